What follows belongs to an exercise in optimizing a design on an open flow for a short achievable clock period and few clock cycles; a production flow would make more cautious choices.
At most, simulation tests tie the RTL to the original design; equivalence was not proved.
The runs stand in the order in which they began. Some may have run side by side, so a run need not build on the results above it, and the first need not be the original design.
Some runs may be left out. An edit can pass the tests and still lose a function that they never use.
Only the layout flow was run in runs 2 and 3; the RTL was not checked for function there.
Power figures rest on the tool's default switching activity, not on a simulated workload.

<file path="flow/run.sh">
#!/bin/bash
# synth_recipe.tcl (not shown) runs the flow's synth.tcl, then flattens the netlist and writes it again
# the make line also repeats each setting of config.mk as NAME=value (left out here)
make -C /OpenROAD-flow-scripts/flow DESIGN_CONFIG=/design/flow/config.mk WORK_HOME=/design/flow/orfs CLKGATE_MAP_FILE= SYNTH_SCRIPT=/design/flow/synth_recipe.tcl finish
</file>
<file path="flow/design.v">
module aes_noc_feeder #(
  parameter int         KEY_WORDS      = 22,
  parameter logic [7:0] CMD_KEY        = 8'd0,
  parameter logic [7:0] CMD_IV         = 8'd1,
  parameter logic [7:0] CMD_PT         = 8'd2,
  parameter logic [7:0] CMD_RSP        = 8'hFF,
  parameter int         TIMEOUT_CYCLES = 1023
) (
  input  logic         clk,
  input  logic         reset,
  input  logic         key_wr_en,
  input  logic [4:0]   key_wr_addr,
  input  logic [63:0]  key_wr_data,
  input  logic         key_load,
  input  logic [127:0] iv_data,
  input  logic         iv_load,
  input  logic         pt_valid,
  output logic         pt_ready,
  input  logic [127:0] pt_data,
  output logic         ct_valid,
  input  logic         ct_ready,
  output logic [127:0] ct_data,
  output logic [63:0]  noc_tx_lo,
  output logic [7:0]   noc_tx_cmd,
  output logic         noc_tx_valid,
  input  logic         noc_tx_rdy,
  input  logic [63:0]  noc_rx_lo,
  input  logic [7:0]   noc_rx_cmd,
  input  logic         noc_rx_valid,
  output logic         noc_rx_rdy,
  output logic         busy,
  output logic         timeout,
  output logic [15:0]  blocks_done
);
  localparam int TW = $clog2(TIMEOUT_CYCLES + 1);
  typedef enum logic [2:0] {
    S_IDLE, S_KEY, S_IV, S_PT_LO, S_PT_HI, S_WAIT_LO, S_WAIT_HI, S_OUT
  } state_t;
  state_t         state_q, state_d;
  logic [63:0]    key_buf_q [KEY_WORDS];
  logic [127:0]   iv_q;
  logic [127:0]   pt_q, pt_d;
  logic [127:0]   ct_q, ct_d;
  logic [4:0]     beat_q, beat_d;
  logic           key_pend_q, key_pend_d;
  logic           iv_pend_q, iv_pend_d;
  logic [TW-1:0]  timer_q, timer_d;
  logic           timeout_q, timeout_d;
  logic [15:0]    blocks_q, blocks_d;
  logic           tx_fire, rsp_fire, in_wait, expire;
  assign tx_fire  = noc_tx_valid && noc_tx_rdy;
  assign rsp_fire = noc_rx_rdy && noc_rx_valid && (noc_rx_cmd == CMD_RSP);
  assign in_wait  = (state_q == S_WAIT_LO) || (state_q == S_WAIT_HI);
  assign expire   = in_wait && (timer_q == TW'(TIMEOUT_CYCLES - 1));
  always_ff @(posedge clk) begin
    if (key_wr_en && (key_wr_addr < 5'(KEY_WORDS))) key_buf_q[key_wr_addr] <= key_wr_data;
    if (iv_load) iv_q <= iv_data;
  end
  always_ff @(posedge clk) begin
    if (reset) state_q <= S_IDLE;
    else       state_q <= state_d;
  end
  always_comb begin
    state_d = state_q;
    case (state_q)
      S_IDLE: begin
        if (key_pend_q)     state_d = S_KEY;
        else if (iv_pend_q) state_d = S_IV;
        else if (pt_valid)  state_d = S_PT_LO;
      end
      S_KEY:     if (tx_fire && (beat_q == 5'(KEY_WORDS - 1))) state_d = S_IDLE;
      S_IV:      if (tx_fire && beat_q[0]) state_d = S_IDLE;
      S_PT_LO:   if (tx_fire) state_d = S_PT_HI;
      S_PT_HI:   if (tx_fire) state_d = S_WAIT_LO;
      S_WAIT_LO: begin
        if (expire)        state_d = S_IDLE;
        else if (rsp_fire) state_d = S_WAIT_HI;
      end
      S_WAIT_HI: begin
        if (expire)        state_d = S_IDLE;
        else if (rsp_fire) state_d = S_OUT;
      end
      S_OUT:     if (ct_ready) state_d = S_IDLE;
      default:   state_d = S_IDLE;
    endcase
  end
  always_comb begin
    beat_d     = (state_q == S_IDLE) ? 5'd0 : (tx_fire ? beat_q + 5'd1 : beat_q);
    key_pend_d = key_load || (key_pend_q && (state_q != S_IDLE));
    iv_pend_d  = iv_load || (iv_pend_q && !((state_q == S_IDLE) && !key_pend_q));
    pt_d       = (pt_valid && pt_ready) ? pt_data : pt_q;
    timer_d    = in_wait ? timer_q + TW'(1) : '0;
    timeout_d  = timeout_q || expire;
    blocks_d   = blocks_q + 16'((state_q == S_OUT) && ct_ready);
    ct_d       = ct_q;
    if (rsp_fire && !expire) begin
      if (state_q == S_WAIT_LO) ct_d[63:0]   = noc_rx_lo;
      else                      ct_d[127:64] = noc_rx_lo;
    end
  end
  always_ff @(posedge clk) begin
    if (reset) begin
      beat_q     <= '0;
      key_pend_q <= 1'b0;
      iv_pend_q  <= 1'b0;
      pt_q       <= '0;
      ct_q       <= '0;
      timer_q    <= '0;
      timeout_q  <= 1'b0;
      blocks_q   <= '0;
    end else begin
      beat_q     <= beat_d;
      key_pend_q <= key_pend_d;
      iv_pend_q  <= iv_pend_d;
      pt_q       <= pt_d;
      ct_q       <= ct_d;
      timer_q    <= timer_d;
      timeout_q  <= timeout_d;
      blocks_q   <= blocks_d;
    end
  end
  always_comb begin
    noc_tx_valid = 1'b0;
    noc_tx_cmd   = 8'd0;
    noc_tx_lo    = 64'd0;
    noc_rx_rdy   = 1'b0;
    ct_valid     = 1'b0;
    pt_ready     = 1'b0;
    case (state_q)
      S_IDLE:  pt_ready = !reset && !key_pend_q && !iv_pend_q;
      S_KEY: begin
        noc_tx_valid = 1'b1;
        noc_tx_cmd   = CMD_KEY;
        noc_tx_lo    = key_buf_q[beat_q];
      end
      S_IV: begin
        noc_tx_valid = 1'b1;
        noc_tx_cmd   = CMD_IV;
        noc_tx_lo    = beat_q[0] ? iv_q[127:64] : iv_q[63:0];
      end
      S_PT_LO: begin
        noc_tx_valid = 1'b1;
        noc_tx_cmd   = CMD_PT;
        noc_tx_lo    = pt_q[63:0];
      end
      S_PT_HI: begin
        noc_tx_valid = 1'b1;
        noc_tx_cmd   = CMD_PT;
        noc_tx_lo    = pt_q[127:64];
      end
      S_WAIT_LO, S_WAIT_HI: noc_rx_rdy = 1'b1;
      S_OUT:   ct_valid = 1'b1;
      default: ;
    endcase
  end
  assign busy        = (state_q != S_IDLE);
  assign ct_data     = ct_q;
  assign timeout     = timeout_q;
  assign blocks_done = blocks_q;
endmodule
</file>
<file path="flow/config.mk">
export PLATFORM = sky130hd
export DESIGN_NAME = aes_noc_feeder
export DESIGN_NICKNAME = aes_noc_feeder
export VERILOG_FILES = /design/flow/design.v
export SDC_FILE = /design/flow/constraint.sdc
export NUM_CORES = 4
export LEC_CHECK = 0
export CAP_MARGIN = 20
export CORE_MARGIN = 2
export CORE_UTILIZATION = 40
export SLEW_MARGIN = 20
</file>
<file path="flow/constraint.sdc">
create_clock -name core_clock -period 5.5 [get_ports {clk}]
set_input_delay 1.1000 -clock core_clock [delete_from_list [all_inputs] [get_ports {clk}]]
set_output_delay 1.1000 -clock core_clock [all_outputs]
set_load 0.01 [all_outputs]
</file>
==> summary.txt, run 1 <==
Status
  – Status: no timing/DRC/antenna violations

Drt
  – DR WL met3: 15.3 mm
  – # DRC: 0
  – Metal2 WL: 107 mm
  – Routed len/inst: 28.6 um
  – Final WL: 217 mm
  – Metal1 wirelength: 89.4 mm
  – Iteration-0 DRC Markers: 4109
  – Drt pass-1 iters: 5
  – Final ANT Viol Nets: 0
  – Vias per inst: 5.58
  – Via count: 42304
  – DR top layer: met5

Synthesis
  – Proportion of synthesized area in mux cells: 0.128
  – Mean Syn Cell Area: 16.1 um2
  – Xor/xnor share of the synthesized area: 0.00296
  – Post-synth EDFFs: 1536
  – Simple-gate share of the synthesized area: 0.0449
  – Main synth FF type: edfxtp_1
  – Syn Inst Count: 4399
  – Yosys cell types: 49
  – Syn Std Cell Area: 71000 um2
  – Sequential share of the synthesized area: 0.734
  – Asr flop ratio synth: 0
  – Post-synthesis adder-cell area fraction: 0.00106
  – Complex-gate fraction of the synthesized area: 0.0679
  – #FFs+latches synth: 1834
  – YS warnings: 1
  – Largest family of logic cells by synthesized area: multiplexers

Die
  – DIE AREA: 181000 um2
  – Rows: 154
  – I/O pins: 628
  – Core Region: 176000 um2
  – Die height: 425 um
  – Starting density of the core: 0.403
  – Die X: 425 um

Power
  – Cell Pwr Density: 387 nW/um2
  – Leak: 26.6 nW
  – Internal Power: 24.7 mW
  – Sw Pwr: 8.91 mW
  – Max VDD drop: 0.290 mV
  – Logic pwr share: 0.166
  – Sequential Power Share: 0.464
  – Clk network pwr share: 0.370
  – Sw Ratio: 0.265

Global routing
  – Antenna violations before repair: 35
  – Global-route wire length before repair: 304 mm
  – Overflow after GRT: 0
  – Tot GR Track Use: 0.235
  – Largest net degree at the start of global routing: 145
  – Vias in the first global route: 41785

Clock network
  – CTS tree: done
  – Skew-Pair Late Insertion Delay: 840 ps
  – Clk buf depth: 3
  – CTS Hold Bufs: 0
  – Clock-pin slew of the registers on the worst-case setup and hold paths: 60 ps
  – Htree depth: 4
  – Post-CTS setup buffer count: 0
  – Number of buffers created by CTS: 189
  – Post_cts resized: 2
  – Clock root buffer: clkbuf_16
  – CTS Sinks: 1834

Placed design
  – Hpwl dp: 134 mm
  – RePlAce Congestion: 0.803
  – PortBufs: 621

STA
  – Final Max Tran Viols: 0
  – Worst slew margin: 0.306
  – Max Fclk: 187 MHz
  – Final hold vios: 0
  – RSZ-0062 raised after global routing: false
  – WHS: 451 ps
  – Setup violators final: 0
  – Fin crit share: 0.972
  – Worst Skew: 22.8 ps
  – Tmin final: 5340 ps
  – TNS Setup: 0 ps
  – Slew @ Worst Pin: 1030 ps

Cells and area
  – Nets: 5491
  – Most common cell after layout, fill and taps aside: edfxtp_1
  – Area Growth Syn to Fin: 22.1%
  – Ratio of cells with drive above 1 in the final layout: 0.159
  – Commonest cells after routing, fill and taps aside: 1536 x edfxtp_1, 617 x clkdlybuf4s50_1, 616 x nand2_1

Worst hold path
  – Min-delay worst type: register to register

Job
  – Max Cap Viol: 0

Critical path
  – CP max FO: 51
  – Worst setup SP type: register
  – Critical Path End Type: output pin
  – Critical Path RT: 4400 ps
  – Arr. time, crit path: 4240 ps
  – Critical path class: register to output pin
critical path, stage by stage, from the launching register on:
cell             delay (ps)
dfxtp_1                 610
inv_4                   320
o31ai_1                 560
a22oi_1                 350
a211oi_1                850
clkdlybuf4s50_1         710
cells by family (layout without fill, tap and decap cells):
logic type / count (synthesis) / in the layout
flops: 1834 / 1834
mux: 632 / 632
buf+inv: 304 / 1134
simple gates: 796 / 796
compound gates: 802 / 802
xor+xnor: 24 / 24
other cells: 1 / 14
fa+ha+maj: 6 / 6
per-layer routing:
metal | vias to the layer above | GRT usage
met4 | 24 | 0.0579
met1 | 21902 | 0.312
met2 | 1673 | 0.399
met3 | 297 | 0.0432
met5 | - | 0
li1 | 18408 | -
state kept, by name, summed over array words and instances (netlist names), named ones only:
name / flops
beat_q: 5
blocks_q: 16
ct_q: 128
iv_pend_q: 1
iv_q: 128
key_buf_q: 1408
key_pend_q: 1
pt_q: 128
state_q: 3
timeout_q: 1
timer_q: 10
worst paths after layout:
| path | cells past startpoint | endpoint | slack (ps) | from |
|---|---|---|---|---|
| worst max-delay path | 5 | noc_tx_lo[31] | 160 | state_q[1]$_SDFFE_PP0P_ |
| worst min-delay path | 2 | ct_q[102]$_SDFFE_PP0P_ | 450 | ct_q[102]$_SDFFE_PP0P_ |
| worst max register to register | 5 | pt_q[81]$_SDFFE_PP0P_ | 2460 | state_q[0]$_SDFFE_PP0P_ |
| worst min register to register | 2 | ct_q[102]$_SDFFE_PP0P_ | 450 | ct_q[102]$_SDFFE_PP0P_ |
layout make-up:
cell class              instances  area [um2]
inverters                       8        33.8
diodes                          8        20.0
flip-flops and latches       1834       52100
well taps                    2340        2930
clock buffers                 260        5200
fillers                     14862       89600
clock inverters                86         773
repair buffers                780        7990
multi-input cells            2266       17700
cell usage after synthesis, types with 2 or more instances:
library cell	instances	share of area
a211o_1	8	0.00099
a211oi_1	59	0.0062
a21oi_1	357	0.025
a21oi_2	10	0.0012
a221oi_1	34	0.0042
a22oi_1	56	0.0059
a311oi_1	24	0.0030
a31oi_1	2	0.00018
and2_1	4	0.00035
and3_1	8	0.00070
and4_1	5	0.00062
buf_1	23	0.0012
buf_2	78	0.0055
buf_4	36	0.0038
buf_6	18	0.0029
clkbuf_1	141	0.0075
dfxtp_1	298	0.084
edfxtp_1	1536	0.65
ha_1	6	0.0011
inv_1	7	0.00037
mux2_2	145	0.023
mux2i_1	279	0.039
mux4_2	208	0.066
nand2_1	617	0.033
nand2b_1	6	0.00053
nand3_1	18	0.0013
nand4_1	7	0.00062
nor2_1	100	0.0053
nor2b_1	9	0.00079
nor3_1	8	0.00056
o21ai_0	127	0.0090
o22ai_1	64	0.0056
o31ai_1	57	0.0060
or2_2	3	0.00026
or3_1	5	0.00044
xnor2_1	9	0.0011
xor2_1	15	0.0019
power by group through the flow:
stage	combinational (mW)	clock, mW	sequential [mW]
after floorplan	2.76	0	15.7
after global placement	5.60	0	15.9
after detailed placement	5.62	0	15.9
after CTS	5.66	12.6	15.6
after global routing	5.88	13.2	15.6
final	5.58	12.4	15.6
stage by stage:
stage	utilization	area [um2]	setup WS [ps]	instances	total power, mW
final	0.492	86700	156	7582	33.6
after floorplan	-	71000	785	4404	18.5
after global placement	0.458	80700	452	7223	21.5
after detailed placement	0.458	80700	728	7228	21.5
after global routing	0.492	86700	72.8	7578	34.7
after CTS	0.492	86700	4.59	7574	33.9
Testbench counts, summed over its fixed seeds: cycles 3,820.
==> run 2, diff against run 1 <==
==> flow/design.v (replaced) <==
module aes_noc_feeder (
  input  logic         clk,
  input  logic         reset,
  input  logic         key_wr_en,
  input  logic [4:0]   key_wr_addr,
  input  logic [63:0]  key_wr_data,
  input  logic         key_load,
  input  logic [127:0] iv_data,
  input  logic         iv_load,
  input  logic         pt_valid,
  output logic         pt_ready,
  input  logic [127:0] pt_data,
  output logic         ct_valid,
  input  logic         ct_ready,
  output logic [127:0] ct_data,
  output logic [63:0]  noc_tx_lo,
  output logic [7:0]   noc_tx_cmd,
  output logic         noc_tx_valid,
  input  logic         noc_tx_rdy,
  input  logic [63:0]  noc_rx_lo,
  input  logic [7:0]   noc_rx_cmd,
  input  logic         noc_rx_valid,
  output logic         noc_rx_rdy,
  output logic         busy,
  output logic         timeout,
  output logic [15:0]  blocks_done
);
  localparam int KEY_WORDS = 22;
  logic [63:0]  key_buf_q [KEY_WORDS];
  logic [127:0] iv_q;
  logic [127:0] pt_q;
  logic [63:0]  ct_lo_q, ct_hi_q;
  logic [63:0]  key_word_q;        
  logic b_lo_q;     
  logic b_hi_q;     
  logic b_wait_q;   
  logic b_got1_q;   
  logic b_ct_q;     
  logic exp_q;      
  logic [9:0] timer_q;
  logic       key_pend_q, iv_pend_q, iv_beat_q;
  logic [4:0] key_cnt_q;
  logic       timeout_q;
  logic [15:0] blocks_q;
  logic rsp_now, rsp1, rsp2, handoff, abandon, blk_free, ldp, last_ld, hs;
  logic pt_sel, key_sel, iv_sel, key_fire, iv_fire;
  assign rsp_now  = noc_rx_valid & (&noc_rx_cmd);
  assign rsp1     = b_wait_q & ~exp_q & ~b_got1_q & rsp_now;
  assign rsp2     = b_wait_q & ~exp_q &  b_got1_q & rsp_now;
  assign ct_valid = b_ct_q | rsp2;
  assign handoff  = ct_valid & ct_ready;
  assign abandon  = b_wait_q & exp_q;
  assign blk_free = ~(b_wait_q | b_ct_q) | handoff | abandon;
  assign ldp      = key_pend_q | iv_pend_q;
  assign last_ld  = key_pend_q ? (~iv_pend_q & (key_cnt_q == 5'(KEY_WORDS - 1))) : iv_beat_q;
  assign pt_sel  = b_lo_q | b_hi_q;
  assign key_sel = ~pt_sel & key_pend_q;
  assign iv_sel  = ~pt_sel & ~key_pend_q & iv_pend_q;
  assign pt_ready     = blk_free & ~pt_sel & (~ldp | (last_ld & noc_tx_rdy));
  assign hs           = pt_valid & pt_ready;
  assign noc_tx_valid = pt_sel | (blk_free & (ldp | pt_valid));
  assign noc_tx_cmd   = {6'd0, ~key_sel & ~iv_sel, iv_sel};
  always_comb begin
    if (b_lo_q)          noc_tx_lo = pt_q[63:0];
    else if (b_hi_q)     noc_tx_lo = pt_q[127:64];
    else if (key_pend_q) noc_tx_lo = key_word_q;
    else if (iv_pend_q)  noc_tx_lo = iv_beat_q ? iv_q[127:64] : iv_q[63:0];
    else                 noc_tx_lo = pt_data[63:0];
  end
  assign key_fire = key_sel & blk_free & noc_tx_rdy;
  assign iv_fire  = iv_sel & blk_free & noc_tx_rdy;
  assign noc_rx_rdy  = b_wait_q;
  assign ct_data     = {b_ct_q ? ct_hi_q : noc_rx_lo, ct_lo_q};
  assign busy        = pt_sel | b_wait_q | b_ct_q | ldp | pt_valid;
  assign timeout     = timeout_q;
  assign blocks_done = blocks_q;
  always_ff @(posedge clk) begin
    if (key_wr_en && (key_wr_addr < 5'(KEY_WORDS))) key_buf_q[key_wr_addr] <= key_wr_data;
    if (iv_load) iv_q <= iv_data;
    if (hs) pt_q <= pt_data;
    if (rsp1) ct_lo_q <= noc_rx_lo;
    if (rsp2) ct_hi_q <= noc_rx_lo;
    if (key_load) key_word_q <= (key_wr_en && key_wr_addr == 5'd0) ? key_wr_data : key_buf_q[0];
    else if (key_fire && key_cnt_q != 5'(KEY_WORDS - 1)) key_word_q <= key_buf_q[key_cnt_q + 5'd1];
  end
  always_ff @(posedge clk) begin
    if (reset) begin
      b_lo_q     <= 1'b0;
      b_hi_q     <= 1'b0;
      b_wait_q   <= 1'b0;
      b_got1_q   <= 1'b0;
      b_ct_q     <= 1'b0;
      exp_q      <= 1'b0;
      timer_q    <= '0;
      key_pend_q <= 1'b0;
      key_cnt_q  <= '0;
      iv_pend_q  <= 1'b0;
      iv_beat_q  <= 1'b0;
      timeout_q  <= 1'b0;
      blocks_q   <= '0;
    end else begin
      b_lo_q   <= b_lo_q ? ~noc_tx_rdy : (hs & (ldp | ~noc_tx_rdy));
      b_hi_q   <= b_hi_q ? ~noc_tx_rdy : ((b_lo_q & noc_tx_rdy) | (hs & ~ldp & noc_tx_rdy));
      b_wait_q <= (b_hi_q & noc_tx_rdy) | (b_wait_q & ~rsp2 & ~exp_q);
      b_got1_q <= b_wait_q & ~exp_q & (b_got1_q ^ rsp_now);
      b_ct_q   <= ct_valid & ~ct_ready;
      exp_q    <= b_wait_q & (timer_q == 10'd1021);
      timer_q  <= b_wait_q ? timer_q + 10'd1 : 10'd0;
      key_pend_q <= key_load | (key_pend_q & ~(key_fire & (key_cnt_q == 5'(KEY_WORDS - 1))));
      if (key_load) key_cnt_q <= '0;
      else if (key_fire) key_cnt_q <= key_cnt_q + 5'd1;
      iv_pend_q <= iv_load | (iv_pend_q & ~(iv_fire & iv_beat_q));
      if (iv_load) iv_beat_q <= 1'b0;
      else if (iv_fire) iv_beat_q <= ~iv_beat_q;
      timeout_q <= timeout_q | abandon;
      blocks_q  <= blocks_q + 16'(handoff);
    end
  end
endmodule
==> run 2 against run 1 <==
  * Largest cell class unchanged
  * Critical path depth grew 1
  * Cell area grew 3.7%
  * Synthesized area grew 4.3%
  * Clock skew grew 3.0 ps
  * Clock power hardly changed
  * Highest routed layer unchanged
  * Sequential share of layout area up 2.8 points
  * Register-to-register slack got worse by 500 ps
  * Hold slack better by 17 ps
  * Sequential power rose by 5%
  * First-iteration DRC count shrank 12%
==> summary.txt, run 2 <==
Global routing
  – Largest net degree at the start of global routing: 129
  – Overflow after GRT: 0
  – Antenna violations before repair: 57
  – Vias in the first global route: 38890
  – Tot GR Track Use: 0.213
  – Global-route wire length before repair: 286 mm

Critical path
  – CP max FO: 6
  – Worst reg-to-reg path cell count: 7
  – FF-to-FF Start: b_hi_q$_SDFF_PP0_
  – Worst setup SP type: primary input
  – Critical path class: primary input to output pin
  – Arr. time, crit path: 3730 ps
  – Critical Path RT: 4400 ps
  – R2R setup slack: 1960 ps
  – RR Endpoint: key_word_q[19]$_DFFE_PP_
  – Critical Path End Type: output pin

Status
  – Status: no timing/DRC/antenna violations

STA
  – Tmin final: 4830 ps
  – Setup violators final: 0
  – RSZ-0062 raised after global routing: false
  – Final Max Tran Viols: 0
  – TNS Setup: 0 ps
  – Final WS setup: 671 ps
  – WHS: 468 ps
  – Max Fclk: 207 MHz
  – Fin crit share: 0.878
  – Slew @ Worst Pin: 1090 ps
  – Final hold vios: 0
  – Worst Skew: 25.8 ps
  – Worst slew margin: 0.271

Clock network
  – Clk buf depth: 3
  – Post-CTS setup buffer count: 0
  – Skew-Pair Late Insertion Delay: 840 ps
  – CTS Hold Bufs: 0
  – Htree depth: 4
  – Number of buffers created by CTS: 189
  – CTS tree: done
  – CTS Sinks: 1897
  – Clock root buffer: clkbuf_16
  – Clock-pin slew of the registers on the worst-case setup and hold paths: 60 ps
  – Post_cts resized: 0

Synthesis
  – Syn Std Cell Area: 74000 um2
  – YS warnings: 1
  – Post-synth EDFFs: 1856
  – Main synth FF type: edfxtp_1
  – Cell taking the most area after synthesis: edfxtp_1
  – Asr flop ratio synth: 0
  – Synth cell count leaders: 1856 x edfxtp_1, 320 x mux4_2, 275 x nand2_1, 193 x mux2i_1, 181 x nor2_1
  – Most common cell in the netlist: edfxtp_1
  – #FFs+latches synth: 1897
  – Post-synth top area share: 0.753
  – Sequential share of the synthesized area: 0.764
  – Top cells by area, synth: edfxtp_1 75%, mux4_2 9.7%, mux2i_1 2.6%
  – Mean Syn Cell Area: 19.4 um2
  – Syn Inst Count: 3824
  – Yosys cell types: 52

Power
  – Leak: 28.1 nW
  – Max VDD drop: 0.273 mV
  – Cell Pwr Density: 340 nW/um2
  – Pwr Total: 30.6 mW

Placed design
  – Area after DPL: 84000 um2
  – PortBufs: 621
  – Hpwl dp: 123 mm
  – RePlAce Congestion: 0.856
  – Number of instances in the placed design: 6789
  – Pre-CTS worst setup slack: 579 ps

Drt
  – # DRC: 0
  – Via count: 39275
  – Drt pass-1 iters: 6
  – Final WL: 204 mm
  – Final ANT Viol Nets: 0
  – Routed len/inst: 28.4 um
  – Iteration-0 DRC Markers: 3603
  – Vias per inst: 5.48

Die
  – Core Region: 183000 um2
  – Die X: 434 um
  – Die height: 434 um
  – I/O pins: 628
  – Starting density of the core: 0.404
  – Rows: 157
  – DIE AREA: 189000 um2

Cells and area
  – Register area: 56600 um2
  – Multi-input logic area: 16600 um2
  – Commonest cells after routing, fill and taps aside: 1856 x edfxtp_1, 619 x clkdlybuf4s50_1, 320 x mux4_2
  – Final Cell Area: 89900 um2
  – Fin util: 0.490
  – Non-Filler Instances: 7166
  – Nets: 4928
  – Area Growth Syn to Fin: 21.4%
  – Filler instances: 15071
  – Largest register FFs: 1408
  – Top flop regs: key_buf_q: 1408 flops, iv_q: 128 flops, pt_q: 128 flops
  – Most common cell after layout, fill and taps aside: edfxtp_1
  – Ratio of cells with drive above 1 in the final layout: 0.183
  – Most flop-heavy register: key_buf_q

Job
  – Max Cap Viol: 0

Worst hold path
  – Hold Path Origin: timeout_q$_SDFF_PP0_
  – Min-delay worst type: register to register
  – Worst hold path stage count: 2
  – Worst min-delay path endpoint: timeout_q$_SDFF_PP0_
-- run 2: cell count changes after synthesis, sizes merged, moves of 86 or more --
cell	previous run	this run
nand2	617	275
edfxtp	1536	1856
a21oi	367	72
dfxtp	298	41
mux4	208	320
mux2i	279	193
-- run 2: how the worst max path moves through the flow --
| stage | start | slack (ps) | cells after the start | to |
|---|---|---|---|---|
| 6_report | noc_rx_valid | 670 | 6 | pt_ready |
| 5_1_grt | noc_rx_valid | 570 | 6 | pt_ready |
| 4_1_cts | noc_rx_valid | 580 | 6 | pt_ready |
| 3_5_place_dp | noc_rx_valid | 580 | 6 | pt_ready |
| 3_3_place_gp | noc_rx_valid | 520 | 6 | pt_ready |
| 2_1_floorplan | key_wr_addr[3] | 610 | 2 | key_buf_q[1][0]$_DFFE_PP_ |
-- run 2: cell type report --
type,instances,area share
flip-flops and latches,1897,0.629
multi-input cells,1688,0.185
repair buffers,736,0.0855
clock buffers,244,0.0556
well taps,2464,0.0343
clock inverters,100,0.00936
diodes,33,0.000918
inverters,4,0.000167
-- run 2: kinds of logic after synthesis --
group | after synthesis | share of synthesized area
flops | 1897 | 0.764
compound gates | 476 | 0.0439
fa+ha+maj | 6 | 0.00101
mux | 642 | 0.143
xor+xnor | 26 | 0.00308
buf+inv | 244 | 0.0153
simple gates | 532 | 0.0299
other cells | 1 | 0.0000506
-- run 2: worst max-delay path, cell delays in order --
cell and delay [ps]:
clkdlybuf4s50_1 530, nand4_1 150, or4_4 570, a21oi_1 530, and3_1 280, clkdlybuf4s50_1 550
-- run 2: power breakdown --
| part | leakage, nW | switching (mW) | internal [mW] |
|---|---|---|---|
| combinational | 8.02 | 1.01 | 0.926 |
| sequential | 17.3 | 0.193 | 16.2 |
| clock | 2.84 | 5.45 | 6.81 |
| total | 28.1 | 6.66 | 23.9 |
-- run 2: routing by layer --
| metal | up-vias | global-route usage | wire, um |
|---|---|---|---|
| met5 | - | 0 | 73 |
| met4 | 12 | 0.0908 | 7850 |
| met3 | 338 | 0.0486 | 14900 |
| met2 | 1407 | 0.353 | 101000 |
| met1 | 20558 | 0.269 | 80400 |
| li1 | 16960 | - | - |
==> run 3, diff against run 2 <==
==> flow/design.v (replaced) <==
module aes_noc_feeder (
  input  logic         clk,
  input  logic         reset,
  input  logic         key_wr_en,
  input  logic [4:0]   key_wr_addr,
  input  logic [63:0]  key_wr_data,
  input  logic         key_load,
  input  logic [127:0] iv_data,
  input  logic         iv_load,
  input  logic         pt_valid,
  output logic         pt_ready,
  input  logic [127:0] pt_data,
  output logic         ct_valid,
  input  logic         ct_ready,
  output logic [127:0] ct_data,
  output logic [63:0]  noc_tx_lo,
  output logic [7:0]   noc_tx_cmd,
  output logic         noc_tx_valid,
  input  logic         noc_tx_rdy,
  input  logic [63:0]  noc_rx_lo,
  input  logic [7:0]   noc_rx_cmd,
  input  logic         noc_rx_valid,
  output logic         noc_rx_rdy,
  output logic         busy,
  output logic         timeout,
  output logic [15:0]  blocks_done
);
  localparam int KEY_WORDS = 22;
  logic [63:0]  key_buf_q [KEY_WORDS];
  logic [127:0] iv_q;
  logic [127:0] pt_q;
  logic [63:0]  ct_lo_q, ct_hi_q;
  logic [63:0]  tx_q;              
  logic [1:0]   tx_cmd_q;
  logic b_lo_q;     
  logic b_hi_q;     
  logic b_wait_q;   
  logic b_got1_q;   
  logic b_ct_q;     
  logic exp_q;      
  logic [9:0] timer_q;
  logic       key_pend_q, iv_pend_q, iv_beat_q;
  logic [4:0] key_cnt_q;
  logic       timeout_q;
  logic [15:0] blocks_q;
  logic free_q;     
  logic w2_q;       
  logic ptsel_q;    
  logic nold_q;     
  logic lastld_q;   
  logic txc_q;      
  logic busy_q;     
  logic b_lo_d, b_hi_d, b_wait_d, b_got1_d, b_ct_d, exp_d;
  logic key_pend_d, iv_pend_d, iv_beat_d;
  logic [4:0] key_cnt_d;
  logic rsp_now, rsp1, rsp2, handoff, abandon, blk_free, ldp, hs;
  logic key_sel, iv_sel, key_fire, iv_fire, tx_ld;
  logic [63:0] kb0;
  assign rsp_now  = noc_rx_valid & (&noc_rx_cmd);
  assign rsp1     = b_wait_q & ~exp_q & ~b_got1_q & rsp_now;
  assign rsp2     = w2_q & rsp_now;
  assign ct_valid = b_ct_q | rsp2;
  assign handoff  = ct_valid & ct_ready;
  assign abandon  = b_wait_q & exp_q;
  assign blk_free = free_q | (ct_ready & (b_ct_q | rsp2));
  assign ldp      = key_pend_q | iv_pend_q;
  assign pt_ready     = blk_free & (nold_q | (lastld_q & noc_tx_rdy));
  assign hs           = pt_valid & pt_ready;
  assign noc_tx_valid = blk_free & txc_q;
  assign noc_tx_cmd   = {6'd0, tx_cmd_q};
  assign noc_tx_lo    = tx_q;
  assign key_sel  = ~ptsel_q & key_pend_q;
  assign iv_sel   = ~ptsel_q & ~key_pend_q & iv_pend_q;
  assign key_fire = key_sel & blk_free & noc_tx_rdy;
  assign iv_fire  = iv_sel & blk_free & noc_tx_rdy;
  assign noc_rx_rdy  = b_wait_q;
  assign ct_data     = {b_ct_q ? ct_hi_q : noc_rx_lo, ct_lo_q};
  assign busy        = busy_q;
  assign timeout     = timeout_q;
  assign blocks_done = blocks_q;
  always_comb begin
    b_lo_d   = b_lo_q ? ~noc_tx_rdy : (hs & (ldp | ~txc_q | ~noc_tx_rdy));
    b_hi_d   = b_hi_q ? ~noc_tx_rdy : ((b_lo_q & noc_tx_rdy) | (hs & ~ldp & txc_q & noc_tx_rdy));
    b_wait_d = (b_hi_q & noc_tx_rdy) | (b_wait_q & ~rsp2 & ~exp_q);
    b_got1_d = b_wait_q & ~exp_q & (b_got1_q ^ rsp_now);
    b_ct_d   = ct_valid & ~ct_ready;
    exp_d    = b_wait_q & (timer_q == 10'd1021);
    key_pend_d = key_load | (key_pend_q & ~(key_fire & (key_cnt_q == 5'(KEY_WORDS - 1))));
    key_cnt_d  = key_load ? 5'd0 : (key_fire ? key_cnt_q + 5'd1 : key_cnt_q);
    iv_pend_d  = iv_load | (iv_pend_q & ~(iv_fire & iv_beat_q));
    iv_beat_d  = iv_load ? 1'b0 : (iv_fire ? ~iv_beat_q : iv_beat_q);
  end
  assign kb0 = (key_wr_en && key_wr_addr == 5'd0) ? key_wr_data : key_buf_q[0];
  always_ff @(posedge clk) begin
    if (key_wr_en && (key_wr_addr < 5'(KEY_WORDS))) key_buf_q[key_wr_addr] <= key_wr_data;
    if (iv_load) iv_q <= iv_data;
    if (hs) pt_q <= pt_data;
    if (rsp1) ct_lo_q <= noc_rx_lo;
    if (rsp2) ct_hi_q <= noc_rx_lo;
    if (b_lo_d) begin
      tx_q <= b_lo_q ? pt_q[63:0] : pt_data[63:0];
      tx_cmd_q <= 2'd2;
    end else if (b_hi_d) begin
      tx_q <= b_hi_q | b_lo_q ? pt_q[127:64] : pt_data[127:64];
      tx_cmd_q <= 2'd2;
    end else if (key_pend_d) begin
      tx_q <= key_load ? kb0 : key_buf_q[key_cnt_d];
      tx_cmd_q <= 2'd0;
    end else if (iv_pend_d) begin
      tx_q <= iv_load ? iv_data[63:0] : (iv_beat_d ? iv_q[127:64] : iv_q[63:0]);
      tx_cmd_q <= 2'd1;
    end else begin
      tx_q <= pt_data[63:0];
      tx_cmd_q <= 2'd2;
    end
  end
  always_ff @(posedge clk) begin
    if (reset) begin
      b_lo_q     <= 1'b0;
      b_hi_q     <= 1'b0;
      b_wait_q   <= 1'b0;
      b_got1_q   <= 1'b0;
      b_ct_q     <= 1'b0;
      exp_q      <= 1'b0;
      timer_q    <= '0;
      key_pend_q <= 1'b0;
      key_cnt_q  <= '0;
      iv_pend_q  <= 1'b0;
      iv_beat_q  <= 1'b0;
      timeout_q  <= 1'b0;
      blocks_q   <= '0;
      free_q     <= 1'b1;
      w2_q       <= 1'b0;
      ptsel_q    <= 1'b0;
      nold_q     <= 1'b1;
      lastld_q   <= 1'b0;
      txc_q      <= 1'b0;
      busy_q     <= 1'b0;
    end else begin
      b_lo_q     <= b_lo_d;
      b_hi_q     <= b_hi_d;
      b_wait_q   <= b_wait_d;
      b_got1_q   <= b_got1_d;
      b_ct_q     <= b_ct_d;
      exp_q      <= exp_d;
      timer_q    <= b_wait_q ? timer_q + 10'd1 : 10'd0;
      key_pend_q <= key_pend_d;
      key_cnt_q  <= key_cnt_d;
      iv_pend_q  <= iv_pend_d;
      iv_beat_q  <= iv_beat_d;
      timeout_q  <= timeout_q | abandon;
      blocks_q   <= blocks_q + 16'(handoff);
      free_q     <= ~(b_wait_d | b_ct_d) | (b_wait_d & exp_d);
      w2_q       <= b_wait_d & b_got1_d & ~exp_d;
      ptsel_q    <= b_lo_d | b_hi_d;
      nold_q     <= ~(b_lo_d | b_hi_d | key_pend_d | iv_pend_d);
      lastld_q   <= ~(b_lo_d | b_hi_d) &
                    (key_pend_d ? (~iv_pend_d & (key_cnt_d == 5'(KEY_WORDS - 1))) : (iv_pend_d & iv_beat_d));
      txc_q      <= b_lo_d | b_hi_d | key_pend_d | iv_pend_d | (pt_valid & ~hs);
      busy_q     <= b_lo_d | b_hi_d | b_wait_d | b_ct_d | key_pend_d | iv_pend_d | (pt_valid & ~hs);
    end
  end
endmodule
--- a/flow/config.mk
+++ b/flow/config.mk
@@ -8,4 +8,5 @@
 export CAP_MARGIN = 20
 export CORE_MARGIN = 2
 export CORE_UTILIZATION = 40
+export SETUP_SLACK_MARGIN = 3.0
 export SLEW_MARGIN = 20
==> run 3 against run 2 <==
  * Count of clock-buffer cells in the layout grew 29
  * Final cell count grew 21%
  * Die area grew 4.2%
  * Sequential share of layout area shrank 7.5 points
  * Combinational power grew 45%
  * Clock skew grew 21 ps
  * Critical path type is now primary input to register
==> summary.txt, run 3 <==
Critical path
  – R2R setup slack: 2230 ps
  – CP max FO: 6
  – Critical Path End Type: register
  – Critical Path RT: 6230 ps
  – Critical path class: primary input to register
  – Worst setup SP type: primary input
  – Arr. time, crit path: 4060 ps
  – Worst reg-to-reg path cell count: 14

Cells and area
  – Commonest cells after routing, fill and taps aside: 1792 x edfxtp_1, 561 x mux2i_1, 379 x clkdlybuf4s50_1
  – Top flop regs: key_buf_q: 1408 flops, iv_q: 128 flops, pt_q: 128 flops
  – Final Cell Area: 102000 um2
  – Ratio of cells with drive above 1 in the final layout: 0.262
  – Nets: 6405
  – Area Growth Syn to Fin: 31.7%
  – Fin util: 0.529
  – Most flop-heavy register: key_buf_q
  – Largest register FFs: 1408
  – Most common cell after layout, fill and taps aside: edfxtp_1

Status
  – Status: no timing/DRC/antenna violations

Die
  – Starting density of the core: 0.401
  – Core Region: 192000 um2
  – Die height: 443 um
  – I/O pins: 628
  – Die X: 443 um
  – Rows: 161
  – DIE AREA: 196000 um2

Drt
  – Drt pass-1 iters: 8
  – Iteration-0 DRC Markers: 6485
  – Final ANT Viol Nets: 0
  – Vias per inst: 6.06
  – Via count: 52729
  – # DRC: 0
  – Final WL: 291 mm
  – Routed len/inst: 33.4 um

Synthesis
  – Synth cell count leaders: 1792 x edfxtp_1, 575 x mux2i_1, 269 x a21oi_1, 266 x clkbuf_1, 214 x nand3_1
  – Syn Inst Count: 4998
  – Asr flop ratio synth: 0
  – Cell taking the most area after synthesis: edfxtp_1
  – YS warnings: 1
  – Sequential share of the synthesized area: 0.727
  – Top cells by area, synth: edfxtp_1 70%, mux2i_1 7.5%, dfxtp_1 3.0%
  – Post-synth top area share: 0.697
  – Mean Syn Cell Area: 15.4 um2
  – #FFs+latches synth: 1906
  – Post-synth EDFFs: 1792
  – Yosys cell types: 66
  – Main synth FF type: edfxtp_1
  – Most common cell in the netlist: edfxtp_1
  – Syn Std Cell Area: 77200 um2

Global routing
  – Vias in the first global route: 50111
  – Antenna violations before repair: 47
  – Largest net degree at the start of global routing: 124
  – Global-route wire length before repair: 389 mm
  – Overflow after GRT: 0
  – Tot GR Track Use: 0.277

STA
  – Max Fclk: 300 MHz
  – Worst Skew: 46.9 ps
  – WHS: 476 ps
  – Final hold vios: 0
  – TNS Setup: 0 ps
  – Slew @ Worst Pin: 1040 ps
  – Fin crit share: 0.606
  – Tmin final: 3330 ps
  – RSZ-0062 raised after global routing: true
  – Worst slew margin: 0.304
  – Final WS setup: 2170 ps
  – Setup violators final: 0
  – Final Max Tran Viols: 0

Worst hold path
  – Min-delay worst type: register to register
  – Worst hold path stage count: 1

Clock network
  – CTS tree: done
  – CTS Sinks: 1906
  – Clock-pin slew of the registers on the worst-case setup and hold paths: 60 ps
  – Htree depth: 4
  – Number of buffers created by CTS: 195
  – Clock root buffer: clkbuf_16
  – Clk buf depth: 3
  – Skew-Pair Late Insertion Delay: 870 ps

Power
  – Sw Pwr: 7.65 mW
  – Leak: 33.9 nW
  – Clk network pwr share: 0.406
  – Sw Ratio: 0.235
  – Internal Power: 24.9 mW
  – Logic pwr share: 0.087
  – Sequential Power Share: 0.507
  – Max VDD drop: 0.271 mV
  – Cell Pwr Density: 321 nW/um2

Placed design
  – RePlAce Congestion: 0.812
  – Area after DPL: 87700 um2
  – Hpwl dp: 150 mm
  – PortBufs: 621
  – Pre-CTS worst setup slack: 174 ps

Job
  – Max Cap Viol: 0
[run 3: final cells by class]
| type | instances | area, um2 |
|---|---|---|
| Antenna cell | 16 | 40.0 |
| Clock buffer | 273 | 5410 |
| Clock inverter | 96 | 936 |
| Fill cell | 15450 | 90600 |
| Inverter | 10 | 40.0 |
| Multi-Input combinational cell | 2710 | 21700 |
| Sequential cell | 1906 | 56300 |
| Tap cell | 2526 | 3160 |
| Timing Repair Buffer | 1169 | 14100 |
[run 3: per-layer routing]
| metal | part of all wire | global-route usage |
|---|---|---|
| met1 | 0.38 | 0.352 |
| met2 | 0.48 | 0.456 |
| met3 | 0.092 | 0.0576 |
| met4 | 0.051 | 0.125 |
| met5 | 0.00068 | 0 |
[run 3: through the flow]
step,total power [mW],cells
floorplan,17.7,5003
global placement,19.3,7948
detailed placement,19.3,7948
CTS,32.6,8585
global route,33.4,8703
finish,32.6,8706
[run 3: power by group through the flow]
stage | clock network (mW) | registers, mW | logic, mW
floorplan | 0 | 16.7 | 0.971
global placement | 0 | 16.8 | 2.45
detailed placement | 0 | 16.8 | 2.47
CTS | 13.3 | 16.5 | 2.73
global route | 13.9 | 16.6 | 2.94
finish | 13.2 | 16.5 | 2.82
[run 3: kinds of logic after synthesis]
family                   Yosys count  share of synthesized area
AO/OA/AOI/OAI                   1026                     0.0897
XOR/XNOR                          22                    0.00250
adder cells (fa/ha/maj)            7                    0.00114
buffers and inverters            391                     0.0229
flip-flops                      1906                      0.727
multiplexers                     766                      0.103
other                              1                  0.0000486
AND/OR/NAND/NOR                  879                     0.0541
[run 3: final timing paths]
| check | start | to |
|---|---|---|
| hold / removal | timer_q[0]$_SDFF_PP0_ | timer_q[0]$_SDFF_PP0_ |
| setup reg to reg | b_ct_q$_SDFF_PP0_ | tx_q[36]$_DFF_P_ |
| hold reg to reg | timer_q[0]$_SDFF_PP0_ | timer_q[0]$_SDFF_PP0_ |
| setup / recovery | noc_rx_cmd[0] | tx_q[36]$_DFF_P_ |
[run 3: worst max-delay path, cell delays in order]
cell      delay (ps)
buf_6             90
and3_4           200
and4_4           210
buf_8            130
a2111o_2         480
buf_6            160
nand2_8           80
buf_12           130
buf_12           120
buf_16           120
buf_6            100
mux2_4           290
a2111o_1         440
nor4_2           310
nor3_1            70
[run 3: repair_timing]
item | in CTS | in global routing
setup endpoints to repair | 1344 | 296
resized for setup | 1568 | 176
setup buffers | 196 | 81
hold buffers | 0 | 0
pin swaps | 218 | 84
cloned | 72 | 24
==> run 4, diff against run 3 <==
--- a/flow/design.v
+++ b/flow/design.v
@@ -59,10 +59,10 @@
   assign rsp_now  = noc_rx_valid & (&noc_rx_cmd);
   assign rsp1     = b_wait_q & ~exp_q & ~b_got1_q & rsp_now;
   assign rsp2     = w2_q & rsp_now;
-  assign ct_valid = b_ct_q | rsp2;
+  assign ct_valid = b_ct_q;
   assign handoff  = ct_valid & ct_ready;
   assign abandon  = b_wait_q & exp_q;
-  assign blk_free = free_q | (ct_ready & (b_ct_q | rsp2));
+  assign blk_free = free_q | (ct_ready & b_ct_q);
   assign ldp      = key_pend_q | iv_pend_q;
   assign pt_ready     = blk_free & (nold_q | (lastld_q & noc_tx_rdy));
   assign hs           = pt_valid & pt_ready;
@@ -74,7 +74,7 @@
   assign key_fire = key_sel & blk_free & noc_tx_rdy;
   assign iv_fire  = iv_sel & blk_free & noc_tx_rdy;
   assign noc_rx_rdy  = b_wait_q;
-  assign ct_data     = {b_ct_q ? ct_hi_q : noc_rx_lo, ct_lo_q};
+  assign ct_data     = {ct_hi_q, ct_lo_q};
   assign busy        = busy_q;
   assign timeout     = timeout_q;
   assign blocks_done = blocks_q;
@@ -83,7 +83,7 @@
     b_hi_d   = b_hi_q ? ~noc_tx_rdy : ((b_lo_q & noc_tx_rdy) | (hs & ~ldp & txc_q & noc_tx_rdy));
     b_wait_d = (b_hi_q & noc_tx_rdy) | (b_wait_q & ~rsp2 & ~exp_q);
     b_got1_d = b_wait_q & ~exp_q & (b_got1_q ^ rsp_now);
-    b_ct_d   = ct_valid & ~ct_ready;
+    b_ct_d   = rsp2 | (b_ct_q & ~ct_ready);
     exp_d    = b_wait_q & (timer_q == 10'd1021);
     key_pend_d = key_load | (key_pend_q & ~(key_fire & (key_cnt_q == 5'(KEY_WORDS - 1))));
     key_cnt_d  = key_load ? 5'd0 : (key_fire ? key_cnt_q + 5'd1 : key_cnt_q);
==> run 4 against run 3 <==
  * Critical endpoint is now tx_q[55]$_DFF_P_
  * Still clean
  * Synthesized area down 1.3%
  * Register-to-register slack better by 450 ps
  * Sequential cell count did not move
  * Utilization about the same
  * Hold slack got worse by 12 ps
  * Critical path type is now register to register
  * Cell area decreased by 1.4%
==> summary.txt, run 4 <==
Critical path
  – Crit-path max cell delay: 390 ps
  – Worst setup SP type: register
  – Critical Path RT: 6230 ps
  – Crit-path cells: buf_6 -> a21oi_4 -> buf_6 -> buf_12 -> or3_4 -> a211o_4 -> buf_6 -> buf_12 -> buf_8 -> buf_16 -> buf_6 -> o22ai_2 -> o22ai_2 -> a21oi_2 -> o21ai_1
  – CP max FO: 6
  – Arr. time, crit path: 3550 ps
  – Worst path slowest cell: a211o_4
  – Critical Path End Type: register
  – Crit path top cell by count: buf_6
  – Critical path class: register to register

Power
  – Leak: 34.3 nW
  – Pwr Total: 32.7 mW
  – Cell Pwr Density: 326 nW/um2
  – Max VDD drop: 0.346 mV

Placed design
  – Hpwl dp: 152 mm
  – RePlAce Congestion: 0.854
  – Number of instances in the placed design: 8032
  – PortBufs: 621
  – Pre-CTS worst setup slack: 449 ps

Synthesis
  – Synth cell count leaders: 1792 x edfxtp_1, 487 x nand2_1, 377 x and3_1, 376 x a211oi_1, 274 x o21ai_0
  – Main synth FF type: edfxtp_1
  – Yosys cell types: 71
  – Syn Std Cell Area: 76100 um2
  – #FFs+latches synth: 1906
  – Post-synth EDFFs: 1792
  – Most common cell in the netlist: edfxtp_1
  – Post-synth top area share: 0.707
  – YS warnings: 1
  – Syn Inst Count: 5147
  – Top cells by area, synth: edfxtp_1 71%, a211oi_1 3.7%, and3_1 3.1%
  – Asr flop ratio synth: 0
  – Mean Syn Cell Area: 14.8 um2
  – Cell taking the most area after synthesis: edfxtp_1
  – Sequential share of the synthesized area: 0.737

Die
  – Core Region: 190000 um2
  – Die X: 440 um
  – Die height: 440 um
  – I/O pins: 628
  – Rows: 160
  – DIE AREA: 194000 um2
  – Starting density of the core: 0.402

Worst hold path
  – Min-delay worst type: register to register

Job
  – Max Cap Viol: 0

STA
  – Setup violators final: 0
  – Tmin final: 2820 ps
  – Max Fclk: 354 MHz
  – Worst slew margin: 0.304
  – Final WS setup: 2680 ps
  – Final Max Tran Viols: 0
  – Worst Skew: 44.1 ps
  – Fin crit share: 0.513
  – Slew @ Worst Pin: 1040 ps
  – TNS Setup: 0 ps
  – RSZ-0062 raised after global routing: true
  – Final hold vios: 0
  – WHS: 465 ps

Global routing
  – Global-route wire length before repair: 405 mm
  – Overflow after GRT: 0
  – Vias in the first global route: 51061
  – Largest net degree at the start of global routing: 129
  – Tot GR Track Use: 0.298
  – Antenna violations before repair: 56

Cells and area
  – Area Growth Syn to Fin: 31.5%
  – Most common cell after layout, fill and taps aside: edfxtp_1
  – Largest register FFs: 1408
  – Filler instances: 15336
  – Nets: 6458
  – Most flop-heavy register: key_buf_q
  – Non-Filler Instances: 8754
  – Top flop regs: key_buf_q: 1408 flops, iv_q: 128 flops, pt_q: 128 flops
  – Commonest cells after routing, fill and taps aside: 1792 x edfxtp_1, 479 x nand2_1, 395 x clkdlybuf4s50_1
  – Ratio of cells with drive above 1 in the final layout: 0.266

Clock network
  – CTS Hold Bufs: 0
  – CTS Sinks: 1906
  – Skew-Pair Late Insertion Delay: 860 ps
  – CTS tree: done
  – Htree depth: 4
  – Clock-pin slew of the registers on the worst-case setup and hold paths: 60 ps
  – Number of buffers created by CTS: 195
  – Clk buf depth: 3
  – Clock root buffer: clkbuf_16

Drt
  – Final WL: 304 mm
  – # DRC: 0
  – Routed len/inst: 34.8 um
  – Iteration-0 DRC Markers: 7269
  – Via count: 53994
  – Drt pass-1 iters: 5
  – Final ANT Viol Nets: 0
  – Vias per inst: 6.17

Status
  – Status: no timing/DRC/antenna violations
-- run 4: cell count changes in the layout (fill, tap and decap cells not counted), sizes merged, moves of 173 or more --
cell and delta:
nor3 -186, a211oi +239, a21oi -187, nand3 -191, and3 +370, nand2 +345, o21ai +173, mux2i -442
-- run 4: per-layer routing --
metal / track usage / part of all wire / vias to the layer above
li1: - / - / 22272
met1: 0.380 / 0.37 / 27593
met2: 0.476 / 0.47 / 3443
met3: 0.0640 / 0.10 / 666
met4: 0.163 / 0.059 / 20
met5: 0 / 0.00042 / -
-- run 4: per-stage QoR --
stage	area [um2]	utilization
global placement	85800	0.453
CTS	98000	0.517
floorplan	76500	-
detailed placement	85800	0.453
finish	100000	0.528
global route	100000	0.528
-- run 4: what timing repair did --
item | in CTS | in global routing
resized for setup | 1633 | 272
setup endpoints to repair | 1148 | 245
cloned | 88 | 19
setup buffers | 170 | 50
pin swaps | 216 | 132
-- run 4: worst paths after layout --
check             cells after the start                  from  slack, ps                   end
setup / recovery                     15     b_ct_q$_SDFF_PP0_       2680      tx_q[55]$_DFF_P_
hold / removal                        2  timeout_q$_SDFF_PP0_        460  timeout_q$_SDFF_PP0_
setup reg to reg                     15     b_ct_q$_SDFF_PP0_       2680      tx_q[55]$_DFF_P_
hold reg to reg                       2  timeout_q$_SDFF_PP0_        460  timeout_q$_SDFF_PP0_
-- run 4: power breakdown --
part	internal (mW)	switching (mW)
Clock	7.56	5.71
Sequential	16.3	0.255
Combinational	1.13	1.72
Total	25.0	7.68
-- run 4: area by class of cell --
class                      instances  area (um2)  area share
sequential                      1906       56300       0.562
multi-input combinational       2842       21200       0.212
tap                             2511        3140      0.0314
clock buffer                     258        5320      0.0531
clock inverter                   108        1030      0.0103
antenna                           29        72.6    0.000725
inverter                          12        63.8    0.000637
timing repair buffer            1088       13000       0.130
-- run 4: cells by family after synthesis --
| logic type | count (synthesis) | synth area share |
|---|---|---|
| xor+xnor | 22 | 0.00253 |
| mux | 257 | 0.0358 |
| other cells | 1 | 0.0000493 |
| buf+inv | 417 | 0.0256 |
| flops | 1906 | 0.737 |
| simple gates | 1224 | 0.0811 |
| fa+ha+maj | 7 | 0.00115 |
| compound gates | 1313 | 0.117 |
-- run 4: worst max-delay path, delay by kind of cell (launching register included) --
family | cells | cell delay [ps]
buffers and inverters | 8 | 1000
AOI/OAI and AO/OA | 6 | 950
DFF | 1 | 380
and+or+nand+nor | 1 | 350
Testbench counts for the RTL of run 4, summed over its fixed seeds: cycles 3,172.
==> run 5, diff against run 4 <==
--- a/flow/design.v
+++ b/flow/design.v
@@ -29,7 +29,8 @@
   logic [63:0]  key_buf_q [KEY_WORDS];
   logic [127:0] iv_q;
   logic [127:0] pt_q;
-  logic [63:0]  ct_lo_q, ct_hi_q;
+  logic [63:0]  ct_lo_q;
+  logic [63:0]  cta_q, ctb_q;
   logic [63:0]  tx_q;              
   logic [1:0]   tx_cmd_q;
   logic b_lo_q;     
@@ -50,6 +51,9 @@
   logic lastld_q;   
   logic txc_q;      
   logic busy_q;     
+  logic txf_q, txc2_q, txw_q;    
+  logic prf_q, prc_q, prw_q;     
+  logic free_d, w2_d, nold_d, txc_d;
   logic b_lo_d, b_hi_d, b_wait_d, b_got1_d, b_ct_d, exp_d;
   logic key_pend_d, iv_pend_d, iv_beat_d;
   logic [4:0] key_cnt_d;
@@ -59,14 +63,14 @@
   assign rsp_now  = noc_rx_valid & (&noc_rx_cmd);
   assign rsp1     = b_wait_q & ~exp_q & ~b_got1_q & rsp_now;
   assign rsp2     = w2_q & rsp_now;
-  assign ct_valid = b_ct_q;
+  assign ct_valid = b_ct_q | rsp2;
   assign handoff  = ct_valid & ct_ready;
   assign abandon  = b_wait_q & exp_q;
-  assign blk_free = free_q | (ct_ready & b_ct_q);
+  assign blk_free = free_q | (ct_ready & (b_ct_q | rsp2));
   assign ldp      = key_pend_q | iv_pend_q;
-  assign pt_ready     = blk_free & (nold_q | (lastld_q & noc_tx_rdy));
+  assign pt_ready     = prf_q | (lastld_q & noc_tx_rdy) | (ct_ready & (prc_q | (prw_q & rsp_now)));
   assign hs           = pt_valid & pt_ready;
-  assign noc_tx_valid = blk_free & txc_q;
+  assign noc_tx_valid = txf_q | (ct_ready & (txc2_q | (txw_q & rsp_now)));
   assign noc_tx_cmd   = {6'd0, tx_cmd_q};
   assign noc_tx_lo    = tx_q;
   assign key_sel  = ~ptsel_q & key_pend_q;
@@ -74,7 +78,7 @@
   assign key_fire = key_sel & blk_free & noc_tx_rdy;
   assign iv_fire  = iv_sel & blk_free & noc_tx_rdy;
   assign noc_rx_rdy  = b_wait_q;
-  assign ct_data     = {ct_hi_q, ct_lo_q};
+  assign ct_data     = {(noc_rx_lo & cta_q) | ctb_q, ct_lo_q};
   assign busy        = busy_q;
   assign timeout     = timeout_q;
   assign blocks_done = blocks_q;
@@ -83,36 +87,70 @@
     b_hi_d   = b_hi_q ? ~noc_tx_rdy : ((b_lo_q & noc_tx_rdy) | (hs & ~ldp & txc_q & noc_tx_rdy));
     b_wait_d = (b_hi_q & noc_tx_rdy) | (b_wait_q & ~rsp2 & ~exp_q);
     b_got1_d = b_wait_q & ~exp_q & (b_got1_q ^ rsp_now);
-    b_ct_d   = rsp2 | (b_ct_q & ~ct_ready);
+    b_ct_d   = ct_valid & ~ct_ready;
     exp_d    = b_wait_q & (timer_q == 10'd1021);
     key_pend_d = key_load | (key_pend_q & ~(key_fire & (key_cnt_q == 5'(KEY_WORDS - 1))));
     key_cnt_d  = key_load ? 5'd0 : (key_fire ? key_cnt_q + 5'd1 : key_cnt_q);
     iv_pend_d  = iv_load | (iv_pend_q & ~(iv_fire & iv_beat_q));
     iv_beat_d  = iv_load ? 1'b0 : (iv_fire ? ~iv_beat_q : iv_beat_q);
+    free_d     = ~(b_wait_d | b_ct_d) | (b_wait_d & exp_d);
+    w2_d       = b_wait_d & b_got1_d & ~exp_d;
+    nold_d     = ~(b_lo_d | b_hi_d | key_pend_d | iv_pend_d);
+    txc_d      = ~nold_d | (pt_valid & ~hs);
+  end
+  logic        fire;
+  logic [4:0]  kidx_q;       
+  logic [63:0] kword, fire_lo, stay_lo, tx_d;
+  logic [1:0]  fire_cmd, stay_cmd, tx_cmd_d;
+  assign fire  = noc_tx_valid & noc_tx_rdy;
+  assign kword = key_buf_q[kidx_q];
+  always_comb begin
+    if (b_lo_q) begin
+      fire_lo = pt_q[127:64];    fire_cmd = 2'd2;
+    end else if (key_sel && key_cnt_q != 5'(KEY_WORDS - 1)) begin
+      fire_lo = kword;           fire_cmd = 2'd0;
+    end else if (iv_sel && !iv_beat_q) begin
+      fire_lo = iv_q[127:64];    fire_cmd = 2'd1;
+    end else if (nold_q) begin
+      fire_lo = pt_data[127:64]; fire_cmd = 2'd2;    
+    end else if (key_pend_q && !key_sel) begin
+      fire_lo = kword;           fire_cmd = 2'd0;    
+    end else if (key_load && !key_sel && !iv_sel) begin
+      fire_lo = kb0;             fire_cmd = 2'd0;
+    end else if (iv_pend_q && !iv_sel) begin
+      fire_lo = iv_q[63:0];      fire_cmd = 2'd1;    
+    end else if (iv_load && !key_sel && !iv_sel) begin
+      fire_lo = iv_data[63:0];   fire_cmd = 2'd1;
+    end else begin
+      fire_lo = pt_data[63:0];   fire_cmd = 2'd2;
+    end
+    if (!nold_q) begin
+      stay_lo = tx_q;            stay_cmd = tx_cmd_q;
+    end else if (key_load && !hs) begin
+      stay_lo = kb0;             stay_cmd = 2'd0;
+    end else if (iv_load && !hs) begin
+      stay_lo = iv_data[63:0];   stay_cmd = 2'd1;
+    end else begin
+      stay_lo = pt_data[63:0];   stay_cmd = 2'd2;
+    end
+    tx_d     = fire ? fire_lo : stay_lo;
+    tx_cmd_d = fire ? fire_cmd : stay_cmd;
   end
   assign kb0 = (key_wr_en && key_wr_addr == 5'd0) ? key_wr_data : key_buf_q[0];
   always_ff @(posedge clk) begin
     if (key_wr_en && (key_wr_addr < 5'(KEY_WORDS))) key_buf_q[key_wr_addr] <= key_wr_data;
     if (iv_load) iv_q <= iv_data;
-    if (hs) pt_q <= pt_data;
+    if (!ptsel_q) pt_q <= pt_data;
     if (rsp1) ct_lo_q <= noc_rx_lo;
-    if (rsp2) ct_hi_q <= noc_rx_lo;
-    if (b_lo_d) begin
-      tx_q <= b_lo_q ? pt_q[63:0] : pt_data[63:0];
-      tx_cmd_q <= 2'd2;
-    end else if (b_hi_d) begin
-      tx_q <= b_hi_q | b_lo_q ? pt_q[127:64] : pt_data[127:64];
-      tx_cmd_q <= 2'd2;
-    end else if (key_pend_d) begin
-      tx_q <= key_load ? kb0 : key_buf_q[key_cnt_d];
-      tx_cmd_q <= 2'd0;
-    end else if (iv_pend_d) begin
-      tx_q <= iv_load ? iv_data[63:0] : (iv_beat_d ? iv_q[127:64] : iv_q[63:0]);
-      tx_cmd_q <= 2'd1;
-    end else begin
-      tx_q <= pt_data[63:0];
-      tx_cmd_q <= 2'd2;
-    end
+    if (!b_ct_d) begin
+      cta_q <= '1;
+      ctb_q <= '0;
+    end else if (rsp2) begin
+      cta_q <= noc_rx_lo;
+      ctb_q <= noc_rx_lo;
+    end
+    tx_q     <= tx_d;
+    tx_cmd_q <= tx_cmd_d;
   end
   always_ff @(posedge clk) begin
     if (reset) begin
@@ -125,6 +163,7 @@
       timer_q    <= '0;
       key_pend_q <= 1'b0;
       key_cnt_q  <= '0;
+      kidx_q     <= '0;
       iv_pend_q  <= 1'b0;
       iv_beat_q  <= 1'b0;
       timeout_q  <= 1'b0;
@@ -136,6 +175,12 @@
       lastld_q   <= 1'b0;
       txc_q      <= 1'b0;
       busy_q     <= 1'b0;
+      txf_q      <= 1'b0;
+      txc2_q     <= 1'b0;
+      txw_q      <= 1'b0;
+      prf_q      <= 1'b1;
+      prc_q      <= 1'b0;
+      prw_q      <= 1'b0;
     end else begin
       b_lo_q     <= b_lo_d;
       b_hi_q     <= b_hi_d;
@@ -146,17 +191,24 @@
       timer_q    <= b_wait_q ? timer_q + 10'd1 : 10'd0;
       key_pend_q <= key_pend_d;
       key_cnt_q  <= key_cnt_d;
+      kidx_q     <= (~(b_lo_d | b_hi_d) & key_pend_d) ? key_cnt_d + 5'd1 : key_cnt_d;
       iv_pend_q  <= iv_pend_d;
       iv_beat_q  <= iv_beat_d;
       timeout_q  <= timeout_q | abandon;
       blocks_q   <= blocks_q + 16'(handoff);
-      free_q     <= ~(b_wait_d | b_ct_d) | (b_wait_d & exp_d);
-      w2_q       <= b_wait_d & b_got1_d & ~exp_d;
+      free_q     <= free_d;
+      w2_q       <= w2_d;
       ptsel_q    <= b_lo_d | b_hi_d;
-      nold_q     <= ~(b_lo_d | b_hi_d | key_pend_d | iv_pend_d);
+      nold_q     <= nold_d;
       lastld_q   <= ~(b_lo_d | b_hi_d) &
                     (key_pend_d ? (~iv_pend_d & (key_cnt_d == 5'(KEY_WORDS - 1))) : (iv_pend_d & iv_beat_d));
-      txc_q      <= b_lo_d | b_hi_d | key_pend_d | iv_pend_d | (pt_valid & ~hs);
+      txc_q      <= txc_d;
+      txf_q      <= txc_d & free_d;
+      txc2_q     <= txc_d & b_ct_d;
+      txw_q      <= txc_d & w2_d;
+      prf_q      <= nold_d & free_d;
+      prc_q      <= nold_d & b_ct_d;
+      prw_q      <= nold_d & w2_d;
       busy_q     <= b_lo_d | b_hi_d | b_wait_d | b_ct_d | key_pend_d | iv_pend_d | (pt_valid & ~hs);
     end
   end
==> flow/flow/run.sh (new file) <==
#!/bin/bash
# The standard layout, except that after floorplan flow/cones.tcl rebuilds the gates
# that drive pt_ready, noc_tx_valid and ct_valid (see flow/cones_spec.tcl).
set -euo pipefail
export POST_FLOORPLAN_TCL="$PWD/flow/cones.tcl"
bash standard.sh > "$PWD/standard.log" 2>&1
==> flow/flow/cones.tcl (new file) <==
# Rebuild the logic that drives some output ports with a hand-chosen two-level gate
# structure. The logic the design uses inside keeps its own copy; only the port net gets
# the new cone, which computes the same function from the same nets.
set ::cone_block [ord::get_db_block]
set ::cone_db [ord::get_db]

proc cone_net {name} {
  global cone_block
  set n [$cone_block findNet $name]
  if {$n == "NULL" || $n == ""} { error "cones.tcl: no net $name" }
  return $n
}

proc cone_new_net {name} {
  global cone_block
  return [odb::dbNet_create $cone_block $name]
}

# cone_cell TYPE NAME {PIN NET ...}: a new cell; an output pin's net is created if new
proc cone_cell {type name conns} {
  global cone_block cone_db
  set master [$cone_db findMaster "sky130_fd_sc_hd__$type"]
  if {$master == "NULL" || $master == ""} { error "cones.tcl: no cell $type" }
  set inst [odb::dbInst_create $cone_block $master $name]
  foreach {pin netname} $conns {
    if {[regexp {[${} ]} $netname]} { error "cones.tcl: bad net name $netname" }
    set it [$inst findITerm $pin]
    set n [$cone_block findNet $netname]
    if {$n == "NULL" || $n == ""} {
      set n [cone_new_net $netname]
    } elseif {[$it isOutputSignal]} {
      foreach o [$n getITerms] {
        if {[$o isOutputSignal]} { error "cones.tcl: net $netname already has a driver" }
      }
    }
    $it connect $n
  }
  return $inst
}

# Move everything on the port's net but the port onto a new net, so the old driver keeps
# feeding the design's own loads; the port net is then free for a new driver.
proc cone_detach {port} {
  set pn [cone_net $port]
  set nn [cone_new_net "${port}_core"]
  foreach it [$pn getITerms] {
    $it disconnect
    $it connect $nn
  }
  return $nn
}

# remove a driver left with no loads, and the cells only it used
proc cone_prune {net} {
  set its [$net getITerms]
  set loads 0
  set drv ""
  foreach it $its {
    if {[$it isOutputSignal]} { set drv $it } else { incr loads }
  }
  if {$loads > 0 || [llength [$net getBTerms]] > 0 || $drv == ""} { return }
  set inst [$drv getInst]
  set ins {}
  foreach it [$inst getITerms] {
    if {[$it isInputSignal] && [$it getNet] != "NULL" && [$it getNet] != ""} { lappend ins [$it getNet] }
  }
  puts "cones.tcl: removing [$inst getName] ([[$inst getMaster] getName])"
  odb::dbInst_destroy $inst
  odb::dbNet_destroy $net
  foreach n $ins {
    if {[llength [$n getBTerms]] == 0} { cone_prune $n }
  }
}

source [file join [file dirname [info script]] cones_spec.tcl]
==> flow/flow/cones_spec.tcl (new file) <==
# Output cones of aes_noc_feeder (response passes straight to ct_valid, pt_ready and
# noc_tx_valid in the cycle it arrives):
#   ct_valid     = b_ct_q | w2_q & rsp
#   pt_ready     = prf_q | lastld_q & noc_tx_rdy | ct_ready & (prc_q | prw_q & rsp)
#   noc_tx_valid = txf_q | ct_ready & (txc2_q | txw_q & rsp)
#   rsp          = noc_rx_valid & (&noc_rx_cmd)

foreach port {pt_ready noc_tx_valid ct_valid} {
  set core [cone_detach $port]
  set pre "cone_${port}"
  cone_cell nand4_4 ${pre}_ca [list A {noc_rx_cmd[0]} B {noc_rx_cmd[1]} C {noc_rx_cmd[2]} D {noc_rx_cmd[3]} Y ${pre}_ca_y]
  cone_cell nand4_4 ${pre}_cb [list A {noc_rx_cmd[4]} B {noc_rx_cmd[5]} C {noc_rx_cmd[6]} D {noc_rx_cmd[7]} Y ${pre}_cb_y]
  switch $port {
    pt_ready {
      cone_cell nand3_4  ${pre}_cc [list A ct_ready B prw_q C noc_rx_valid Y ${pre}_cc_y]
      cone_cell nand2_4  ${pre}_ld [list A lastld_q B noc_tx_rdy Y ${pre}_ld_y]
      cone_cell a21oi_4  ${pre}_st [list A1 ct_ready A2 prc_q B1 prf_q Y ${pre}_st_y]
      cone_cell o311ai_4 ${pre}_y  [list A1 ${pre}_ca_y A2 ${pre}_cb_y A3 ${pre}_cc_y B1 ${pre}_ld_y C1 ${pre}_st_y Y $port]
    }
    noc_tx_valid {
      cone_cell nand3_4  ${pre}_cc [list A ct_ready B txw_q C noc_rx_valid Y ${pre}_cc_y]
      cone_cell a21oi_4  ${pre}_st [list A1 ct_ready A2 txc2_q B1 txf_q Y ${pre}_st_y]
      cone_cell o31ai_4  ${pre}_y  [list A1 ${pre}_ca_y A2 ${pre}_cb_y A3 ${pre}_cc_y B1 ${pre}_st_y Y $port]
    }
    ct_valid {
      cone_cell nand2_4  ${pre}_cc [list A w2_q B noc_rx_valid Y ${pre}_cc_y]
      cone_cell inv_4    ${pre}_st [list A b_ct_q Y ${pre}_st_y]
      cone_cell o31ai_4  ${pre}_y  [list A1 ${pre}_ca_y A2 ${pre}_cb_y A3 ${pre}_cc_y B1 ${pre}_st_y Y $port]
    }
  }
  cone_prune $core
}
==> flow/standard.sh (new file) <==
#!/bin/bash
# synth_recipe.tcl (not shown) runs the flow's synth.tcl, then flattens the netlist and writes it again
# the make line also repeats each setting of config.mk as NAME=value (left out here)
make -C /OpenROAD-flow-scripts/flow DESIGN_CONFIG=/design/flow/config.mk WORK_HOME=/design/flow/orfs CLKGATE_MAP_FILE= SYNTH_SCRIPT=/design/flow/synth_recipe.tcl "${@:-finish}"
--- a/flow/config.mk
+++ b/flow/config.mk
@@ -7,6 +7,8 @@
 export LEC_CHECK = 0
 export CAP_MARGIN = 20
 export CORE_MARGIN = 2
-export CORE_UTILIZATION = 40
+export CORE_UTILIZATION = 50
+export CTS_CLUSTER_DIAMETER = 100
+export CTS_CLUSTER_SIZE = 30
 export SETUP_SLACK_MARGIN = 3.0
 export SLEW_MARGIN = 20
removed: flow/run.sh
==> run 5 against run 4 <==
  * Still clean
  * Count of clock-buffer cells in the layout fell by 161
  * Utilization rose by 9.6 points
  * First-iteration DRC count rose by 15%
  * Clock power fell by 46%
  * Hold slack got worse by 3.3 ps
  * Combinational power rose by 41%
  * Cell area fell by 1.1%
  * Synthesized area rose by 5.2%
  * Clock skew fell by 20 ps
  * Critical endpoint is now pt_ready
==> summary.txt, run 5 <==
Clock network
  – Clk buf depth: 3
  – CTS tree: done
  – Skew-Pair Late Insertion Delay: 730 ps
  – Number of buffers created by CTS: 75
  – Clock root buffer: clkbuf_16
  – Clock-pin slew of the registers on the worst-case setup and hold paths: 110 ps
  – CTS Hold Bufs: 0
  – Htree depth: 3
  – CTS Sinks: 1917

Placed design
  – Hpwl dp: 177 mm
  – PortBufs: 621
  – Number of instances in the placed design: 7739
  – Area after DPL: 89500 um2
  – RePlAce Congestion: 0.930

Cells and area
  – Ratio of cells with drive above 1 in the final layout: 0.269
  – Final Cell Area: 99000 um2
  – Most flop-heavy register: key_buf_q
  – Commonest cells after routing, fill and taps aside: 1730 x edfxtp_1, 335 x mux2i_1, 319 x buf_4
  – Register area: 55800 um2
  – Largest register FFs: 1408
  – Area Growth Syn to Fin: 23.6%
  – Multi-input logic area: 25100 um2
  – Most common cell after layout, fill and taps aside: edfxtp_1
  – Non-Filler Instances: 8264
  – Nets: 6552
  – Filler instances: 11689
  – Top flop regs: key_buf_q: 1408 flops, iv_q: 128 flops

Global routing
  – Antenna violations before repair: 49
  – Largest net degree at the start of global routing: 70
  – Vias in the first global route: 52385
  – Global-route wire length before repair: 407 mm
  – Overflow after GRT: 0
  – Tot GR Track Use: 0.355

Die
  – Die height: 404 um
  – DIE AREA: 163000 um2
  – I/O pins: 628
  – Core Region: 159000 um2
  – Rows: 146
  – Die X: 404 um
  – Starting density of the core: 0.505

Status
  – Status: no timing/DRC/antenna violations

Synthesis
  – #FFs+latches synth: 1917
  – Asr flop ratio synth: 0
  – Main synth FF type: edfxtp_1
  – Syn Inst Count: 5230
  – Most common cell in the netlist: edfxtp_1
  – Post-synth EDFFs: 1730
  – Sequential share of the synthesized area: 0.695
  – YS warnings: 1
  – Syn Std Cell Area: 80100 um2
  – Mean Syn Cell Area: 15.3 um2
  – Synth cell count leaders: 1730 x edfxtp_1, 350 x mux2i_1, 337 x nand2_1, 245 x a21oi_1, 242 x nor2_1
  – Yosys cell types: 89
  – Post-synth top area share: 0.649
  – Top cells by area, synth: edfxtp_1 65%, mux4_2 5.0%, dfxtp_1 4.7%
  – Cell taking the most area after synthesis: edfxtp_1

Drt
  – Iteration-0 DRC Markers: 8341
  – Via count: 55983
  – Routed len/inst: 36.5 um
  – Final WL: 302 mm
  – Vias per inst: 6.77
  – Drt pass-1 iters: 7
  – # DRC: 0
  – Final ANT Viol Nets: 0

Critical path
  – Critical Path RT: 4400 ps
  – Arr. time, crit path: 1800 ps
  – CP max FO: 4
  – Worst setup SP type: primary input
  – Critical path class: primary input to output pin
  – Critical Path End Type: output pin
  – R2R setup slack: 2750 ps

Power
  – Sw Pwr: 6.89 mW
  – Logic pwr share: 0.146
  – Cell Pwr Density: 279 nW/um2
  – Sw Ratio: 0.250
  – Max VDD drop: 0.231 mV
  – Sequential Power Share: 0.596
  – Leak: 32.7 nW
  – Clk network pwr share: 0.258
  – Internal Power: 20.7 mW

STA
  – Worst Skew: 24.4 ps
  – Setup violators final: 0
  – Slew @ Worst Pin: 1150 ps
  – Worst slew margin: 0.232
  – TNS Setup: 0 ps
  – Max Fclk: 344 MHz
  – RSZ-0062 raised after global routing: true
  – Fin crit share: 0.528
  – Tmin final: 2900 ps
  – Final Max Tran Viols: 0
  – Final hold vios: 0

Job
  – Max Cap Viol: 0

Worst hold path
  – Min-delay worst type: register to register
run 5: cell count changes after synthesis, sizes merged, moves of 110 or more:
cell / delta
and3: -364
mux4: +177
nor2: +111
nand3: +110
o21ai: -199
a22oi: +152
nand2: -151
mux2i: +217
a21oi: +162
a211oi: -335
run 5: stage by stage:
stage | utilization | hold slack [ps] | total power, mW | setup WS, ps
after global placement | 0.564 | 442 | 19.8 | 984
after CTS | 0.606 | 463 | 27.2 | 2580
after floorplan | - | 437 | 18.3 | 1910
after detailed placement | 0.564 | 447 | 19.8 | 945
final | 0.624 | 461 | 27.6 | 2600
after global routing | 0.624 | 481 | 28.2 | 2580
run 5: power by group through the flow:
stage	combinational, mW	sequential (mW)	clock [mW]
after CTS	3.61	16.4	7.20
after floorplan	1.60	16.7	0
after detailed placement	3.05	16.8	0
after global routing	4.15	16.5	7.63
final	4.03	16.4	7.12
after global placement	3.02	16.8	0
run 5: per-layer routing:
layer / global-route usage / up-vias / routed length, um
li1: - / 22697 / -
met1: 0.496 / 28604 / 114000
met2: 0.535 / 3964 / 134000
met3: 0.0943 / 694 / 39400
met4: 0.131 / 24 / 13500
met5: 0 / - / 152
run 5: logic make-up (layout without fill, tap and decap cells):
| kind of cell | Yosys count | count (layout) | share of synthesized area |
|---|---|---|---|
| other | 1 | 31 | 0.0000468 |
| multiplexers | 601 | 601 | 0.104 |
| AO/OA/AOI/OAI | 1277 | 1282 | 0.113 |
| buffers and inverters | 412 | 1315 | 0.0261 |
| adder cells (fa/ha/maj) | 9 | 9 | 0.00141 |
| flip-flops | 1917 | 1917 | 0.695 |
| AND/OR/NAND/NOR | 986 | 1010 | 0.0576 |
| XOR/XNOR | 27 | 27 | 0.00295 |
run 5: repair_timing:
action                                  in CTS  in global routing
pin swaps                                  171                196
endpoints found under the setup margin    1560                449
gates resized for setup                   1708                359
cloned                                      35                 18
setup buffers                              236                104
run 5: path summary, 6_finish.rpt:
path	from	endpoint	cells past startpoint
worst max register to register	register	tx_q[27]$_DFFE_PP_	15
worst max-delay path	noc_rx_valid	pt_ready	4
worst min register to register	ctb_q[13]$_SDFFE_PN0P_	ctb_q[13]$_SDFFE_PN0P_	2
worst min-delay path	ctb_q[13]$_SDFFE_PN0P_	ctb_q[13]$_SDFFE_PN0P_	2
run 5: cell type report:
type / instances / share of cell area
Inverter: 20 / 0.00102
Clock buffer: 97 / 0.0206
Antenna cell: 25 / 0.000632
Multi-Input combinational cell: 2935 / 0.254
Timing Repair Buffer: 1187 / 0.134
Tap cell: 2072 / 0.0262
Clock inverter: 10 / 0.000922
Sequential cell: 1917 / 0.563
Timing Repair inverter: 1 / 0.0000505
run 5: critical path, cell delays in order:
cell      delay (ps)
buf_8            110
nand3_4           80
o311ai_4         310
buf_2            190
Testbench counts for the RTL of run 5, summed over its fixed seeds: cycles 2,880.
==> run 6, diff against run 5 <==
--- a/flow/config.mk
+++ b/flow/config.mk
@@ -7,8 +7,6 @@
 export LEC_CHECK = 0
 export CAP_MARGIN = 20
 export CORE_MARGIN = 2
-export CORE_UTILIZATION = 50
-export CTS_CLUSTER_DIAMETER = 100
-export CTS_CLUSTER_SIZE = 30
+export CORE_UTILIZATION = 40
 export SETUP_SLACK_MARGIN = 3.0
 export SLEW_MARGIN = 20
==> run 6 against run 5 <==
  * Clock skew up 9.2 ps
  * Routed wire length down 1.3%
  * Critical path type unchanged
  * Die area up 25%
  * Sequential power about the same
  * Hold slack worse by 27 ps
  * Sequential cell count unchanged
==> summary.txt, run 6 <==
Drt
  – Final ANT Viol Nets: 0
  – Iteration-0 DRC Markers: 7206
  – # DRC: 0
  – Via count: 55722
  – Drt pass-1 iters: 6
  – Vias per inst: 6.15
  – Final WL: 298 mm
  – Routed len/inst: 32.9 um

Synthesis
  – Syn Std Cell Area: 80100 um2
  – Syn Inst Count: 5230
  – Main synth FF type: edfxtp_1
  – Top cells by area, synth: edfxtp_1 65%, mux4_2 5.0%, dfxtp_1 4.7%
  – Asr flop ratio synth: 0
  – Sequential share of the synthesized area: 0.695
  – Most common cell in the netlist: edfxtp_1
  – Cell taking the most area after synthesis: edfxtp_1
  – Synth cell count leaders: 1730 x edfxtp_1, 350 x mux2i_1, 337 x nand2_1, 245 x a21oi_1, 242 x nor2_1
  – Yosys cell types: 89
  – YS warnings: 1
  – Post-synth EDFFs: 1730
  – Post-synth top area share: 0.649
  – Mean Syn Cell Area: 15.3 um2
  – #FFs+latches synth: 1917

Cells and area
  – Register area: 55800 um2
  – Multi-input logic area: 25000 um2
  – Filler instances: 16277
  – Most flop-heavy register: key_buf_q
  – Largest register FFs: 1408
  – Ratio of cells with drive above 1 in the final layout: 0.289
  – Nets: 6638
  – Fin util: 0.518
  – Commonest cells after routing, fill and taps aside: 1730 x edfxtp_1, 338 x mux2i_1, 306 x nand2_1
  – Top flop regs: key_buf_q: 1408 flops, iv_q: 128 flops
  – Most common cell after layout, fill and taps aside: edfxtp_1
  – Area Growth Syn to Fin: 28.9%

Placed design
  – PortBufs: 621
  – Hpwl dp: 178 mm
  – RePlAce Congestion: 0.893

Clock network
  – Clk buf depth: 3
  – Skew-Pair Late Insertion Delay: 860 ps
  – CTS tree: done
  – Number of buffers created by CTS: 199
  – Htree depth: 4
  – Clock-pin slew of the registers on the worst-case setup and hold paths: 60 ps
  – Clock root buffer: clkbuf_16
  – CTS Sinks: 1917
  – CTS Hold Bufs: 0

Die
  – Starting density of the core: 0.402
  – DIE AREA: 204000 um2
  – Die height: 451 um
  – I/O pins: 628
  – Core Region: 199000 um2
  – Rows: 164
  – Die X: 451 um

Critical path
  – Crit-path max cell delay: 240 ps
  – R2R setup slack: 2780 ps
  – Crit-path cells: buf_12 -> nand4_4 -> o311ai_4 -> buf_2
  – Worst setup SP type: primary input
  – RR Endpoint: tx_q[48]$_DFFE_PP_
  – Worst reg-to-reg path cell count: 11
  – CP max FO: 4
  – Critical path class: primary input to output pin
  – Critical Path End Type: output pin
  – Arr. time, crit path: 1790 ps
  – Worst path slowest cell: o311ai_4
  – Critical Path RT: 4400 ps

Job
  – Max Cap Viol: 0

Global routing
  – Tot GR Track Use: 0.282
  – Global-route wire length before repair: 409 mm
  – Overflow after GRT: 0
  – Antenna violations before repair: 42
  – Vias in the first global route: 54151
  – Largest net degree at the start of global routing: 71

Power
  – Max VDD drop: 0.344 mV
  – Cell Pwr Density: 327 nW/um2
  – Pwr Total: 33.7 mW
  – Leak: 34.6 nW

Worst hold path
  – Hold Path Origin: noc_rx_lo[45]
  – Worst min-delay path endpoint: ct_lo_q[45]$_DFFE_PP_
  – Worst hold path stage count: 1
  – Min-delay worst type: primary input to register

STA
  – RSZ-0062 raised after global routing: true
  – Worst slew margin: 0.285
  – Final Max Tran Viols: 0
  – Tmin final: 2890 ps
  – Slew @ Worst Pin: 1070 ps
  – Final hold vios: 0
  – Fin crit share: 0.526
  – Max Fclk: 346 MHz
  – Setup violators final: 0
  – Worst Skew: 33.6 ps
  – TNS Setup: 0 ps

Status
  – Status: no timing/DRC/antenna violations
## run 6: cell counts after synthesis
Identical to the previous run, type by type.
## run 6: area by class of cell
| type | count | share of cell area |
|---|---|---|
| clock inverter | 104 | 0.00916 |
| inverter | 20 | 0.000836 |
| clock buffer | 262 | 0.0520 |
| multi-input combinational | 2930 | 0.242 |
| timing repair buffer | 1155 | 0.123 |
| antenna | 23 | 0.000557 |
| sequential | 1917 | 0.540 |
| tap | 2656 | 0.0322 |
## run 6: how the worst max path moves through the flow
stage / slack [ps] / endpoint / from / cells past startpoint
final: 2610 / pt_ready / noc_rx_cmd[0] / 4
after global routing: 2590 / pt_ready / noc_rx_cmd[0] / 4
after CTS: 2590 / pt_ready / prw_q$_SDFF_PP0_ / 3
after detailed placement: 730 / tx_q[51]$_DFFE_PP_ / noc_rx_cmd[1] / 9
after global placement: 780 / tx_q[18]$_DFFE_PP_ / noc_rx_cmd[0] / 10
after floorplan: 1910 / ct_lo_q[0]$_DFFE_PP_ / noc_rx_cmd[4] / 3
## run 6: cells by family (layout without fill, tap and decap cells)
logic type                 after synthesis  after routing  share of synthesized area
and+or+nand+nor                        986           1005                     0.0576
muxes                                  601            601                      0.104
buffers and inverters                  412           1541                     0.0261
other                                    1             29                  0.0000468
DFF                                   1917           1917                      0.695
AOI/OAI and AO/OA                     1277           1282                      0.113
xor gates and xnor gates                27             27                    0.00295
adders and majority gates                9              9                    0.00141
## run 6: critical path, delay by kind of cell
| family | cells | cell delay (ps) |
|---|---|---|
| buffers and inverters | 2 | 270 |
| AOI/OAI and AO/OA | 1 | 240 |
| and+or+nand+nor | 1 | 180 |
## run 6: what timing repair did
| item | 4_1_cts | 5_1_grt |
|---|---|---|
| pin swaps | 124 | 221 |
| cloned | 38 | 7 |
| endpoints found under the setup margin | 1516 | 438 |
| setup buffers | 145 | 143 |
| resized for setup | 1700 | 498 |
## run 6: power breakdown
group	switching (mW)	leakage, nW	internal, mW
combinational	2.29	14.2	1.81
sequential	0.181	17.3	16.2
clock	5.80	3.06	7.41
total	8.26	34.6	25.5
## run 6: per-stage QoR
stage | hold slack [ps] | worst slack, ps | std cells | cell area [um2]
after floorplan | 437 | 1910 | 5235 | 80400
after global placement | 441 | 781 | 8344 | 90400
after detailed placement | 447 | 729 | 8345 | 90500
after CTS | 370 | 2590 | 8894 | 99700
after global routing | 396 | 2590 | 9064 | 103000
final | 435 | 2610 | 9067 | 103000
## run 6: layer usage
| layer | share of wire | routed length (um) | vias to the layer above | GRT usage |
|---|---|---|---|---|
| met4 | 0.071 | 21100 | 18 | 0.176 |
| li1 | - | - | 23030 | - |
| met2 | 0.48 | 142000 | 3441 | 0.460 |
| met5 | 0.00038 | 114 | - | 0 |
| met1 | 0.35 | 106000 | 28407 | 0.340 |
| met3 | 0.097 | 28900 | 826 | 0.0621 |
==> run 7, diff against run 6 <==
==> flow/flow/run.sh (replaced) <==
#!/bin/bash
# The standard layout, except that after floorplan flow/cones.tcl rebuilds the gates
# that drive pt_ready, noc_tx_valid and ct_valid (see flow/cones_spec.tcl), and the pins of
# the response/handshake signals those gates join are placed side by side.
set -euo pipefail
export POST_FLOORPLAN_TCL="$PWD/flow/cones.tcl"
export PLACE_PINS_ARGS='-group_pins {noc_rx_valid noc_rx_cmd[0] noc_rx_cmd[1] noc_rx_cmd[2] noc_rx_cmd[3] noc_rx_cmd[4] noc_rx_cmd[5] noc_rx_cmd[6] noc_rx_cmd[7] ct_ready noc_tx_rdy pt_ready noc_tx_valid ct_valid}'
bash standard.sh > "$PWD/standard.log" 2>&1
--- a/flow/config.mk
+++ b/flow/config.mk
@@ -7,6 +7,6 @@
 export LEC_CHECK = 0
 export CAP_MARGIN = 20
 export CORE_MARGIN = 2
-export CORE_UTILIZATION = 40
+export CORE_UTILIZATION = 55
 export SETUP_SLACK_MARGIN = 3.0
 export SLEW_MARGIN = 20
==> run 7 against run 6 <==
  * Still clean
  * Cell area is 1.8% lower
  * Register-to-register slack better by 40 ps
  * Sequential share of layout area is 1.0 points higher
  * Synthesized cell count stayed put
  * First-iteration DRC count is 12% higher
  * Hold slack better by 10 ps
  * Non-clock buffer count is 65 lower
==> summary.txt, run 7 <==
Clock network
  – Clk buf depth: 3
  – Clock root buffer: clkbuf_16
  – Clock-pin slew of the registers on the worst-case setup and hold paths: 60 ps
  – CTS Sinks: 1917
  – Htree depth: 4
  – Number of buffers created by CTS: 193
  – Skew-Pair Late Insertion Delay: 840 ps
  – CTS tree: done

Placed design
  – RePlAce Congestion: 0.932
  – PortBufs: 621
  – Hpwl dp: 174 mm
  – Pre-CTS worst setup slack: 888 ps

Drt
  – Routed len/inst: 36.1 um
  – Drt pass-1 iters: 6
  – Via count: 56777
  – Vias per inst: 6.87
  – Iteration-0 DRC Markers: 8088
  – Final ANT Viol Nets: 0
  – Final WL: 298 mm
  – # DRC: 0

Power
  – Logic pwr share: 0.120
  – Sequential Power Share: 0.498
  – Leak: 34.1 nW
  – Sw Ratio: 0.244
  – Internal Power: 25.0 mW
  – Clk network pwr share: 0.383
  – Pwr Total: 33.1 mW
  – Max VDD drop: 0.287 mV
  – Cell Pwr Density: 326 nW/um2
  – Sw Pwr: 8.06 mW

Cells and area
  – Nets: 6577
  – Ratio of cells with drive above 1 in the final layout: 0.282
  – Top flop regs: key_buf_q: 1408 flops, iv_q: 128 flops
  – Fin util: 0.699
  – Largest register FFs: 1408
  – Most common cell after layout, fill and taps aside: edfxtp_1
  – Area Growth Syn to Fin: 26.6%
  – Commonest cells after routing, fill and taps aside: 1730 x edfxtp_1, 338 x mux2i_1, 313 x nand2_1
  – Most flop-heavy register: key_buf_q

Synthesis
  – Syn Std Cell Area: 80100 um2
  – Sequential share of the synthesized area: 0.695
  – #FFs+latches synth: 1917
  – YS warnings: 1
  – Cell taking the most area after synthesis: edfxtp_1
  – Yosys cell types: 89
  – Post-synth EDFFs: 1730
  – Top cells by area, synth: edfxtp_1 65%, mux4_2 5.0%, dfxtp_1 4.7%
  – Mean Syn Cell Area: 15.3 um2
  – Main synth FF type: edfxtp_1
  – Most common cell in the netlist: edfxtp_1
  – Syn Inst Count: 5230
  – Asr flop ratio synth: 0
  – Post-synth top area share: 0.649
  – Synth cell count leaders: 1730 x edfxtp_1, 350 x mux2i_1, 337 x nand2_1, 245 x a21oi_1, 242 x nor2_1

STA
  – Worst Skew: 25.0 ps
  – Fin crit share: 0.522
  – Max Fclk: 348 MHz
  – Worst slew margin: 0.256
  – Slew @ Worst Pin: 1120 ps
  – WHS: 445 ps
  – Final Max Tran Viols: 0
  – Tmin final: 2870 ps
  – RSZ-0062 raised after global routing: true
  – TNS Setup: 0 ps
  – Setup violators final: 0
  – Final WS setup: 2630 ps
  – Final hold vios: 0

Status
  – Status: no timing/DRC/antenna violations

Die
  – Die X: 386 um
  – Core Region: 145000 um2
  – Die height: 386 um
  – DIE AREA: 149000 um2
  – I/O pins: 628
  – Rows: 140
  – Starting density of the core: 0.552

Job
  – Max Cap Viol: 0

Critical path
  – Worst setup SP type: register
  – Critical path class: register to output pin
  – Critical Path End Type: output pin
  – Critical Path RT: 4400 ps
  – Arr. time, crit path: 1770 ps
  – RR Endpoint: tx_q[49]$_DFFE_PP_
  – Worst path buffer plus inverter count: 1
  – R2R setup slack: 2820 ps
  – Crit-path cells: buf_2
  – Crit-path max cell delay: 700 ps
  – CP delay by family, top: flip-flops
  – CP max FO: 1
  – Worst path slowest cell: edfxtp_1
  – Worst reg-to-reg path cell count: 9

Global routing
  – Overflow after GRT: 0
  – Vias in the first global route: 53236
  – Global-route wire length before repair: 405 mm
  – Tot GR Track Use: 0.390
  – Largest net degree at the start of global routing: 113
  – Antenna violations before repair: 50

Worst hold path
  – Worst min-delay path endpoint: ct_lo_q[53]$_DFFE_PP_
  – Min-delay worst type: primary input to register
  – Worst hold path stage count: 1
  – Hold Path Origin: noc_rx_lo[53]
[run 7: cell counts after synthesis]
No cell type changed its count.
[run 7: logic make-up (layout without fill, tap and decap cells)]
logic type / Yosys count / after routing / share of synthesized area
other: 1 / 29 / 0.0000468
and+or+nand+nor: 986 / 1013 / 0.0576
adders and majority gates: 9 / 9 / 0.00141
xor gates and xnor gates: 27 / 27 / 0.00295
muxes: 601 / 601 / 0.104
AOI/OAI and AO/OA: 1277 / 1284 / 0.113
buffers and inverters: 412 / 1465 / 0.0261
DFF: 1917 / 1917 / 0.695
[run 7: worst max-delay path by stage]
stage	from	cells after the start	end	slack, ps
global route	tx_q[62]$_DFFE_PP_	1	noc_tx_lo[62]	2610
global placement	ct_ready	9	tx_q[8]$_DFFE_PP_	980
detailed placement	ct_ready	9	tx_q[17]$_DFFE_PP_	890
finish	tx_q[62]$_DFFE_PP_	1	noc_tx_lo[62]	2630
CTS	prw_q$_SDFF_PP0_	3	pt_ready	2660
floorplan	noc_rx_cmd[4]	3	ct_lo_q[0]$_DFFE_PP_	1910
[run 7: metrics by stage]
step,std cells,cell area [um2]
2_1_floorplan,5235,80400
5_1_grt,8256,101000
3_5_place_dp,7589,89400
6_report,8262,101000
3_3_place_gp,7589,89400
4_1_cts,8151,98900
[run 7: metal layers]
layer  up-vias  global-route usage  routed length (um)
met5         -                   0                 203
met1     28599               0.532              109000
met3       758               0.120               42100
li1      22904                   -                   -
met2      4484               0.585              133000
met4        32               0.161               14300
[run 7: timing repair]
action                                   CTS  global route
setup buffers                            165            71
endpoints found under the setup margin  1648           298
hold buffers                               0             0
pin swaps                                166           162
resized for setup                       1785           366
cloned                                    42            17
[run 7: layout make-up]
cell class	count	area, um2
Clock buffer	264	5270
Clock inverter	91	692
Timing Repair Buffer	1090	12100
Fill cell	9754	43700
Multi-Input combinational cell	2940	24900
Sequential cell	1917	55800
Antenna cell	23	57.6
Tap cell	1917	2400
Inverter	20	88.8
[run 7: power by group through the flow]
| stage | Combinational (mW) | Clock [mW] | Sequential (mW) |
|---|---|---|---|
| finish | 3.96 | 12.7 | 16.5 |
| global route | 4.08 | 13.3 | 16.5 |
| CTS | 3.56 | 12.7 | 16.4 |
| detailed placement | 3.02 | 0 | 16.8 |
| global placement | 2.99 | 0 | 16.8 |
| floorplan | 1.60 | 0 | 16.7 |
==> run 8, diff against run 7 <==
==> flow/flow/run.sh (replaced) <==
#!/bin/bash
# The standard layout, except that after floorplan flow/cones.tcl rebuilds the gates
# that drive pt_ready, noc_tx_valid and ct_valid (see flow/cones_spec.tcl), and the pins of
# the response/handshake signals those gates join are placed side by side; after detailed
# placement flow/near.tcl moves those gates beside their output buffers.
set -euo pipefail
export POST_FLOORPLAN_TCL="$PWD/flow/cones.tcl"
export POST_DETAIL_PLACE_TCL="$PWD/flow/near.tcl"
export PLACE_PINS_ARGS='-group_pins {noc_rx_valid noc_rx_cmd[0] noc_rx_cmd[1] noc_rx_cmd[2] noc_rx_cmd[3] noc_rx_cmd[4] noc_rx_cmd[5] noc_rx_cmd[6] noc_rx_cmd[7] ct_ready noc_tx_rdy pt_ready noc_tx_valid ct_valid}'
bash standard.sh > "$PWD/standard.log" 2>&1
==> flow/flow/near.tcl (new file) <==
# After detailed placement: put the gates that flow/cones.tcl built for each output port
# beside that port's output buffer, so the long wire to them is driven by the input
# buffers rather than by the last gate, then legalize again.
set near_block [ord::get_db_block]
foreach port {pt_ready noc_tx_valid ct_valid} {
  set net [$near_block findNet $port]
  set buf ""
  foreach it [$net getITerms] { if {[$it isOutputSignal]} { set buf [$it getInst] } }
  if {$buf == ""} { continue }
  set loc [$buf getLocation]
  foreach suffix {y ca cb cc ld st} {
    set inst [$near_block findInst "cone_${port}_$suffix"]
    if {$inst == "NULL" || $inst == ""} { continue }
    $inst setLocation [lindex $loc 0] [lindex $loc 1]
    puts "near.tcl: [$inst getName] to $loc"
  }
}
detailed_placement
check_placement

# Likewise the registers that drive noc_tx_lo and noc_tx_cmd: beside their output buffers.
set near_moved 0
foreach bt [$near_block getBTerms] {
  set pname [$bt getName]
  if {![string match "noc_tx_lo*" $pname] && ![string match "noc_tx_cmd*" $pname]} { continue }
  set net [$bt getNet]
  set buf ""
  foreach it [$net getITerms] { if {[$it isOutputSignal]} { set buf [$it getInst] } }
  if {$buf == ""} { continue }
  set a [$buf findITerm A]
  if {$a == "NULL" || $a == ""} { continue }
  set inet [$a getNet]
  foreach it [$inet getITerms] {
    if {![$it isOutputSignal]} { continue }
    set drv [$it getInst]
    if {[regexp {fxtp} [[$drv getMaster] getName]]} {
      set loc [$buf getLocation]
      $drv setLocation [lindex $loc 0] [lindex $loc 1]
      incr near_moved
    }
  }
}
puts "near.tcl: moved $near_moved registers beside their output buffers"
detailed_placement
check_placement
==> run 8 against run 7 <==
  * Still clean
  * Clock skew grew 7.7 ps
  * Sequential power is essentially flat
  * Cell area grew 3.1%
  * Largest power group unchanged
==> summary.txt, run 8 <==
Clock network
  – Clock root buffer: clkbuf_16
  – CTS Sinks: 1917
  – Clk buf depth: 3
  – Htree depth: 4
  – Number of buffers created by CTS: 193
  – CTS tree: done
  – Clock-pin slew of the registers on the worst-case setup and hold paths: 60 ps
  – Skew-Pair Late Insertion Delay: 840 ps

Placed design
  – Number of instances in the placed design: 7589
  – Hpwl dp: 174 mm
  – PortBufs: 621
  – RePlAce Congestion: 0.932
  – Pre-CTS worst setup slack: 888 ps

Drt
  – Final ANT Viol Nets: 0
  – # DRC: 0
  – Iteration-0 DRC Markers: 8259
  – Drt pass-1 iters: 6
  – Vias per inst: 6.89
  – Via count: 57904
  – Final WL: 309 mm
  – Routed len/inst: 36.8 um

Die
  – Starting density of the core: 0.552
  – Core Region: 145000 um2
  – DIE AREA: 149000 um2
  – Rows: 140
  – I/O pins: 628
  – Die height: 386 um
  – Die X: 386 um

Cells and area
  – Nets: 6711
  – Largest register FFs: 1408
  – Fin util: 0.720
  – Area Growth Syn to Fin: 30.4%
  – Most common cell after layout, fill and taps aside: edfxtp_1
  – Ratio of cells with drive above 1 in the final layout: 0.317
  – Multi-input logic area: 25900 um2
  – Commonest cells after routing, fill and taps aside: 1730 x edfxtp_1, 334 x mux2i_1, 324 x buf_4
  – Register area: 55800 um2
  – Non-Filler Instances: 8409
  – Filler instances: 9372
  – Most flop-heavy register: key_buf_q
  – Top flop regs: key_buf_q: 1408 flops, iv_q: 128 flops

STA
  – Final hold vios: 0
  – Max Fclk: 350 MHz
  – TNS Setup: 0 ps
  – Final Max Tran Viols: 0
  – Tmin final: 2860 ps
  – Slew @ Worst Pin: 1100 ps
  – Setup violators final: 0
  – Final WS setup: 2640 ps
  – Fin crit share: 0.519
  – Worst slew margin: 0.269
  – Worst Skew: 32.8 ps
  – RSZ-0062 raised after global routing: true

Synthesis
  – YS warnings: 1
  – Yosys cell types: 89
  – Synth cell count leaders: 1730 x edfxtp_1, 350 x mux2i_1, 337 x nand2_1, 245 x a21oi_1, 242 x nor2_1
  – Most common cell in the netlist: edfxtp_1
  – #FFs+latches synth: 1917
  – Post-synth EDFFs: 1730
  – Post-synth top area share: 0.649
  – Syn Inst Count: 5230
  – Asr flop ratio synth: 0
  – Cell taking the most area after synthesis: edfxtp_1
  – Syn Std Cell Area: 80100 um2
  – Main synth FF type: edfxtp_1
  – Top cells by area, synth: edfxtp_1 65%, mux4_2 5.0%, dfxtp_1 4.7%
  – Sequential share of the synthesized area: 0.695
  – Mean Syn Cell Area: 15.3 um2

Status
  – Status: no timing/DRC/antenna violations

Global routing
  – Overflow after GRT: 0
  – Met1 Usage GRT: 0.547
  – Vias in the first global route: 54200
  – Met2 GRT Util: 0.594
  – Antenna violations before repair: 61
  – Global-route wire length before repair: 417 mm
  – GR Layer Usage met3: 0.131
  – GRT busiest layer: met2
  – Largest net degree at the start of global routing: 113
  – Tot GR Track Use: 0.403

Critical path
  – Critical Path RT: 6040 ps
  – Worst setup SP type: register
  – Critical path class: register to register
  – Arr. time, crit path: 3400 ps
  – CP max FO: 6
  – Critical Path End Type: register

Job
  – Max Cap Viol: 0

Power
  – Leak: 35.4 nW
  – Max VDD drop: 0.427 mV
  – Cell Pwr Density: 327 nW/um2

Worst hold path
  – Min-delay worst type: primary input to register
run 8: cell count changes in the layout (fill, tap and decap cells not counted), sizes merged, moves of 6 or more:
cell / previous run / this run
buf: 746 / 880
clkbuf: 279 / 263
clkdlybuf4s50: 294 / 286
bufinv: 7 / 24
diode: 23 / 29
run 8: worst max-delay path, stage by stage (launching register included):
cell and delay, ps:
dfxtp_4 370, buf_12 150, buf_6 110, buf_12 120, mux4_2 500, o211ai_1 480
o2111ai_2 290, a221oi_4 400, a21oi_4 130
run 8: metrics by stage:
step           cell area [um2]  power, mW  hold WS (ps)
6_report                104000       34.2           437
3_3_place_gp             89400       19.8           442
3_5_place_dp             89400       19.8           447
5_1_grt                 104000       34.9           407
4_1_cts                 101000       33.8           391
2_1_floorplan            80400       18.3           437
run 8: what timing repair did:
action / CTS / global route
hold buffers: 0 / 0
gates cloned: 52 / 18
setup buffers: 243 / 116
pin swaps: 230 / 231
setup endpoints to repair: 1663 / 361
resized for setup: 1987 / 395
run 8: worst paths after layout:
kind | endpoint | depth (start not counted) | slack, ps | start
max | tx_q[13]$_DFFE_PP_ | 8 | 2640 | register
min | ct_lo_q[56]$_DFFE_PP_ | 1 | 440 | noc_rx_lo[56]
max reg2reg | tx_q[13]$_DFFE_PP_ | 8 | 2640 | register
min reg2reg | ctb_q[36]$_SDFFE_PN0P_ | 2 | 450 | ctb_q[36]$_SDFFE_PN0P_
run 8: report_power, final:
| part | internal [mW] | leakage (nW) | switching (mW) |
|---|---|---|---|
| sequential | 16.2 | 17.3 | 0.160 |
| combinational | 1.89 | 14.9 | 2.43 |
| clock | 7.84 | 3.15 | 5.65 |
run 8: kinds of logic after synthesis:
family | Yosys count | synth area share
DFF | 1917 | 0.695
AOI/OAI and AO/OA | 1277 | 0.113
and+or+nand+nor | 986 | 0.0576
muxes | 601 | 0.104
buffers and inverters | 412 | 0.0261
xor gates and xnor gates | 27 | 0.00295
adders and majority gates | 9 | 0.00141
other | 1 | 0.0000468
run 8: final cells by class:
class                      instances  area share
sequential                      1917       0.534
antenna                           29    0.000695
clock buffer                     249      0.0500
multi-input combinational       2939       0.248
timing repair buffer            1225       0.132
inverter                          20    0.000910
clock inverter                   113      0.0118
tap                             1917      0.0230
run 8: per-layer routing:
metal  part of all wire  routed length [um]  up-vias
met5            0.00082                 253        -
li1                   -                   -    23190
met1               0.36              112000    29262
met4              0.049               15200       44
met2               0.44              137000     4549
met3               0.14               44400      859

afterwards: timing with drivers on the ports:
No port has a modelled driver above. Below, the same layouts with a new extraction and two added sets of constraints. Step 1 sets driving cells, clkbuf_16 on the clock port and buf_2 on the other inputs (assumed; they add their load-dependent delay and slew). Step 2 adds t to the input delays and takes it off the output delays; t is the mean of the earliest and latest rising clock arrival at the registers after step 1. Input paths then give back, and output paths get back, about the clock's delay inside the block. a / b / c = ideal / step 1 / step 2; a / b = the first two.
| run | shift t [ns] | slack for setup (ns) | worst setup path after step 2 | latest minus earliest clock arrival (ns) | worst slew at a driven data input, ns |
|---|---|---|---|---|---|
| run 1 | 0.905 | 0.156 / 0.073 / 0.977 | register to output | 0.036 / 0.037 | 0.18 |
| run 2 | 0.909 | 0.671 / 0.629 / 0.629 | input to output | 0.034 / 0.035 | 0.22 |
| run 3 | 0.927 | 2.166 / 2.158 / 1.270 | input to register | 0.051 / 0.051 | 0.23 |
| run 4 | 0.933 | 2.678 / 2.584 / 1.905 | input to register | 0.047 / 0.047 | 0.32 |
| run 5 | 0.811 | 2.596 / 2.521 / 1.846 | input to register | 0.031 / 0.031 | 0.30 |
| run 6 | 0.925 | 2.609 / 2.492 / 1.896 | input to register | 0.038 / 0.038 | 0.28 |
| run 7 | 0.926 | 2.626 / 2.532 / 1.906 | input to register | 0.028 / 0.028 | 0.27 |
| run 8 | 0.919 | 2.644 / 2.591 / 1.811 | input to register | 0.035 / 0.035 | 0.29 |
After both steps setup and hold are still met in every run listed. The setup slack of run 3, which loses most, moves by -0.008 ns with the drivers and by -0.896 ns with both steps.
